Background: an optimization exercise with open tools, aiming at small area, a short achievable clock period and few clock cycles per item. Do not read the settings as production practice.
Only simulation tests tie the RTL to the original design; equivalence was not proved.
Runs are listed by start time; runs that overlapped did not see each other's results, and the first one shown may already differ from the original design.
Not every run is shown, and edits may drop behaviour that the tests do not exercise.

## run.sh

```bash
#!/bin/bash
# synth_recipe.tcl (not shown) runs the flow's synth.tcl, then flattens the netlist and writes it again
# the make line also repeats each setting of config.mk as NAME=value (left out here)
make -C /OpenROAD-flow-scripts/flow DESIGN_CONFIG=/design/flow/config.mk WORK_HOME=/design/flow/orfs CLKGATE_MAP_FILE= SYNTH_SCRIPT=/design/flow/synth_recipe.tcl finish
```

## config.mk

```make
export PLATFORM = sky130hd
export DESIGN_NAME = dtree_seq_engine
export DESIGN_NICKNAME = dtree_seq_engine
export VERILOG_FILES = /design/flow/design.v
export SDC_FILE = /design/flow/constraint.sdc
export NUM_CORES = 4
export LEC_CHECK = 0
export CAP_MARGIN = 20
export CORE_MARGIN = 2
export CORE_UTILIZATION = 40
export SLEW_MARGIN = 20
```

## constraint.sdc

```tcl
create_clock -name core_clock -period 8.0 [get_ports {clk}]
set_input_delay 1.6000 -clock core_clock [delete_from_list [all_inputs] [get_ports {clk}]]
set_output_delay 1.6000 -clock core_clock [all_outputs]
set_load 0.01 [all_outputs]
```

## design.v

```verilog
module dtree_seq_engine #(
  parameter int unsigned N_FEAT    = 6,
  parameter int unsigned FEAT_W    = 8,
  parameter int unsigned CLASS_W   = 2,
  parameter int unsigned NODE_AW   = 6,
  parameter int unsigned MAX_DEPTH = 16
) (
  input  logic                        clk,
  input  logic                        rst,
  input  logic                        cfg_we,
  input  logic [NODE_AW-1:0]          cfg_addr,
  input  logic [15+2*NODE_AW-1:0]     cfg_wdata,
  output logic                        cfg_ready,
  input  logic                        in_valid,
  output logic                        in_ready,
  input  logic [N_FEAT*FEAT_W-1:0]    in_feat,
  output logic                        out_valid,
  input  logic                        out_ready,
  output logic [CLASS_W-1:0]          out_class,
  output logic                        out_err,
  output logic                        busy
);
  localparam int unsigned ENTRY_W = 15 + 2 * NODE_AW;
  localparam int unsigned N_NODES = 2 ** NODE_AW;
  localparam int unsigned DEPTH_W = (MAX_DEPTH > 1) ? $clog2(MAX_DEPTH) : 1;
  localparam logic [ENTRY_W-1:0] LEAF_CLASS0 = {1'b1, {(ENTRY_W - 1){1'b0}}};
  localparam logic [DEPTH_W-1:0] LAST_DEPTH  = DEPTH_W'(MAX_DEPTH - 1);
  typedef enum logic [1:0] {StIdle, StEval, StDone} state_e;
  state_e                      r_state;
  logic [ENTRY_W-1:0]          r_table [N_NODES];
  logic [N_FEAT*FEAT_W-1:0]    r_feat;
  logic [NODE_AW-1:0]          r_node_ptr;
  logic [DEPTH_W-1:0]          r_depth;
  logic                        r_out_valid;
  logic [CLASS_W-1:0]          r_out_class;
  logic                        r_out_err;
  logic [ENTRY_W-1:0]          w_entry;
  logic                        w_is_leaf;
  logic [2:0]                  w_feat_sel;
  logic [2:0]                  w_shift;
  logic [7:0]                  w_thr;
  logic [NODE_AW-1:0]          w_left;
  logic [NODE_AW-1:0]          w_right;
  logic [FEAT_W-1:0]           w_feat_val;
  logic                        w_feat_bad;
  logic                        w_go_left;
  logic                        w_idle;
  assign w_idle     = (r_state == StIdle);
  assign cfg_ready  = w_idle;
  assign in_ready   = w_idle && !cfg_we;
  assign busy       = !w_idle;
  assign out_valid  = r_out_valid;
  assign out_class  = r_out_class;
  assign out_err    = r_out_err;
  assign w_entry    = r_table[r_node_ptr];
  assign w_is_leaf  = w_entry[ENTRY_W-1];
  assign w_feat_sel = w_entry[ENTRY_W-2 -: 3];
  assign w_shift    = w_entry[ENTRY_W-5 -: 3];
  assign w_thr      = w_entry[ENTRY_W-8 -: 8];
  assign w_left     = w_entry[2*NODE_AW-1 -: NODE_AW];
  assign w_right    = w_entry[NODE_AW-1:0];
  assign w_feat_bad = ({29'd0, w_feat_sel} >= N_FEAT);
  always_comb begin
    w_feat_val = '0;
    for (int i = 0; i < int'(N_FEAT); i++) begin
      if (w_feat_sel == 3'(i)) w_feat_val = r_feat[i*FEAT_W +: FEAT_W];
    end
  end
  assign w_go_left = (32'(w_feat_val >> w_shift) <= 32'(w_thr));
  always_ff @(posedge clk or posedge rst) begin
    if (rst) begin
      for (int i = 0; i < int'(N_NODES); i++) r_table[i] <= LEAF_CLASS0;
    end else if (w_idle && cfg_we) begin
      r_table[cfg_addr] <= cfg_wdata;
    end
  end
  always_ff @(posedge clk or posedge rst) begin
    if (rst) begin
      r_state     <= StIdle;
      r_feat      <= '0;
      r_node_ptr  <= '0;
      r_depth     <= '0;
      r_out_valid <= 1'b0;
      r_out_class <= '0;
      r_out_err   <= 1'b0;
    end else begin
      unique case (r_state)
        StIdle: begin
          if (in_valid && !cfg_we) begin
            r_feat     <= in_feat;
            r_node_ptr <= '0;
            r_depth    <= '0;
            r_state    <= StEval;
          end
        end
        StEval: begin
          if (w_is_leaf) begin
            r_out_class <= w_thr[CLASS_W-1:0];
            r_out_err   <= 1'b0;
            r_out_valid <= 1'b1;
            r_state     <= StDone;
          end else if (w_feat_bad || (r_depth == LAST_DEPTH)) begin
            r_out_class <= '0;
            r_out_err   <= 1'b1;
            r_out_valid <= 1'b1;
            r_state     <= StDone;
          end else begin
            r_node_ptr <= w_go_left ? w_left : w_right;
            r_depth    <= r_depth + 1'b1;
          end
        end
        StDone: begin
          if (out_ready) begin
            r_out_valid <= 1'b0;
            r_state     <= StIdle;
          end
        end
        default: r_state <= StIdle;
      endcase
    end
  end
endmodule
```

==> results of run 1 <==
registers in the layout (all words and copies together), names as in the netlist:
name and count:
r_depth 4, r_out_class 2, r_out_err 1, r_state 2, r_out_valid 1, r_feat 48, r_node_ptr 6, r_table 1728
logic make-up (layout without fill, tap and decap cells):
kind of cell / after synthesis / in the layout / synth area share (%)
mux: 1808 / 1808 / 25.9
flops: 1792 / 1792 / 57.3
compound gates: 920 / 920 / 8.79
simple gates: 775 / 775 / 5.08
buf+inv: 534 / 707 / 2.71
fa+ha+maj: 9 / 9 / 0.144
xor+xnor: 2 / 2 / 0.0224
other cells: 0 / 8 / 0
synthesized netlist by cell type (all sizes together) (21+ instances only):
master and instances:
a21oi 26, and3 62, mux2 1783, a2111oi 21, nand2 229, a22oi 769
nand3 47, nand4 133, clkbuf 432, nor3 57, mux2i 25, dfrtp 1728
nor4 27, o21ai 38, nor2 143, inv 22, dfstp 64, buf 80
cell type report:
class                      count  area (um2)  area share (%)
inverter                      22        86.3          0.0962
timing repair buffer         336        3020            3.36
multi-input combinational   3514       32100            35.8
clock buffer                 297        5630            6.27
clock inverter                52         674           0.751
sequential                  1792       44900            50.0
tap                         2624        3280            3.66
antenna                        8        20.0          0.0223
worst max-delay path: stages, from the launching register on:
cell	delay (ns)
dfrtp_1	0.88
buf_4	0.35
nand2b_1	0.22
a211oi_1	0.08
a2111oi_1	0.84
nand3_1	0.15
or4_1	0.55
o22ai_2	0.65
and2b_2	0.35
a22oi_1	0.26
nor2_1	0.13
a311oi_1	0.39
nor2_1	0.08
ha_1	0.30
a21o_1	0.19
a21o_1	0.18
a21oi_1	0.13
o21ai_0	0.09
nand2_1	0.33
mux2_2	0.40
nand3_1	0.09
o21ai_0	0.09
per-stage QoR:
stage	cell area (um2)	hold slack [ns]	setup slack [ns]	std cells
after global routing	89800	0.511	0.642	8640
after detailed placement	83400	0.484	1.01	8286
after floorplan	78400	0.471	-18.40	5840
final	89800	0.502	1.09	8645
after global placement	83200	0.484	1.13	8279
after CTS	89700	0.504	0.977	8635
path summary, 6_finish.rpt:
check	end	cells after the start
setup / recovery	r_node_ptr[4]	21
hold / removal	r_table[26][17]	1
setup reg to reg	r_node_ptr[4]	21
hold reg to reg	r_table[26][17]	1
max in group asynchronous	r_table[37][9]	5
min in group asynchronous	r_table[53][1]	2
layer usage:
layer	wire length [um]	vias up
met3	39900	1030
met4	23000	16
li1	-	21800
met5	264	-
met1	136000	30500
met2	146000	3849
placed cells by master, fill, tap and decap left out, types with 19 or more instances in the layout:
master / n
mux2_2: 1783
dfrtp_1: 1728
a22oi_1: 767
buf_4: 225
nand2_1: 196
clkbuf_16: 189
nand4_1: 133
nor2_4: 92
clkdlybuf4s50_1: 65
dfstp_2: 64
and3_1: 60
clkbuf_1: 59
nor3_1: 53
nor2_1: 51
clkbuf_8: 49
nand3_1: 47
nand2_2: 32
o21ai_0: 32
nor4_1: 27
clkinv_2: 26
a21oi_1: 25
mux2i_1: 25
buf_12: 21
inv_1: 20
buf_2: 19
==> metrics.md, run 1 <==
| Metric | Value |
|---|---|
| Status | complete, no violations |
| Crit Reg-Reg Startpoint | r_node_ptr[2] |
| M3 GR Usage | 9.54% |
| Final Hold Fails | 0 |
| Post CTS Setup Buffer Count | 0 |
| Yosys cell types | 79 |
| DRT antenna net count | 0 |
| Wire per inst | 39.9 um |
| Crit path DAT | 7.62 ns |
| Drt pass-1 iters | 8 |
| CP required | 8.71 ns |
| Worst-Margin Slew | 1.26 ns |
| Largest net degree at the start of global routing | 183 |
| GP Congestion | 0.924 |
| Dpl hpwl | 202,000 um |
| Post-route clock period utilization | 86.4% |
| CTS tree | done |
| Met1 Use GR | 46.3% |
| Final setup viols | 0 |
| Sum Neg Setup Slack | 0 ns |
| Yosys top cell by area | dfrtp_1 |
| Top-area cell type share of the netlist area | 55.2% |
| Flops & latches, synth | 1,792 |
| Setup slack, reg-to-reg | 1.09 ns |
| First-pass GRT wire length | 469,000 um |
| Cell Rows | 162 |
| Via count | 57,100 |
| Post_cts resized | 0 |
| CP max FO | 25 |
| CTS root buf | clkbuf_16 |
| Synth-to-Final Area Change | 14.5% |
| Hold Crit Class | reg2reg |
| Later-pin clock latency in the skew report | 0.85 ns |
| Remaining Overflow, GRT | 0 |
| RSZ-0062 raised after global routing | no |
| Max-Cap Viols | 0 |
| # hold bufs at CTS | 0 |
| Layout Nets | 5,948 |
| Share of cells above drive strength 1 | 42.8% |
| Slew HR | 15.9% |
| Synthesized area per cell | 13.4 um2 |
| Hold Path Origin | r_table[26][17] |
| Post-Route WL | 345,000 um |
| Clock transition at the registers of the reported paths | 0.06 ns |
| Core Area | 195,000 um2 |
| Initial antenna violation count | 23 |
| Crit Path Class | reg2reg |
| Mapped cell area | 78,400 um2 |
| # fillers | 17,400 |
| Pins over their slew limit | 0 |
| 1st-iter DRT viols | 8,813 |
| Synth warn | 2 |
| CTS Buffer Depth | 3 |
| Synthesized net count | 5,935 |
| GRT Overall Usage | 34.2% |
| Fin util | 46.1% |
| Gr busiest metal | met2 |
| Die height | 447 um |
| Vias per inst | 6.61 |
| Port bufs | 92 |
| Cells taking the most area after synthesis | dfrtp_1 (55%), mux2_2 (26%), a22oi_1 (7.3%) |
| I/O Pins | 93 |
| Fmax | 145 MHz |
| CP Launch Point | r_node_ptr[2] |
| Die area | 199,000 um2 |
| Clk_skew | 0.0415 ns |
| Die span in x | 447 um |
| Top FF cell, synth | dfrtp_1 |
| H-Tree Depth | 4 |
| Clock Sinks | 1,792 |
| DRC viols | 0 |
| Met2 usage | 49.2% |
| Critical Path End Type | flip-flop |
| Synthesized instance count | 5,840 |
| CP Launch Type | flip-flop |
| Initial Util | 40.2% |
| Vias in the first global route | 54,800 |
| Post-synthesis sequential area ratio | 57.3% |
| Number of synthesized flops with an enable pin | 0 |
| Ys async rst share | 100% |
| Num CTS Buffers | 187 |
| Tmin final | 6.91 ns |
Testbench counts, summed over its fixed seeds: cycles 30,023, items 3,840.
Power of run 1 is not shown: the default activity estimate is doubtful for this run.
==> run 2: changes to the inputs <==
==> design.v (replaced) <==
module dtree_seq_engine #(
  parameter int unsigned N_FEAT    = 6,
  parameter int unsigned FEAT_W    = 8,
  parameter int unsigned CLASS_W   = 2,
  parameter int unsigned NODE_AW   = 6,
  parameter int unsigned MAX_DEPTH = 16
) (
  input  logic                        clk,
  input  logic                        rst,
  input  logic                        cfg_we,
  input  logic [NODE_AW-1:0]          cfg_addr,
  input  logic [15+2*NODE_AW-1:0]     cfg_wdata,
  output logic                        cfg_ready,
  input  logic                        in_valid,
  output logic                        in_ready,
  input  logic [N_FEAT*FEAT_W-1:0]    in_feat,
  output logic                        out_valid,
  input  logic                        out_ready,
  output logic [CLASS_W-1:0]          out_class,
  output logic                        out_err,
  output logic                        busy
);
  localparam int unsigned ENTRY_W = 15 + 2 * NODE_AW;
  localparam int unsigned N_NODES = 2 ** NODE_AW;
  localparam int unsigned FW      = N_FEAT * FEAT_W;
  localparam int unsigned ROB_AW  = 3;
  localparam int unsigned ROB_N   = 2 ** ROB_AW;
  logic                 r_busy, r_cfg_ready, r_in_ready, r_out_valid;
  logic [CLASS_W-1:0]   r_out_class;
  logic                 r_out_err;
  logic [ROB_AW:0]      r_cnt;         
  assign busy      = r_busy;
  assign cfg_ready = r_cfg_ready;
  assign in_ready  = r_in_ready;
  assign out_valid = r_out_valid;
  assign out_class = r_out_class;
  assign out_err   = r_out_err;
  logic w_acc, w_take, w_wr;
  assign w_acc  = in_valid && r_in_ready;
  assign w_take = r_out_valid && out_ready;
  assign w_wr   = cfg_we && r_cfg_ready;
  logic                 r_wv;
  logic [NODE_AW-1:0]   r_waddr;
  logic [ENTRY_W-1:0]   r_wdata;
  always_ff @(posedge clk or posedge rst) begin
    if (rst) r_wv <= 1'b0;
    else     r_wv <= w_wr;
  end
  always_ff @(posedge clk) begin
    if (w_wr) begin
      r_waddr <= cfg_addr;
      r_wdata <= cfg_wdata;
    end
  end
  logic       wc_leaf;
  logic [2:0] wc_sel, wc_sh, wc_kind;
  logic [7:0] wc_thr, wc_t;
  logic [8:0] wc_hi;
  assign wc_leaf = r_wdata[26];
  assign wc_sel  = r_wdata[25:23];
  assign wc_sh   = wc_leaf ? 3'd0 : r_wdata[22:20];
  assign wc_thr  = r_wdata[19:12];
  assign wc_kind = wc_leaf ? 3'd0 : (wc_sel >= 3'd6) ? 3'd7 : wc_sel + 3'd1;
  always_comb begin
    wc_hi = {1'b0, wc_thr} >> (4'd8 - {1'b0, wc_sh});
    wc_t  = (wc_hi != 9'd0) ? 8'hff : 8'((wc_thr << wc_sh) | ~(8'hff << wc_sh));
  end
  logic [2:0]          t_kind [N_NODES];
  logic [7:0]          t_t    [N_NODES];
  logic [NODE_AW-1:0]  t_l    [N_NODES];
  logic [NODE_AW-1:0]  t_r    [N_NODES];
  for (genvar i = 0; i < int'(N_NODES); i++) begin : g_tab
    logic we;
    assign we = r_wv && (r_waddr == NODE_AW'(i));
    always_ff @(posedge clk or posedge rst) begin
      if (rst) begin
        t_kind[i]   <= 3'd0;
        t_t[i][1:0] <= 2'd0;
      end else if (we) begin
        t_kind[i]   <= wc_kind;
        t_t[i][1:0] <= wc_t[1:0];
      end
    end
    always_ff @(posedge clk) begin
      if (we) begin
        t_t[i][7:2] <= wc_t[7:2];
        t_l[i]      <= r_wdata[11:6];
        t_r[i]      <= r_wdata[5:0];
      end
    end
  end
  logic                 r_bv;
  logic [FW-1:0]        r_bf;
  logic [ROB_AW-1:0]    r_bseq, r_accp;
  logic                 r_av;
  logic [FW-1:0]        r_af;
  logic [2:0]           r_akind;
  logic [7:0]           r_at;
  logic [NODE_AW-1:0]   r_al, r_ar;
  logic [3:0]           r_ad;
  logic [ROB_AW-1:0]    r_aseq;
  logic                 r_bbv;
  logic [FW-1:0]        r_bbf;
  logic [NODE_AW-1:0]   r_bptr;
  logic [3:0]           r_bd;
  logic [ROB_AW-1:0]    r_bbseq;
  logic [FEAT_W-1:0]    a_v;
  logic                 a_go, a_leaf, a_bad, a_cleaf, a_done;
  logic [1:0]           a_ccls, a_cls;
  logic                 a_err;
  logic [NODE_AW-1:0]   a_nxt;
  always_comb begin
    a_v = '0;
    for (int i = 0; i < int'(N_FEAT); i++)
      if (r_akind == 3'(i + 1)) a_v = r_af[i*FEAT_W +: FEAT_W];
  end
  assign a_go   = (a_v <= r_at);
  assign a_nxt  = a_go ? r_al : r_ar;
  assign a_leaf = (r_akind == 3'd0);
  assign a_bad  = (r_akind == 3'd7) || (r_ad == 4'd15);
  logic       a_lleaf, a_rleaf;
  logic [1:0] a_lcls, a_rcls;
  assign a_lleaf = (t_kind[r_al] == 3'd0);
  assign a_rleaf = (t_kind[r_ar] == 3'd0);
  assign a_lcls  = t_t[r_al][1:0];
  assign a_rcls  = t_t[r_ar][1:0];
  assign a_cleaf = a_go ? a_lleaf : a_rleaf;
  assign a_ccls  = a_go ? a_lcls : a_rcls;
  assign a_done  = a_leaf || a_bad || a_cleaf;
  assign a_cls   = a_leaf ? r_at[1:0] : a_bad ? 2'd0 : a_ccls;
  assign a_err   = !a_leaf && a_bad;
  logic                 ins;    
  assign ins = r_bv && !r_bbv && !r_wv;
  logic [ROB_N-1:0]     r_robv;
  logic [2:0]           r_rob [ROB_N];
  logic [ROB_AW-1:0]    r_hp;
  logic                 w_pop;
  assign w_pop = r_robv[r_hp] && (!r_out_valid || out_ready);
  logic [ROB_AW:0] w_cnt_n;
  logic            w_bv_n, w_bbv_n;
  assign w_cnt_n = r_cnt + (ROB_AW+1)'(w_acc) - (ROB_AW+1)'(w_take);
  assign w_bv_n  = w_acc || (r_bv && !ins);
  assign w_bbv_n = r_av && !a_done;
  always_ff @(posedge clk or posedge rst) begin
    if (rst) begin
      r_cnt       <= '0;
      r_busy      <= 1'b0;
      r_cfg_ready <= 1'b1;
      r_in_ready  <= 1'b1;
      r_out_valid <= 1'b0;
      r_bv        <= 1'b0;
      r_accp      <= '0;
      r_av        <= 1'b0;
      r_bbv       <= 1'b0;
      r_robv      <= '0;
      r_hp        <= '0;
    end else begin
      r_cnt       <= w_cnt_n;
      r_busy      <= (w_cnt_n != '0);
      r_cfg_ready <= (w_cnt_n == '0);
      r_in_ready  <= (w_cnt_n < (ROB_AW+1)'(ROB_N)) && (!w_bv_n || (!w_bbv_n && !w_wr));
      r_bv        <= w_bv_n;
      if (w_acc) r_accp <= r_accp + 1'b1;
      r_av        <= r_bbv || ins;
      r_bbv       <= w_bbv_n;
      if (w_pop) begin
        r_out_valid <= 1'b1;
        r_hp        <= r_hp + 1'b1;
      end else if (w_take) begin
        r_out_valid <= 1'b0;
      end
      for (int i = 0; i < int'(ROB_N); i++) begin
        if (r_av && a_done && r_aseq == ROB_AW'(i)) r_robv[i] <= 1'b1;
        else if (w_pop && r_hp == ROB_AW'(i))       r_robv[i] <= 1'b0;
      end
    end
  end
  always_ff @(posedge clk) begin
    if (w_acc) begin
      r_bf   <= in_feat;
      r_bseq <= r_accp;
    end
    if (w_pop) {r_out_err, r_out_class} <= r_rob[r_hp];
    for (int i = 0; i < int'(ROB_N); i++)
      if (r_av && a_done && r_aseq == ROB_AW'(i)) r_rob[i] <= {a_err, a_cls};
    r_bbf   <= r_af;
    r_bptr  <= a_nxt;
    r_bd    <= r_ad + 1'b1;
    r_bbseq <= r_aseq;
    if (r_bbv) begin
      r_af    <= r_bbf;
      r_akind <= t_kind[r_bptr];
      r_at    <= t_t[r_bptr];
      r_al    <= t_l[r_bptr];
      r_ar    <= t_r[r_bptr];
      r_ad    <= r_bd;
      r_aseq  <= r_bbseq;
    end else begin
      r_af    <= r_bf;
      r_akind <= t_kind[0];
      r_at    <= t_t[0];
      r_al    <= t_l[0];
      r_ar    <= t_r[0];
      r_ad    <= 4'd0;
      r_aseq  <= r_bseq;
    end
  end
endmodule
==> run 2 against run 1 <==
Wire length up 13%. First-iteration DRC count up 19%. Critical path type unchanged. Largest cell class unchanged. Register-to-register slack better by 1.6 ns. Die area down 11%. Critical path depth down 9. Synthesized area down 11%.
==> metrics.md, run 2 <==
| Metric | Value |
|---|---|
| CTS Buffer Depth | 3 (unchanged) |
| Top-area cell type share of the netlist area | 54.3% (-0.86 points) |
| Synth warn | 6 (+4) |
| Wire per inst | 50.5 um (+27%) |
| Core Area | 174,000 um2 (-11%) |
| Post-synthesis mux area share | 2.61% (-23 points) |
| Synth-to-Final Area Change | 16.3% |
| Yosys cell types | 82 (+3.8%) |
| Clock Sinks | 1,748 (-2.5%) |
| Slew HR | 14.5% (-1.4 points) |
| CTS root buf | clkbuf_16 |
| Flops & latches, synth | 1,748 (-2.5%) |
| Synthesized area per cell | 13.9 um2 (+3.8%) |
| Post-synthesis compound-gate area fraction | 15.0% (+6.2 points) |
| Share of cells above drive strength 1 | 15.5% (-27 points) |
| DRT antenna net count | 0 (unchanged) |
| Final worst slack | 2.67 ns (+1.58 ns) |
| Drt pass-1 iters | 6 (-2) |
| Largest family of logic cells by synthesized area | compound AO/OA/AOI/OAI gates |
| Clk_skew | 0.0624 ns (+0.0209 ns) |
| Via count | 54,300 (-4.9%) |
| Critical path's slowest cell | dfxtp_1 |
| Setup slack, reg-to-reg | 2.67 ns (+1.58 ns) |
| Hold Crit Class | reg2reg |
| Die area | 178,000 um2 (-11%) |
| Post-synthesis simple-gate area fraction | 8.59% (+3.5 points) |
| Crit Path Class | reg2reg |
| Design Area, Final | 81,200 um2 (-9.6%) |
| Vias in the first global route | 49,800 (-9.0%) |
| Status | complete, no violations |
| Final setup viols | 0 (unchanged) |
| Most frequent CP cell | a21o_1 |
| Synth cell count leaders | edfxtp_1 (1,263), nand2_1 (422), dfrtp_1 (344), o21ai_0 (332), clkbuf_1 (306) |
| Die span in x | 422 um (-5.6%) |
| Clock transition at the registers of the reported paths | 0.06 ns (about the same) |
| Cells taking the most area after synthesis | edfxtp_1 (54%), dfrtp_1 (12%), dfxtp_1 (4.0%) |
| Largest net degree at the start of global routing | 153 (-16%) |
| RSZ-0062 raised after global routing | no |
| Placed cell area | 75,100 um2 (-9.9%) |
| Fmax | 188 MHz (+30%) |
| Top FF cell, synth | edfxtp_1 |
| GP Congestion | 1.08 (+17%) |
| Initial Util | 40.2% (about the same) |
| CTS tree | done |
| Fin util | 46.8% (+0.68 points) |
| Adder-Cell Fraction of Synth Area | 0.477% (+0.33 points) |
| 1st-iter DRT viols | 10,500 (+19%) |
| Crit path DAT | 5.85 ns (-1.77 ns) |
| I/O Pins | 93 (unchanged) |
| CP Launch Type | flip-flop |
| Yosys top cell by area | edfxtp_1 |
| Dpl hpwl | 243,000 um (+21%) |
| Largest Register | t_t |
| Hold EP | r_bbf[6] |
| Number of synthesized flops with an enable pin | 1,263 (+1,263) |
| Most common cell in the synthesized netlist | edfxtp_1 |
| Final Hold Fails | 0 (unchanged) |
| Crit Reg-Reg Startpoint | r_akind[1] |
| Crit-path cells | mux2_2, a221oi_1, a21oi_1, ha_1, nor2b_1, o211ai_1, a21o_1, a21o_1, nand4_1, nor4_2, o311ai_2, nor3_1 |
| H-Tree Depth | 4 (unchanged) |
| GRT Overall Usage | 42.7% (+8.6 points) |
| Post_cts resized | 0 (unchanged) |
| Pins over their slew limit | 0 (unchanged) |
| Post-Place Worst Slack | 2.77 ns (+1.76 ns) |
| Cell Rows | 153 (-5.6%) |
| Reg-to-Reg End | r_rob[1][0] |
| Later-pin clock latency in the skew report | 0.89 ns (+0.04 ns) |
| # hold bufs at CTS | 0 (unchanged) |
| Delay-heaviest family, CP | compound AO/OA/AOI/OAI gates |
| Tmin final | 5.33 ns (-1.58 ns) |
| Post-Route WL | 388,000 um (+13%) |
| Synthesized instance count | 5,014 (-14%) |
| Initial antenna violation count | 33 (+43%) |
| Most frequent cells in the layout | edfxtp_1 (1,263), nand2_1 (421), dfrtp_1 (343), o21ai_0 (329), a221oi_1 (276) |
| Buf/Inv on CP | 0 (-1) |
| Post-route clock period utilization | 66.7% (-20 points) |
| Largest register FFs | 512 (-70%) |
| Post-synthesis sequential area ratio | 70.7% (+13 points) |
| Ys async rst share | 19.8% (-80 points) |
| Synthesized net count | 5,126 (-14%) |
| Max-Cap Viols | 0 (unchanged) |
| Critical Path End Type | flip-flop |
| Post-synthesis xor/xnor area fraction | 0.100% (+0.078 points) |
| CP peak stage delay | 1.00 ns (+0.12 ns) |
| Largest regs | t_t x512, t_l x384, t_r x384 |
| Sum Neg Setup Slack | 0 ns (unchanged) |
| Hold Crit Depth | 0 (-1) |
| Num CTS Buffers | 180 (-3.7%) |
| DRC viols | 0 (unchanged) |
| Worst-Margin Slew | 1.27 ns (+0.0113 ns) |
| Mapped cell area | 69,800 um2 (-11%) |
| Post CTS Setup Buffer Count | 0 (unchanged) |
| Layout Nets | 5,309 (-11%) |
| FF-to-FF path depth | 12 (-43%) |
| First-pass GRT wire length | 501,000 um (+6.8%) |
| CP max FO | 23 (-8.0%) |
| Die height | 422 um (-5.6%) |
| Remaining Overflow, GRT | 0 (unchanged) |
| Vias per inst | 7.07 (+7.0%) |
| Hold Path Origin | r_af[6] |
| CP required | 8.51 ns (-0.20 ns) |
| Commonest non-fill, non-tap cell in the layout | edfxtp_1 |
| Port bufs | 92 (unchanged) |
## run 2: cell count changes in the layout (fill, tap and decap cells not counted), sizes merged, moves of 77 or more
cell    previous run  this run
a221oi             9       276
o21ai             38       334
nand2            229       422
a22o              14       275
edfxtp             0      1263
a22oi            769       230
mux2            1783       127
clkbuf           297       220
nand3             47       202
dfxtp              0       139
dfrtp           1728       344
## run 2: stage by stage
step | cells | hold slack, ns
finish | 7688 | 0.350
detailed placement | 7335 | 0.339
global placement | 7333 | 0.344
floorplan | 5014 | 0.326
global route | 7667 | 0.359
CTS | 7662 | 0.352
## run 2: area by class of cell
cell class	instances	area [um2]
diodes	21	52.6
clock buffers	219	4760
clock inverters	108	1150
fillers	15300	92400
inverters	88	334
multi-input cells	2812	19500
flip-flops and latches	1748	49400
well taps	2325	2910
repair buffers	367	3100
## run 2: worst max path at each step
stage / from / to / slack [ns] / cells past startpoint
final: r_akind[1] / r_rob[1][0] / 2.67 / 12
after floorplan: rst / r_accp[0] / 1.77 / 1
after global routing: r_akind[1] / r_rob[1][2] / 2.39 / 12
after global placement: r_akind[1] / r_rob[1][2] / 2.84 / 12
after CTS: r_akind[1] / r_rob[1][0] / 2.72 / 12
after detailed placement: r_akind[1] / r_rob[1][0] / 2.77 / 12
## run 2: per-layer routing
metal,part of all wire (%),vias to the layer above,routed length (um),GRT usage (%)
met2,42,4921,162000,61.1
met3,13,1392,50500,13.7
li1,-,20300,-,-
met1,36,27700,142000,54.8
met4,8.9,20,34600,30.4
met5,0.036,-,138,0
## run 2: logic make-up after synthesis
group,after synthesis
DFF,1748
AOI/OAI and AO/OA,1417
and+or+nand+nor,1200
buffers and inverters,454
muxes,161
adders and majority gates,26
xor gates and xnor gates,8
Testbench counts for the RTL of run 2, summed over its fixed seeds: cycles 18,677, items 3,840.
Power of run 2 is not shown: the default activity estimate is doubtful for this run.
==> run 3: changes to the inputs <==
==> design.v (replaced) <==
module dtree_seq_engine #(
  parameter int unsigned N_FEAT    = 6,
  parameter int unsigned FEAT_W    = 8,
  parameter int unsigned CLASS_W   = 2,
  parameter int unsigned NODE_AW   = 6,
  parameter int unsigned MAX_DEPTH = 16
) (
  input  logic                        clk,
  input  logic                        rst,
  input  logic                        cfg_we,
  input  logic [NODE_AW-1:0]          cfg_addr,
  input  logic [15+2*NODE_AW-1:0]     cfg_wdata,
  output logic                        cfg_ready,
  input  logic                        in_valid,
  output logic                        in_ready,
  input  logic [N_FEAT*FEAT_W-1:0]    in_feat,
  output logic                        out_valid,
  input  logic                        out_ready,
  output logic [CLASS_W-1:0]          out_class,
  output logic                        out_err,
  output logic                        busy
);
  localparam int unsigned N_NODES = 2 ** NODE_AW;
  localparam int unsigned FW      = N_FEAT * FEAT_W;
  localparam int unsigned EW      = 3 + 8 + 2 * NODE_AW;    
  localparam int unsigned ROB_AW  = 4;
  localparam int unsigned ROB_N   = 2 ** ROB_AW;
  localparam int unsigned N_SH    = 14;                     
  function automatic logic [2:0] e_kind(input logic [EW-1:0] e);
    e_kind = e[EW-1 -: 3];
  endfunction
  function automatic logic [7:0] e_t(input logic [EW-1:0] e);
    e_t = e[2*NODE_AW +: 8];
  endfunction
  function automatic logic [NODE_AW-1:0] e_l(input logic [EW-1:0] e);
    e_l = e[NODE_AW +: NODE_AW];
  endfunction
  function automatic logic [NODE_AW-1:0] e_r(input logic [EW-1:0] e);
    e_r = e[0 +: NODE_AW];
  endfunction
  function automatic logic le8(input logic [7:0] a, input logic [7:0] b);
    logic lt, eq;
    lt = 1'b0;
    eq = 1'b1;
    for (int i = 7; i >= 0; i--) begin
      lt = lt | (eq & !a[i] & b[i]);
      eq = eq & !(a[i] ^ b[i]);
    end
    le8 = lt | eq;
  endfunction
  function automatic logic e_go(input logic [EW-1:0] e, input logic [FW-1:0] f);
    logic [FEAT_W-1:0] v;
    v = '0;
    for (int i = 0; i < int'(N_FEAT); i++)
      if (e_kind(e) == 3'(i + 1)) v = f[i*FEAT_W +: FEAT_W];
    e_go = le8(v, e_t(e));
  endfunction
  logic                 r_busy, r_cfg_ready, r_in_ready, r_out_valid;
  logic [CLASS_W-1:0]   r_out_class;
  logic                 r_out_err;
  logic [ROB_AW:0]      r_cnt;         
  assign busy      = r_busy;
  assign cfg_ready = r_cfg_ready;
  assign in_ready  = r_in_ready;
  assign out_valid = r_out_valid;
  assign out_class = r_out_class;
  assign out_err   = r_out_err;
  logic w_acc, w_take, w_wr;
  assign w_acc  = in_valid && r_in_ready;
  assign w_take = r_out_valid && out_ready;
  assign w_wr   = cfg_we && r_cfg_ready;
  logic                 r_wv;
  logic [NODE_AW-1:0]   r_waddr;
  logic [26:0]          r_wdata;
  always_ff @(posedge clk or posedge rst) begin
    if (rst) r_wv <= 1'b0;
    else     r_wv <= w_wr;
  end
  always_ff @(posedge clk) begin
    r_waddr <= cfg_addr;
    r_wdata <= cfg_wdata;
  end
  logic       wc_leaf;
  logic [2:0] wc_sel, wc_sh, wc_kind;
  logic [7:0] wc_thr, wc_t;
  logic [8:0] wc_hi;
  assign wc_leaf = r_wdata[26];
  assign wc_sel  = r_wdata[25:23];
  assign wc_sh   = wc_leaf ? 3'd0 : r_wdata[22:20];
  assign wc_thr  = r_wdata[19:12];
  assign wc_kind = wc_leaf ? 3'd0 : (wc_sel >= 3'd6) ? 3'd7 : wc_sel + 3'd1;
  always_comb begin
    wc_hi = {1'b0, wc_thr} >> (4'd8 - {1'b0, wc_sh});
    wc_t  = (wc_hi != 9'd0) ? 8'hff : 8'((wc_thr << wc_sh) | ~(8'hff << wc_sh));
  end
  logic [2:0]          t_kind [N_NODES];
  logic [7:0]          t_t    [N_NODES];
  logic [NODE_AW-1:0]  t_l    [N_NODES];
  logic [NODE_AW-1:0]  t_r    [N_NODES];
  logic [EW-1:0]       ent    [N_NODES];
  logic [N_NODES-1:0]  t_leaf;
  for (genvar i = 0; i < int'(N_NODES); i++) begin : g_tab
    logic we;
    assign we = r_wv && (r_waddr == NODE_AW'(i));
    always_ff @(posedge clk or posedge rst) begin
      if (rst) begin
        t_kind[i]   <= 3'd0;
        t_t[i][1:0] <= 2'd0;
      end else if (we) begin
        t_kind[i]   <= wc_kind;
        t_t[i][1:0] <= wc_t[1:0];
      end
    end
    always_ff @(posedge clk) begin
      if (we) begin
        t_t[i][7:2] <= wc_t[7:2];
        t_l[i]      <= r_wdata[11:6];
        t_r[i]      <= r_wdata[5:0];
      end
    end
    assign ent[i]    = {t_kind[i], t_t[i], t_l[i], t_r[i]};
    assign t_leaf[i] = (t_kind[i] == 3'd0);
  end
  logic [EW-1:0]        sh_d [1:N_SH];
  logic [N_SH:1]        sh_v;
  logic [NODE_AW-1:0]   sh_a [1:N_SH];      
  logic                 all_valid;
  assign all_valid = &sh_v;
  always_comb begin
    sh_a[1] = e_l(ent[0]);
    sh_a[2] = e_r(ent[0]);
    for (int p = 3; p <= int'(N_SH); p++)
      sh_a[p] = p[0] ? e_l(sh_d[(p-1)/2]) : e_r(sh_d[(p-1)/2]);
  end
  logic                 r_rv;              
  logic [3:0]           r_rp;              
  logic                 rf_issue;
  logic [3:0]           rf_p;
  logic [NODE_AW-1:0]   rf_ptr;
  logic [EW-1:0]        port;              
  always_comb begin
    rf_issue = 1'b0;
    rf_p     = '0;
    rf_ptr   = '0;
    for (int p = int'(N_SH); p >= 1; p--) begin
      if (!sh_v[p] && (p <= 2 ? !(r_wv && r_waddr == '0) : sh_v[(p-1)/2]) &&
          !(r_rv && r_rp == 4'(p))) begin
        rf_issue = 1'b1;
        rf_p     = 4'(p);
        rf_ptr   = sh_a[p];
      end
    end
  end
  logic [N_SH:1]        sh_v_n;
  always_comb begin
    for (int p = 1; p <= int'(N_SH); p++) begin
      if ((r_wv && r_waddr == sh_a[p]) ||
          (p <= 2 && r_wv && r_waddr == '0) ||
          (p >= 3 && r_rv && r_rp == 4'((p-1)/2)))
        sh_v_n[p] = 1'b0;
      else if (r_rv && r_rp == 4'(p))
        sh_v_n[p] = 1'b1;
      else
        sh_v_n[p] = sh_v[p];
    end
  end
  always_ff @(posedge clk or posedge rst) begin
    if (rst) begin
      sh_v <= '0;
      r_rv <= 1'b0;
    end else begin
      sh_v <= sh_v_n;
      r_rv <= rf_issue;
    end
  end
  always_ff @(posedge clk) begin
    if (rf_issue) r_rp <= rf_p;
    for (int p = 1; p <= int'(N_SH); p++)
      if (r_rv && r_rp == 4'(p)) sh_d[p] <= port;
  end
  logic                 r_mv;
  logic [FW-1:0]        r_mf;
  logic [ROB_AW-1:0]    r_mseq, r_accp;
  logic                 r_hv;              
  logic                 m_adv;
  assign m_adv = r_mv && !r_hv && all_valid && !r_wv;
  logic [EW-1:0]        nd [0:N_SH];
  always_comb begin
    nd[0] = ent[0];
    for (int p = 1; p <= int'(N_SH); p++) nd[p] = sh_d[p];
  end
  logic                 r_pv;
  logic [FW-1:0]        r_pf;
  logic [ROB_AW-1:0]    r_pseq;
  logic [N_SH:0]        r_pc;
  logic                 fadv;
  assign fadv = !r_hv;
  always_ff @(posedge clk or posedge rst) begin
    if (rst)       r_pv <= 1'b0;
    else if (fadv) r_pv <= m_adv;
  end
  always_ff @(posedge clk) begin
    if (fadv) begin
      r_pf   <= r_mf;
      r_pseq <= r_mseq;
      for (int p = 0; p <= int'(N_SH); p++) r_pc[p] <= e_go(nd[p], r_mf);
    end
  end
  logic               q_done;
  logic [2:0]         q_res;
  logic [NODE_AW-1:0] q_ptr;
  logic               q_ring, q_fin;
  always_comb begin
    logic [3:0] p;
    logic [2:0] k;
    p      = '0;
    q_done = 1'b0;
    q_res  = '0;
    q_ptr  = '0;
    for (int lv = 0; lv < 4; lv++) begin
      k = e_kind(nd[p]);
      if (!q_done) begin
        if (k == 3'd0) begin
          q_done = 1'b1;
          q_res  = {1'b0, nd[p][2*NODE_AW +: 2]};
        end else if (k == 3'd7) begin
          q_done = 1'b1;
          q_res  = 3'b100;
        end else if (lv == 3) begin
          q_ptr  = r_pc[p] ? e_l(nd[p]) : e_r(nd[p]);
        end
      end
      p = 4'(2 * p + 1) + 4'(!r_pc[p]);
    end
  end
  assign q_ring = r_pv && !q_done;
  assign q_fin  = r_pv && q_done && fadv;
  logic                 r_av;
  logic [FW-1:0]        r_af;
  logic [EW-1:0]        r_ae;
  logic [FEAT_W-1:0]    r_aval;            
  logic                 r_aleaf, r_abad;   
  logic [3:0]           r_ad;
  logic [ROB_AW-1:0]    r_aseq;
  logic                 r_bbv, r_bsel;
  logic [FW-1:0]        r_bfc, r_bfn;
  logic [NODE_AW-1:0]   r_bptr;
  logic [3:0]           r_bdc;
  logic [ROB_AW-1:0]    r_bseqc, r_bseqn;
  logic [FW-1:0]        b_f;
  logic [3:0]           b_d;
  logic [ROB_AW-1:0]    b_seq;
  assign b_f   = r_bsel ? r_bfc   : r_bfn;
  assign b_d   = r_bsel ? r_bdc   : 4'd4;
  assign b_seq = r_bsel ? r_bseqc : r_bseqn;
  logic [FW-1:0]        r_hf;
  logic [NODE_AW-1:0]   r_hptr;
  logic [ROB_AW-1:0]    r_hseq;
  assign port = ent[r_bptr];
  logic                 a_go, a_leaf, a_bad, a_cleaf, a_done, a_cont, a_fin;
  logic [1:0]           a_ccls, a_cls;
  logic                 a_err;
  logic [NODE_AW-1:0]   a_nxt;
  assign a_go   = le8(r_aval, e_t(r_ae));
  assign a_nxt  = a_go ? e_l(r_ae) : e_r(r_ae);
  assign a_leaf = r_aleaf;
  assign a_bad  = r_abad;
  logic       a_lleaf, a_rleaf;
  logic [1:0] a_lcls, a_rcls;
  assign a_lleaf = t_leaf[e_l(r_ae)];
  assign a_rleaf = t_leaf[e_r(r_ae)];
  assign a_lcls  = t_t[e_l(r_ae)][1:0];
  assign a_rcls  = t_t[e_r(r_ae)][1:0];
  assign a_cleaf = a_go ? a_lleaf : a_rleaf;
  assign a_ccls  = a_go ? a_lcls : a_rcls;
  assign a_done  = a_leaf || a_bad || a_cleaf;
  assign a_cls   = a_leaf ? r_ae[2*NODE_AW +: 2] : a_bad ? 2'd0 : a_ccls;
  assign a_err   = !a_leaf && a_bad;
  assign a_cont  = r_av && !a_done;
  assign a_fin   = r_av && a_done;
  always_ff @(posedge clk or posedge rst) begin
    if (rst) begin
      r_av  <= 1'b0;
      r_bbv <= 1'b0;
      r_hv  <= 1'b0;
    end else begin
      r_av  <= r_bbv;
      r_bbv <= a_cont || r_hv || q_ring;
      r_hv  <= w_hv_n;
    end
  end
  always_ff @(posedge clk) begin
    r_af    <= b_f;
    r_ae    <= port;
    r_aleaf <= (e_kind(port) == 3'd0);
    r_abad  <= (e_kind(port) == 3'd7) || (b_d == 4'd15);
    r_aval  <= '0;
    for (int i = 0; i < int'(N_FEAT); i++)
      if (e_kind(port) == 3'(i + 1)) r_aval <= b_f[i*FEAT_W +: FEAT_W];
    r_ad    <= b_d;
    r_aseq  <= b_seq;
    r_bsel  <= a_cont;
    r_bfc   <= r_af;
    r_bdc   <= r_ad + 1'b1;
    r_bseqc <= r_aseq;
    r_bfn   <= r_hv ? r_hf   : r_pf;
    r_bseqn <= r_hv ? r_hseq : r_pseq;
    r_bptr  <= a_cont ? a_nxt : r_hv ? r_hptr : q_ring ? q_ptr : rf_ptr;
    if (!r_hv) begin
      r_hf   <= r_pf;
      r_hptr <= q_ptr;
      r_hseq <= r_pseq;
    end
  end
  logic [ROB_N-1:0]     r_robv;
  logic [2:0]           r_rob [ROB_N];
  logic [ROB_AW-1:0]    r_hp;
  logic                 w_pop;
  logic                 r_rwv, r_qwv;
  logic [ROB_AW-1:0]    r_rwseq, r_qwseq;
  logic [2:0]           r_rwres, r_qwres;
  assign w_pop = r_robv[r_hp] && (!r_out_valid || out_ready);
  logic [ROB_AW:0] w_cnt_n;
  logic            w_mv_n, w_hv_n;
  assign w_cnt_n = r_cnt + (ROB_AW+1)'(w_acc) - (ROB_AW+1)'(w_take);
  assign w_mv_n  = (r_mv && !m_adv) || w_acc;
  assign w_hv_n  = a_cont && (r_hv || q_ring);
  always_ff @(posedge clk or posedge rst) begin
    if (rst) begin
      r_cnt       <= '0;
      r_busy      <= 1'b0;
      r_cfg_ready <= 1'b1;
      r_in_ready  <= 1'b1;
      r_out_valid <= 1'b0;
      r_mv        <= 1'b0;
      r_accp      <= '0;
      r_robv      <= '0;
      r_hp        <= '0;
      r_rwv       <= 1'b0;
      r_qwv       <= 1'b0;
    end else begin
      r_rwv       <= a_fin;
      r_qwv       <= q_fin;
      r_cnt       <= w_cnt_n;
      r_busy      <= (w_cnt_n != '0);
      r_cfg_ready <= (w_cnt_n == '0);
      r_in_ready  <= (w_cnt_n < (ROB_AW+1)'(ROB_N)) &&
                     (!w_mv_n || (!w_hv_n && (&sh_v_n) && !w_wr));
      r_mv        <= w_mv_n;
      if (w_acc) r_accp <= r_accp + 1'b1;
      if (w_pop) begin
        r_out_valid <= 1'b1;
        r_hp        <= r_hp + 1'b1;
      end else if (w_take) begin
        r_out_valid <= 1'b0;
      end
      for (int i = 0; i < int'(ROB_N); i++) begin
        if ((r_rwv && r_rwseq == ROB_AW'(i)) || (r_qwv && r_qwseq == ROB_AW'(i)))
          r_robv[i] <= 1'b1;
        else if (w_pop && r_hp == ROB_AW'(i))
          r_robv[i] <= 1'b0;
      end
    end
  end
  always_ff @(posedge clk) begin
    if (m_adv || !r_mv) begin
      r_mf   <= in_feat;
      r_mseq <= r_accp;
    end
    if (w_pop) {r_out_err, r_out_class} <= r_rob[r_hp];
    r_rwseq <= r_aseq;
    r_rwres <= {a_err, a_cls};
    r_qwseq <= r_pseq;
    r_qwres <= q_res;
    for (int i = 0; i < int'(ROB_N); i++) begin
      if (r_rwv && r_rwseq == ROB_AW'(i))      r_rob[i] <= r_rwres;
      else if (r_qwv && r_qwseq == ROB_AW'(i)) r_rob[i] <= r_qwres;
    end
  end
endmodule
--- a/config.mk
+++ b/config.mk
@@ -9,3 +9,5 @@
 export CORE_MARGIN = 2
 export CORE_UTILIZATION = 40
+export SETUP_SLACK_MARGIN = 5
 export SLEW_MARGIN = 20
+export TNS_END_PERCENT = 5
==> run 3 against run 2 <==
Now fails the layout checks on capacitance limit, slew limit. Critical path depth increased by 3. First-iteration DRC count increased by 22%. Count of clock-buffer cells in the layout increased by 117. Sequential cell count increased by 526. Non-clock buffer count increased by 269.
==> metrics.md, run 3 <==
| Metric | Value |
|---|---|
| Crit Path Class | reg2reg |
| Synthesized area per cell | 13.1 um2 (-5.6%) |
| Num CTS Buffers | 233 (+29%) |
| Most frequent cells in the layout | edfxtp_1 (1,706), a22oi_1 (584), nand2_1 (583), o21ai_0 (464), dfrtp_1 (372) |
| Remaining Overflow, GRT | 0 (unchanged) |
| Clock transition at the registers of the reported paths | 0.06 ns (about the same) |
| Post-synthesis sequential area ratio | 66.4% (-4.3 points) |
| H-Tree Depth | 4 (unchanged) |
| Final setup viols | 0 (unchanged) |
| Crit path DAT | 4.51 ns (-1.34 ns) |
| Post-Route WL | 450,000 um (+16%) |
| Initial antenna violation count | 35 (+6.1%) |
| Synth-to-Final Area Change | 19.4% |
| Top FF cell, synth | edfxtp_1 |
| Design Area, Final | 116,000 um2 (+43%) |
| Die span in x | 497 um (+18%) |
| Most common cell in the synthesized netlist | edfxtp_1 |
| Top-area cell type share of the netlist area | 52.8% (-1.6 points) |
| Clk_skew | 0.125 ns (+0.0630 ns) |
| Pins over their slew limit | 4 (+4) |
| Flops & latches, synth | 2,274 (+30%) |
| Die height | 497 um (+18%) |
| Die area | 247,000 um2 (+39%) |
| Yosys top cell by area | edfxtp_1 |
| Initial Util | 40.3% (+0.080 points) |
| Sum Neg Setup Slack | 0 ns (unchanged) |
| Tmin final | 3.72 ns (-1.62 ns) |
| DRT antenna net count | 0 (unchanged) |
| CP Launch Type | flip-flop |
| Port bufs | 92 (unchanged) |
| Vias per inst | 6.74 (-4.7%) |
| Stages on worst setup path | 15 (+3) |
| 1st-iter DRT viols | 12,700 (+22%) |
| Hold_ws | 0.291 ns (-0.0590 ns) |
| CTS Buffer Depth | 3 (unchanged) |
| Worst-Margin Slew | 1.75 ns (+0.472 ns) |
| Yosys cell types | 89 (+8.5%) |
| Wire per inst | 40.4 um (-20%) |
| CTS root buf | clkbuf_16 |
| # hold bufs at CTS | 0 (unchanged) |
| Delay-heaviest family, CP | simple AND/OR/NAND/NOR gates |
| Setup crit end | r_aval[2] |
| Placed cell area | 102,000 um2 (+36%) |
| GP Congestion | 1.03 (-5.2%) |
| Number of synthesized flops with an enable pin | 1,706 (+35%) |
| Setup slack, reg-to-reg | 4.28 ns (+1.62 ns) |
| Largest net degree at the start of global routing | 155 (+1.3%) |
| Critical Path End Type | flip-flop |
| Synthesized instance count | 7,388 (+47%) |
| Slew HR | -16.4% (-31 points) |
| Synthesized net count | 7,509 (+46%) |
| Vias in the first global route | 69,400 (+39%) |
| Largest register FFs | 512 (unchanged) |
| Crit-path cells | buf_12, buf_4, nor4bb_4, buf_4, buf_4, nand3_1, nand4_1, nor4_2, nand4_1, o21ai_4, buf_4, bufbuf_16, mux2i_2, o211ai_1, o21a_1 |
| Via count | 75,000 (+38%) |
| Fin util | 48.1% (+1.3 points) |
| Reg-to-Reg End | r_aval[2] |
| Ys async rst share | 16.5% (-3.3 points) |
| Critical path's slowest cell | nand4_1 |
| DRC viols | 0 (unchanged) |
| CP required | 8.79 ns (+0.28 ns) |
| Synth cell count leaders | edfxtp_1 (1,706), a22oi_1 (601), nand2_1 (591), o21ai_0 (469), clkbuf_1 (453) |
| Max-Cap Viols | 1 (+1) |
| Status | complete, but fails checks |
| Cells taking the most area after synthesis | edfxtp_1 (53%), dfrtp_1 (9.6%), a22oi_1 (4.6%) |
| Mapped cell area | 97,100 um2 (+39%) |
| CP max FO | 14 (-39%) |
| Layout Check Fails | capacitance limit, slew limit |
| Synth warn | 10 (+4) |
| CTS tree | done |
| Clock Sinks | 2,274 (+30%) |
| Final Hold Fails | 0 (unchanged) |
| I/O Pins | 93 (unchanged) |
| Most frequent CP cell | buf_4 |
| Largest regs | t_t x512, t_l x384, t_r x384 |
| Commonest non-fill, non-tap cell in the layout | edfxtp_1 |
| GRT Overall Usage | 35.1% (-7.6 points) |
| Fmax | 269 MHz (+43%) |
| Crit Reg-Reg Startpoint | r_bptr[1] |
| Buf/Inv on CP | 6 (+6) |
| CP Launch Point | r_bptr[1] |
| Post-route clock period utilization | 46.5% (-20 points) |
| RSZ-0062 raised after global routing | yes |
| Drt pass-1 iters | 9 (+3) |
| Layout Nets | 7,839 (+48%) |
| CP peak stage delay | 0.59 ns (-0.41 ns) |
| Share of cells above drive strength 1 | 19.9% (+4.3 points) |
| Later-pin clock latency in the skew report | 0.97 ns (+0.08 ns) |
| Largest Register | t_t |
| Dpl hpwl | 262,000 um (+7.5%) |
| Core Area | 241,000 um2 (+39%) |
| First-pass GRT wire length | 594,000 um (+19%) |
| FF-to-FF path depth | 15 (+3) |
| Hold Crit Class | reg2reg |
| Cell Rows | 180 (+18%) |
run 3: metal layers:
metal / routed length [um] / track usage [%] / part of all wire (%) / up-vias
met5: 184 / 0 / 0.041 / -
met4: 35500 / 21.5 / 7.9 / 24
met3: 60100 / 11.4 / 13 / 1649
met2: 195000 / 53.0 / 43 / 6205
met1: 159000 / 43.8 / 35 / 37500
li1: - / - / - / 29600
run 3: through the flow:
step | cells | setup WS [ns]
after global routing | 11100 | 4.32
after CTS | 11000 | 4.44
after floorplan | 7388 | 1.35
final | 11100 | 4.28
after global placement | 10400 | 2.56
after detailed placement | 10400 | 2.47
run 3: how the worst min path moves through the flow:
stage                         from         to  slack (ns)  cells past startpoint
after floorplan            r_af[0]   r_bfc[0]        0.31                      0
after global placement    r_af[30]  r_bfc[30]        0.31                      0
after detailed placement  r_af[27]  r_bfc[27]        0.31                      0
after CTS                 r_af[37]  r_bfc[37]        0.27                      0
after global routing      r_af[37]  r_bfc[37]        0.28                      0
final                     r_af[37]  r_bfc[37]        0.29                      0
run 3: layout make-up:
type,count,area [um2]
fillers,20900,125000
flip-flops and latches,2274,64600
multi-input cells,4444,32000
clock buffers,336,6760
repair buffers,636,6620
well taps,3185,3990
clock inverters,112,1340
inverters,127,568
diodes,16,40.0
repair inverters,2,16.3
run 3: worst reg2reg max path, delay by kind of cell (launching register included):
kind                   cells  cell delay (ns)
DFF                        1             0.50
buffers and inverters      6             1.11
muxes                      1             0.28
and+or+nand+nor            5             1.20
AOI/OAI and AO/OA          3             0.55
run 3: kinds of logic (layout without fill, tap and decap cells):
logic type / Yosys count / in the layout / share of synthesized area, %
AO/OA/AOI/OAI: 2011 / 2014 / 14.2
buffers and inverters: 679 / 1213 / 2.72
adder cells (fa/ha/maj): 89 / 89 / 1.05
XOR/XNOR: 97 / 97 / 0.875
other: 0 / 16 / 0
AND/OR/NAND/NOR: 1769 / 1775 / 9.11
flip-flops: 2274 / 2274 / 66.4
multiplexers: 469 / 469 / 5.67
run 3: repair_timing:
item                        CTS  global route
setup buffers               136           121
gates resized for setup     377           184
setup endpoints to repair  1652          1743
gates cloned                 16            21
pin swaps                    71            63
Testbench counts for the RTL of run 3, summed over its fixed seeds: cycles 6,859, items 3,840.
Power of run 3 is not shown: the default activity estimate is doubtful for this run.
==> run 4: changes to the inputs <==
--- a/design.v
+++ b/design.v
@@ -39,13 +39,23 @@
     e_r = e[0 +: NODE_AW];
   endfunction
-  function automatic logic le8(input logic [7:0] a, input logic [7:0] b);
+  function automatic logic [1:0] cmp2(input logic [1:0] a, input logic [1:0] b);
     logic lt, eq;
-    lt = 1'b0;
-    eq = 1'b1;
-    for (int i = 7; i >= 0; i--) begin
-      lt = lt | (eq & !a[i] & b[i]);
-      eq = eq & !(a[i] ^ b[i]);
-    end
-    le8 = lt | eq;
+    lt = (!a[1] & b[1]) | (!(a[1] ^ b[1]) & !a[0] & b[0]);
+    eq = !(a[1] ^ b[1]) & !(a[0] ^ b[0]);
+    cmp2 = {lt, eq};
+  endfunction
+  function automatic logic [1:0] cmb(input logic [1:0] hi, input logic [1:0] lo);
+    cmb = {hi[1] | (hi[0] & lo[1]), hi[0] & lo[0]};
+  endfunction
+  function automatic logic le8(input logic [7:0] a, input logic [7:0] b);
+    logic [1:0] c3, c2, c1, c0, h, l, r;
+    c3 = cmp2(a[7:6], b[7:6]);
+    c2 = cmp2(a[5:4], b[5:4]);
+    c1 = cmp2(a[3:2], b[3:2]);
+    c0 = cmp2(a[1:0], b[1:0]);
+    h  = cmb(c3, c2);
+    l  = cmb(c1, c0);
+    r  = cmb(h, l);
+    le8 = r[1] | r[0];
   endfunction
   function automatic logic e_go(input logic [EW-1:0] e, input logic [FW-1:0] f);
@@ -56,12 +66,13 @@
     e_go = le8(v, e_t(e));
   endfunction
-  logic                 r_busy, r_cfg_ready, r_in_ready, r_out_valid;
+  logic                 r_cfg_ready, r_in_ready, r_out_valid;
   logic [CLASS_W-1:0]   r_out_class;
   logic                 r_out_err;
   logic [ROB_AW:0]      r_cnt;         
-  assign busy      = r_busy;
-  assign cfg_ready = r_cfg_ready;
-  assign in_ready  = r_in_ready;
-  assign out_valid = r_out_valid;
+  logic                 r_busy_o, r_in_ready_o, r_out_valid_o;
+  assign busy      = r_busy_o;
+  assign cfg_ready = !r_busy_o;
+  assign in_ready  = r_in_ready_o;
+  assign out_valid = r_out_valid_o;
   assign out_class = r_out_class;
   assign out_err   = r_out_err;
@@ -77,7 +88,12 @@
     else     r_wv <= w_wr;
   end
+  logic [7:0]           r_wahi, r_walo;
   always_ff @(posedge clk) begin
     r_waddr <= cfg_addr;
     r_wdata <= cfg_wdata;
+    for (int i = 0; i < 8; i++) begin
+      r_wahi[i] <= (cfg_addr[5:3] == 3'(i));
+      r_walo[i] <= (cfg_addr[2:0] == 3'(i));
+    end
   end
   logic       wc_leaf;
@@ -102,5 +118,5 @@
   for (genvar i = 0; i < int'(N_NODES); i++) begin : g_tab
     logic we;
-    assign we = r_wv && (r_waddr == NODE_AW'(i));
+    assign we = r_wv && r_wahi[i / 8] && r_walo[i % 8];
     always_ff @(posedge clk or posedge rst) begin
       if (rst) begin
@@ -126,5 +142,13 @@
   logic [NODE_AW-1:0]   sh_a [1:N_SH];      
   logic                 all_valid;
-  assign all_valid = &sh_v;
+  logic [N_SH:1]        sh_need;
+  always_comb begin
+    sh_need[1] = (e_kind(ent[0]) != 3'd0) && (e_kind(ent[0]) != 3'd7);
+    sh_need[2] = sh_need[1];
+    for (int p = 3; p <= int'(N_SH); p++)
+      sh_need[p] = sh_need[(p-1)/2] && (e_kind(sh_d[(p-1)/2]) != 3'd0) &&
+                   (e_kind(sh_d[(p-1)/2]) != 3'd7);
+  end
+  assign all_valid = &(sh_v | ~sh_need);
   always_comb begin
     sh_a[1] = e_l(ent[0]);
@@ -144,5 +168,6 @@
     rf_ptr   = '0;
     for (int p = int'(N_SH); p >= 1; p--) begin
-      if (!sh_v[p] && (p <= 2 ? !(r_wv && r_waddr == '0) : sh_v[(p-1)/2]) &&
+      if (!sh_v[p] && sh_need[p] &&
+          (p <= 2 ? !(r_wv && r_waddr == '0) : sh_v[(p-1)/2]) &&
           !(r_rv && r_rp == 4'(p))) begin
         rf_issue = 1'b1;
@@ -184,5 +209,5 @@
   logic                 r_hv;              
   logic                 m_adv;
-  assign m_adv = r_mv && !r_hv && all_valid && !r_wv;
+  assign m_adv = r_mv && !r_hv && all_valid && !r_wv && r_selok;
   logic [EW-1:0]        nd [0:N_SH];
   always_comb begin
@@ -190,4 +215,23 @@
     for (int p = 1; p <= int'(N_SH); p++) nd[p] = sh_d[p];
   end
+  logic [N_FEAT-1:0]    r_ndsel [0:N_SH];
+  logic                 r_selok;
+  always_ff @(posedge clk) begin
+    for (int p = 0; p <= int'(N_SH); p++)
+      for (int i = 0; i < int'(N_FEAT); i++)
+        r_ndsel[p][i] <= (e_kind(nd[p]) == 3'(i + 1));
+  end
+  always_ff @(posedge clk or posedge rst) begin
+    if (rst) r_selok <= 1'b0;
+    else     r_selok <= all_valid && !r_wv;
+  end
+  function automatic logic [FEAT_W-1:0] fsel(input logic [N_FEAT-1:0] sel,
+                                             input logic [FW-1:0] f);
+    logic [FEAT_W-1:0] v;
+    v = '0;
+    for (int i = 0; i < int'(N_FEAT); i++)
+      v = v | (f[i*FEAT_W +: FEAT_W] & {FEAT_W{sel[i]}});
+    fsel = v;
+  endfunction
   logic                 r_pv;
   logic [FW-1:0]        r_pf;
@@ -204,5 +248,6 @@
       r_pf   <= r_mf;
       r_pseq <= r_mseq;
-      for (int p = 0; p <= int'(N_SH); p++) r_pc[p] <= e_go(nd[p], r_mf);
+      for (int p = 0; p <= int'(N_SH); p++)
+        r_pc[p] <= le8(fsel(r_ndsel[p], r_mf), e_t(nd[p]));
     end
   end
@@ -239,6 +284,6 @@
   logic [FW-1:0]        r_af;
   logic [EW-1:0]        r_ae;
-  logic [FEAT_W-1:0]    r_aval;            
   logic                 r_aleaf, r_abad;   
+  logic [N_FEAT-1:0]    r_aksel;           
   logic [3:0]           r_ad;
   logic [ROB_AW-1:0]    r_aseq;
@@ -262,5 +307,11 @@
   logic                 a_err;
   logic [NODE_AW-1:0]   a_nxt;
-  assign a_go   = le8(r_aval, e_t(r_ae));
+  logic [FEAT_W-1:0]    a_v;
+  always_comb begin
+    a_v = '0;
+    for (int i = 0; i < int'(N_FEAT); i++)
+      a_v = a_v | (r_af[i*FEAT_W +: FEAT_W] & {FEAT_W{r_aksel[i]}});
+  end
+  assign a_go   = le8(a_v, e_t(r_ae));
   assign a_nxt  = a_go ? e_l(r_ae) : e_r(r_ae);
   assign a_leaf = r_aleaf;
@@ -295,7 +346,5 @@
     r_aleaf <= (e_kind(port) == 3'd0);
     r_abad  <= (e_kind(port) == 3'd7) || (b_d == 4'd15);
-    r_aval  <= '0;
-    for (int i = 0; i < int'(N_FEAT); i++)
-      if (e_kind(port) == 3'(i + 1)) r_aval <= b_f[i*FEAT_W +: FEAT_W];
+    for (int i = 0; i < int'(N_FEAT); i++) r_aksel[i] <= (e_kind(port) == 3'(i + 1));
     r_ad    <= b_d;
     r_aseq  <= b_seq;
@@ -326,11 +375,28 @@
   assign w_mv_n  = (r_mv && !m_adv) || w_acc;
   assign w_hv_n  = a_cont && (r_hv || q_ring);
+  logic w_busy_n, w_in_ready_n;
+  assign w_busy_n = (r_cnt > (ROB_AW+1)'(1)) || w_acc ||
+                    (r_cnt == (ROB_AW+1)'(1) && !w_take);
+  logic       w_d0, w_d1, w_d2, w_d3, w_deep_le2, w_deep_le3, w_deep_ok;
+  assign w_d0       = w_mv_n;
+  assign w_d1       = fadv ? m_adv : r_pv;
+  assign w_d2       = r_bbv;
+  assign w_d3       = r_hv || q_ring;
+  assign w_deep_le3 = !(w_d0 && w_d1 && w_d2 && w_d3);
+  assign w_deep_le2 = !((w_d0 && w_d1 && w_d2) || (w_d0 && w_d1 && w_d3) ||
+                        (w_d0 && w_d2 && w_d3) || (w_d1 && w_d2 && w_d3));
+  assign w_deep_ok  = a_cont ? w_deep_le2 : w_deep_le3;
+  assign w_in_ready_n = (r_cnt < (ROB_AW+1)'(ROB_N - 1)) && w_deep_ok &&
+                        ((!(r_mv && !m_adv) && !w_acc) ||
+                         (!w_hv_n && !w_wr && all_valid && !r_wv));
   always_ff @(posedge clk or posedge rst) begin
     if (rst) begin
       r_cnt       <= '0;
-      r_busy      <= 1'b0;
+      r_busy_o    <= 1'b0;
       r_cfg_ready <= 1'b1;
-      r_in_ready  <= 1'b1;
+      r_in_ready  <= 1'b0;
+      r_in_ready_o <= 1'b0;
       r_out_valid <= 1'b0;
+      r_out_valid_o <= 1'b0;
       r_mv        <= 1'b0;
       r_accp      <= '0;
@@ -343,15 +409,17 @@
       r_qwv       <= q_fin;
       r_cnt       <= w_cnt_n;
-      r_busy      <= (w_cnt_n != '0);
-      r_cfg_ready <= (w_cnt_n == '0);
-      r_in_ready  <= (w_cnt_n < (ROB_AW+1)'(ROB_N)) &&
-                     (!w_mv_n || (!w_hv_n && (&sh_v_n) && !w_wr));
+      r_busy_o    <= w_busy_n;
+      r_cfg_ready <= !w_busy_n;
+      r_in_ready  <= w_in_ready_n;
+      r_in_ready_o <= w_in_ready_n;
       r_mv        <= w_mv_n;
       if (w_acc) r_accp <= r_accp + 1'b1;
       if (w_pop) begin
-        r_out_valid <= 1'b1;
-        r_hp        <= r_hp + 1'b1;
+        r_out_valid   <= 1'b1;
+        r_out_valid_o <= 1'b1;
+        r_hp          <= r_hp + 1'b1;
       end else if (w_take) begin
-        r_out_valid <= 1'b0;
+        r_out_valid   <= 1'b0;
+        r_out_valid_o <= 1'b0;
       end
       for (int i = 0; i < int'(ROB_N); i++) begin
--- a/config.mk
+++ b/config.mk
@@ -6,8 +6,8 @@
 export NUM_CORES = 4
 export LEC_CHECK = 0
-export CAP_MARGIN = 20
+export CAP_MARGIN = 40
 export CORE_MARGIN = 2
 export CORE_UTILIZATION = 40
 export SETUP_SLACK_MARGIN = 5
-export SLEW_MARGIN = 20
+export SLEW_MARGIN = 40
 export TNS_END_PERCENT = 5
==> run 4 against run 3 <==
Setup slack got worse by 0.46 ns. First-iteration DRC count rose by 3.8%. Core utilization fell by 0.99 points. Via count fell by 0.57%. Non-clock buffer count fell by 155. Register-to-register slack got worse by 0.46 ns. Final cell count fell by 2.6%. Global-route usage rose by 0.41 points. Largest cell class unchanged. Synthesized area barely moved. Now clean on timing, DRC and antenna.
==> metrics.md, run 4 <==
| Metric | Value |
|---|---|
| CP Launch Point | r_bptr[3] |
| Clk_skew | 0.0975 ns (-0.0279 ns) |
| Via count | 74,600 (-0.57%) |
| Largest regs | t_t x512, t_l x384, t_r x384 |
| Buf/Inv on CP | 2 (-4) |
| Most frequent cells in the layout | edfxtp_1 (1,706), a22oi_1 (945), nand2_1 (628), o21ai_0 (400), dfrtp_1 (376) |
| Drt pass-1 iters | 10 (+1) |
| Initial antenna violation count | 32 (-8.6%) |
| CTS tree | done |
| Status | complete, no violations |
| Post-synthesis compound-gate area fraction | 16.1% (+1.9 points) |
| Ys async rst share | 15.8% (-0.69 points) |
| Most common cell in the synthesized netlist | edfxtp_1 |
| Setup slack, reg-to-reg | 3.82 ns (-0.46 ns) |
| H-Tree Depth | 4 (unchanged) |
| Final setup viols | 0 (unchanged) |
| Final Hold Fails | 0 (unchanged) |
| Number of synthesized flops with an enable pin | 1,706 (unchanged) |
| Largest net degree at the start of global routing | 150 (-3.2%) |
| Wire per inst | 41.5 um (+2.6%) |
| Synthesized instance count | 7,256 (-1.8%) |
| Fmax | 239 MHz (-11%) |
| Post-synthesis mux area share | 1.93% (-3.7 points) |
| DRC viols | 0 (unchanged) |
| GP Congestion | 1.05 (+2.2%) |
| CP max FO | 15 (+1) |
| Synth cell count leaders | edfxtp_1 (1,706), a22oi_1 (949), nand2_1 (635), clkbuf_1 (456), o21ai_0 (435) |
| Layout Nets | 7,612 (-2.9%) |
| Synthesized area per cell | 13.4 um2 (+1.8%) |
| CP required | 8.60 ns (-0.19 ns) |
| Reg-to-Reg End | sh_d[13][18] |
| Post-synthesis sequential area ratio | 68.6% (+2.2 points) |
| Die area | 247,000 um2 (about the same) |
| Largest family of logic cells by synthesized area | compound AO/OA/AOI/OAI gates |
| FF-to-FF path depth | 10 (-5) |
| Crit Reg-Reg Startpoint | r_bptr[3] |
| CP Launch Type | flip-flop |
| Delay-heaviest family, CP | simple AND/OR/NAND/NOR gates |
| Post-route clock period utilization | 52.2% (+5.8 points) |
| Largest register FFs | 512 (unchanged) |
| First-pass GRT wire length | 600,000 um (+0.90%) |
| # hold bufs at CTS | 0 (unchanged) |
| Share of cells above drive strength 1 | 16.3% (-3.6 points) |
| Hold Crit Class | reg2reg |
| Largest Register | t_t |
| Yosys top cell by area | edfxtp_1 |
| DRT antenna net count | 0 (unchanged) |
| Vias per inst | 6.87 (+2.0%) |
| Setup crit end | sh_d[13][18] |
| Crit Path Class | reg2reg |
| Tmin final | 4.18 ns (+0.462 ns) |
| GRT Overall Usage | 35.5% (+0.41 points) |
| Critical Path End Type | flip-flop |
| Yosys cell types | 100 (+12%) |
| Crit-path cells | nor2b_1, nand3_1, nor2_4, buf_4, a22o_1, a221oi_1, nand3_1, nor4_1, a21oi_4, buf_4 |
| Core Area | 241,000 um2 (unchanged) |
| Top-area cell type share of the netlist area | 52.7% (about the same) |
| Dpl hpwl | 278,000 um (+6.3%) |
| Cells taking the most area after synthesis | edfxtp_1 (53%), dfrtp_1 (9.7%), a22oi_1 (7.3%) |
| Later-pin clock latency in the skew report | 0.97 ns (about the same) |
| Post-synthesis xor/xnor area fraction | 0.866% (-0.0092 points) |
| Initial Util | 40.3% (about the same) |
| Crit path DAT | 4.78 ns (+0.27 ns) |
| Die span in x | 497 um (about the same) |
| CTS Buffer Depth | 3 (unchanged) |
| Synth warn | 11 (+1) |
| Flops & latches, synth | 2,379 (+4.6%) |
| Clock transition at the registers of the reported paths | 0.06 ns (about the same) |
| Remaining Overflow, GRT | 0 (unchanged) |
| Adder-Cell Fraction of Synth Area | 1.53% (+0.48 points) |
| Num CTS Buffers | 234 (+0.43%) |
| Worst-Margin Slew | 1.06 ns (-0.684 ns) |
| Top FF cell, synth | edfxtp_1 |
| Pins over their slew limit | 0 (-4) |
| Mapped cell area | 97,100 um2 (about the same) |
| I/O Pins | 93 (unchanged) |
| Commonest non-fill, non-tap cell in the layout | edfxtp_1 |
| Cell Rows | 180 (unchanged) |
| Port bufs | 92 (unchanged) |
| RSZ-0062 raised after global routing | yes |
| Stages on worst setup path | 10 (-5) |
| 1st-iter DRT viols | 13,200 (+3.8%) |
| Sum Neg Setup Slack | 0 ns (unchanged) |
| CTS root buf | clkbuf_16 |
| Post-synthesis simple-gate area fraction | 8.42% (-0.69 points) |
| Vias in the first global route | 69,300 (-0.19%) |
| Max-Cap Viols | 0 (-1) |
| Critical path's slowest cell | nor2_4 |
| Synthesized net count | 7,435 (-0.99%) |
| Synth-to-Final Area Change | 16.9% |
| Post-Route WL | 450,000 um (about the same) |
| CP peak stage delay | 0.78 ns (+0.19 ns) |
| Slew HR | 28.6% (+45 points) |
| Die height | 497 um (about the same) |
| Clock Sinks | 2,379 (+4.6%) |
==> run 4: timing repair <==
| action | 4_1_cts | 5_1_grt |
|---|---|---|
| pin swaps | 67 | 26 |
| cloned | 6 | 7 |
| setup buffers | 98 | 19 |
| gates resized for setup | 200 | 84 |
| endpoints found under the setup margin | 1005 | 1030 |
==> run 4: worst min-delay path by stage <==
| stage | start | endpoint | slack, ns | cells past startpoint |
|---|---|---|---|---|
| finish | r_aseq[1] | r_bseqc[1] | 0.33 | 0 |
| global route | r_aseq[3] | r_bseqc[3] | 0.34 | 0 |
| CTS | r_af[26] | r_bfc[26] | 0.33 | 0 |
| detailed placement | r_aseq[1] | r_bseqc[1] | 0.31 | 0 |
| global placement | r_aseq[1] | r_bseqc[1] | 0.31 | 0 |
| floorplan | r_aseq[0] | r_bseqc[0] | 0.31 | 0 |
==> run 4: logic make-up (layout without fill, tap and decap cells) <==
kind of cell    after synthesis  after routing
flops                      2379           2379
compound gates             2173           2175
simple gates               1661           1665
buf+inv                     660           1037
mux                         163            163
fa+ha+maj                   124            124
xor+xnor                     96             96
other cells                   0             23
==> run 4: per-layer routing <==
| metal | vias up | track usage, % | share of wire (%) |
|---|---|---|---|
| met4 | 22 | 19.4 | 6.5 |
| met2 | 6368 | 52.6 | 43 |
| met1 | 37500 | 45.9 | 37 |
| met5 | - | 0.560 | 0.058 |
| li1 | 29000 | - | - |
| met3 | 1593 | 11.8 | 13 |
==> run 4: stage by stage <==
step	setup slack (ns)	cell area, um2	hold WS [ns]	std cells	utilization [%]
5_1_grt	3.79	113000	0.341	10800	47.1
6_report	3.82	114000	0.327	10800	47.1
4_1_cts	4.00	113000	0.326	10800	46.8
3_3_place_gp	2.12	102000	0.311	10200	42.4
3_5_place_dp	2.22	103000	0.312	10200	42.8
2_1_floorplan	1.34	97100	0.310	7256	-
==> run 4: worst register-to-register path, cell delays in order (launching register included) <==
cell and delay, ns:
dfxtp_1 0.60, nor2b_1 0.36, nand3_1 0.41, nor2_4 0.78
buf_4 0.55, a22o_1 0.21, a221oi_1 0.05, nand3_1 0.15
nor4_1 0.13, a21oi_4 0.17, buf_4 0.45
==> run 4: area by class of cell <==
type	instances	area, um2
clock inverter	136	1530
fill	21100	127000
inverter	114	515
sequential	2379	66700
clock buffer	306	6320
tap	3185	3990
multi-input combinational	4223	29800
timing repair buffer	481	4600
antenna	23	57.6
Testbench counts for the RTL of run 4, summed over its fixed seeds: cycles 7,474, items 3,840.
Power of run 4 is not shown: the default activity estimate is doubtful for this run.
==> run 5: changes to the inputs <==
--- a/design.v
+++ b/design.v
@@ -290,5 +290,5 @@
   logic                 r_bbv, r_bsel;
   logic [FW-1:0]        r_bfc, r_bfn;
-  logic [NODE_AW-1:0]   r_bptr;
+  logic [NODE_AW-1:0]   r_bptrc, r_bptrn, b_ptr;
   logic [3:0]           r_bdc;
   logic [ROB_AW-1:0]    r_bseqc, r_bseqn;
@@ -299,8 +299,9 @@
   assign b_d   = r_bsel ? r_bdc   : 4'd4;
   assign b_seq = r_bsel ? r_bseqc : r_bseqn;
+  assign b_ptr = r_bsel ? r_bptrc : r_bptrn;
   logic [FW-1:0]        r_hf;
   logic [NODE_AW-1:0]   r_hptr;
   logic [ROB_AW-1:0]    r_hseq;
-  assign port = ent[r_bptr];
+  assign port = ent[b_ptr];
   logic                 a_go, a_leaf, a_bad, a_cleaf, a_done, a_cont, a_fin;
   logic [1:0]           a_ccls, a_cls;
@@ -355,5 +356,6 @@
     r_bfn   <= r_hv ? r_hf   : r_pf;
     r_bseqn <= r_hv ? r_hseq : r_pseq;
-    r_bptr  <= a_cont ? a_nxt : r_hv ? r_hptr : q_ring ? q_ptr : rf_ptr;
+    r_bptrc <= a_nxt;
+    r_bptrn <= r_hv ? r_hptr : q_ring ? q_ptr : rf_ptr;
     if (!r_hv) begin
       r_hf   <= r_pf;
==> flow/run.sh (new file) <==
#!/bin/bash
# The standard layout (standard.sh, the standard flow's own ORFS run), with one change:
# the ports are buffered with plain buffers (buf_2) instead of the delay-type
# buffer buffer_ports picks by default, and the delay cells are kept out of
# the design, so the I/O paths are not slowed by them.
set -o pipefail
export BUFFER_PORTS_ARGS="-buffer_cell sky130_fd_sc_hd__buf_2"
dly=""
for c in clkdlybuf4s15_1 clkdlybuf4s15_2 clkdlybuf4s18_1 clkdlybuf4s18_2 \
         clkdlybuf4s25_1 clkdlybuf4s25_2 clkdlybuf4s50_1 clkdlybuf4s50_2 \
         dlygate4sd1_1 dlygate4sd2_1 dlygate4sd3_1 \
         dlymetal6s2s_1 dlymetal6s4s_1 dlymetal6s6s_1; do
  dly="$dly sky130_fd_sc_hd__$c"
done
export DONT_USE_CELLS="$dly"
bash standard.sh > standard.log 2>&1
status=$?
tail -20 standard.log
exit $status
==> standard.sh (new file) <==
#!/bin/bash
# synth_recipe.tcl (not shown) runs the flow's synth.tcl, then flattens the netlist and writes it again
# the make line also repeats each setting of config.mk as NAME=value (left out here)
make -C /OpenROAD-flow-scripts/flow DESIGN_CONFIG=/design/flow/config.mk WORK_HOME=/design/flow/orfs CLKGATE_MAP_FILE= SYNTH_SCRIPT=/design/flow/synth_recipe.tcl "${@:-finish}"
removed: run.sh
==> run 5 against run 4 <==
Sequential share of layout area down 0.28 points. Final cell count down 0.64%. Setup slack got worse by 0.077 ns. Register-to-register slack got worse by 0.08 ns. Core utilization rose by 0.35 points.
==> metrics.md, run 5 <==
| Metric | Value |
|---|---|
| Status | complete, no violations |
| Top FF cell, synth | edfxtp_1 |
| Worst-Margin Slew | 0.944 ns (-0.117 ns) |
| Die height | 496 um (-0.14%) |
| Pins over their slew limit | 0 (unchanged) |
| Setup slack, reg-to-reg | 3.74 ns (-0.08 ns) |
| Commonest non-fill, non-tap cell in the layout | edfxtp_1 |
| Port bufs | 92 (unchanged) |
| CP required | 8.73 ns (+0.13 ns) |
| DRT antenna net count | 0 (unchanged) |
| Crit Path Class | reg2reg |
| Layout Nets | 7,553 (-0.78%) |
| Most frequent cells in the layout | edfxtp_1 (1,706), a22oi_1 (625), nand2_1 (616), o21ai_0 (388), dfrtp_1 (376) |
| Via count | 73,500 (-1.4%) |
| Die span in x | 496 um (-0.14%) |
| Synth cell count leaders | edfxtp_1 (1,706), a22oi_1 (645), nand2_1 (629), clkbuf_1 (435), o21ai_0 (394) |
| Vias per inst | 6.82 (-0.72%) |
| Most common cell in the synthesized netlist | edfxtp_1 |
| Number of synthesized flops with an enable pin | 1,706 (unchanged) |
| Sum Neg Setup Slack | 0 ns (unchanged) |
| Die area | 246,000 um2 (-0.28%) |
| Later-pin clock latency in the skew report | 0.94 ns (-0.03 ns) |
| Synth-to-Final Area Change | 18.0% |
| Reg-to-Reg End | r_in_ready |
| Yosys top cell by area | edfxtp_1 |
| Post-Route WL | 430,000 um (-4.5%) |
| Flops & latches, synth | 2,385 (+0.25%) |
| Synthesized instance count | 7,078 (-2.5%) |
| Largest regs | t_t x512, t_l x384, t_r x384 |
| Initial Util | 40.2% (-0.075 points) |
| Crit Reg-Reg Startpoint | r_aksel[1] |
| Tmin final | 4.26 ns (+0.0770 ns) |
| Clock Sinks | 2,385 (+0.25%) |
| Critical Path End Type | flip-flop |
| Hold_ws | 0.271 ns (-0.0556 ns) |
| Crit path DAT | 4.99 ns (+0.21 ns) |
| H-Tree Depth | 4 (unchanged) |
| RSZ-0062 raised after global routing | yes |
| CP max FO | 19 (+4) |
| DRC viols | 0 (unchanged) |
| M3 GR Usage | 11.6% (-0.25 points) |
| Placed cell area | 102,000 um2 (-0.64%) |
| Met1 Use GR | 43.6% (-2.3 points) |
| Yosys cell types | 107 (+7.0%) |
| Cells taking the most area after synthesis | edfxtp_1 (53%), dfrtp_1 (9.7%), dfxtp_1 (6.2%) |
| Final setup viols | 0 (unchanged) |
| Share of cells above drive strength 1 | 19.5% (+3.2 points) |
| Max-Cap Viols | 0 (unchanged) |
| Wire per inst | 39.9 um (-3.9%) |
| Num CTS Buffers | 238 (+1.7%) |
| Largest register FFs | 512 (unchanged) |
| Initial antenna violation count | 25 (-22%) |
| Largest net degree at the start of global routing | 122 (-19%) |
| Hold Crit Class | reg2reg |
| Top-area cell type share of the netlist area | 52.9% (+0.15 points) |
| CTS root buf | clkbuf_16 |
| Gr busiest metal | met2 |
| Mapped cell area | 96,900 um2 (-0.28%) |
| 1st-iter DRT viols | 14,000 (+6.1%) |
| Core Area | 241,000 um2 (about the same) |
| Post-synthesis sequential area ratio | 68.9% (+0.32 points) |
| FF-to-FF path depth | 19 (+9) |
| Synthesized area per cell | 13.7 um2 (+2.2%) |
| First-pass GRT wire length | 579,000 um (-3.5%) |
| Clk_skew | 0.124 ns (+0.0268 ns) |
| Hold Path Origin | r_aseq[2] |
| GP Congestion | 1.07 (+1.8%) |
| CP Launch Type | flip-flop |
| Hold EP | r_bseqc[2] |
| Clock transition at the registers of the reported paths | 0.07 ns (about the same) |
| Synthesized net count | 7,257 (-2.4%) |
| I/O Pins | 93 (unchanged) |
| Hold Crit Depth | 0 (unchanged) |
| Post-route clock period utilization | 53.2% (+0.96 points) |
| Vias in the first global route | 69,000 (-0.44%) |
| Ys async rst share | 15.8% (-0.040 points) |
| GRT Overall Usage | 34.0% (-1.5 points) |
| Design Area, Final | 114,000 um2 (+0.64%) |
| Fmax | 235 MHz (-1.8%) |
| Final Hold Fails | 0 (unchanged) |
| Largest Register | t_t |
| Drt pass-1 iters | 22 (+12) |
| Slew HR | 36.6% (+8.0 points) |
| CTS tree | done |
| Remaining Overflow, GRT | 0 (unchanged) |
| CP Launch Point | r_aksel[1] |
| Dpl hpwl | 269,000 um (-3.3%) |
| CTS Buffer Depth | 3 (unchanged) |
| Synth warn | 11 (unchanged) |
| Cell Rows | 180 (unchanged) |
| # hold bufs at CTS | 0 (unchanged) |
| Met2 usage | 50.2% (-2.4 points) |
-- run 5: changes by cell type in the layout (fill, tap and decap cells not counted), sizes merged, moves of 92 or more --
cell	before	now
a22oi	952	653
buf	383	573
a22o	86	226
a221oi	237	372
clkdlybuf4s50	92	0
-- run 5: cells by family after synthesis --
kind of cell | Yosys count | synth area share (%)
buffers and inverters | 667 | 2.69
adder cells (fa/ha/maj) | 123 | 1.52
AND/OR/NAND/NOR | 1568 | 8.04
AO/OA/AOI/OAI | 2074 | 16.0
flip-flops | 2385 | 68.9
multiplexers | 165 | 2.00
XOR/XNOR | 96 | 0.868
-- run 5: critical path, cell delays in order, from the launching register on --
cell and delay (ns):
dfxtp_4 0.39, a22oi_2 0.15, nand2_1 0.08, a221oi_2 0.20
ha_1 0.30, a21o_1 0.19, a41oi_2 0.16, o211ai_1 0.12
o211a_4 0.19, buf_12 0.16, mux2i_4 0.33, buf_8 0.29
nor4_1 0.12, o31ai_2 0.37, a41oi_2 0.19, a211oi_2 0.22
buf_4 0.19, o21ai_4 0.09, a211oi_1 0.21, nor3_1 0.09
-- run 5: timing repair --
| item | in CTS | in global routing |
|---|---|---|
| endpoints found under the setup margin | 974 | 970 |
| gates resized for setup | 283 | 69 |
| cloned | 9 | 4 |
| pin swaps | 102 | 18 |
| setup buffers | 169 | 17 |
-- run 5: layout make-up --
cell class                 count  area [um2]
fill                       20600      127000
sequential                  2385       66800
multi-input combinational   4028       29500
clock buffer                 319        6640
timing repair buffer         580        5240
tap                         3185        3990
clock inverter               130        1440
inverter                     139         604
antenna                       10        25.0
timing repair inverter         2        17.5
-- run 5: how the worst max path moves through the flow --
stage	end	cells after the start
5_1_grt	r_in_ready	19
6_report	r_in_ready	19
2_1_floorplan	r_accp[0]	1
4_1_cts	r_in_ready	19
3_3_place_gp	r_in_ready	16
3_5_place_dp	r_in_ready	16
-- run 5: routing by layer --
metal | up-vias | wire [um]
met3 | 1697 | 60900
met2 | 6508 | 183000
met4 | 18 | 31800
met1 | 36700 | 154000
met5 | - | 245
li1 | 28600 | -
-- run 5: through the flow --
stage	cells	setup WS, ns	util, %
after global placement	10100	2.09	42.3
after global routing	10800	3.60	47.4
final	10800	3.74	47.5
after floorplan	7078	1.34	-
after CTS	10700	3.80	47.2
after detailed placement	10100	2.55	42.6
Testbench counts for the RTL of run 5, summed over its fixed seeds: cycles 7,474, items 3,840.
Power of run 5 is not shown: the default activity estimate is doubtful for this run.
==> run 6: changes to the inputs <==
--- a/design.v
+++ b/design.v
@@ -380,5 +380,5 @@
   assign w_busy_n = (r_cnt > (ROB_AW+1)'(1)) || w_acc ||
                     (r_cnt == (ROB_AW+1)'(1) && !w_take);
-  logic       w_d0, w_d1, w_d2, w_d3, w_deep_le2, w_deep_le3, w_deep_ok;
+  logic       w_d0, w_d1, w_d2, w_d3, w_deep_le2, w_deep_le3;
   assign w_d0       = w_mv_n;
   assign w_d1       = fadv ? m_adv : r_pv;
@@ -388,8 +388,11 @@
   assign w_deep_le2 = !((w_d0 && w_d1 && w_d2) || (w_d0 && w_d1 && w_d3) ||
                         (w_d0 && w_d2 && w_d3) || (w_d1 && w_d2 && w_d3));
-  assign w_deep_ok  = a_cont ? w_deep_le2 : w_deep_le3;
-  assign w_in_ready_n = (r_cnt < (ROB_AW+1)'(ROB_N - 1)) && w_deep_ok &&
-                        ((!(r_mv && !m_adv) && !w_acc) ||
-                         (!w_hv_n && !w_wr && all_valid && !r_wv));
+  logic w_mfree, w_move0, w_move1, w_rdy0, w_rdy1;
+  assign w_mfree = !(r_mv && !m_adv) && !w_acc;
+  assign w_move0 = !w_wr && all_valid && !r_wv;
+  assign w_move1 = w_move0 && !w_d3;
+  assign w_rdy0  = (r_cnt < (ROB_AW+1)'(ROB_N - 1)) && w_deep_le3 && (w_mfree || w_move0);
+  assign w_rdy1  = (r_cnt < (ROB_AW+1)'(ROB_N - 1)) && w_deep_le2 && (w_mfree || w_move1);
+  assign w_in_ready_n = a_cont ? w_rdy1 : w_rdy0;
   always_ff @(posedge clk or posedge rst) begin
     if (rst) begin
==> run.sh (new file) <==
#!/bin/bash
# synth_recipe.tcl (not shown) runs the flow's synth.tcl, then flattens the netlist and writes it again
# the make line also repeats each setting of config.mk as NAME=value (left out here)
make -C /OpenROAD-flow-scripts/flow DESIGN_CONFIG=/design/flow/config.mk WORK_HOME=/design/flow/orfs CLKGATE_MAP_FILE= SYNTH_SCRIPT=/design/flow/synth_recipe.tcl finish
removed: flow/run.sh
removed: standard.sh
==> run 6 against run 5 <==
Synthesized area rose by 0.28%. Register-to-register slack got worse by 0.08 ns. Hold slack gained 0.030 ns. Count of clock-buffer cells in the layout up 43.
==> metrics.md, run 6 <==
| Metric | Value |
|---|---|
| Status | complete, no violations |
| Most frequent cells in the layout | edfxtp_1 (1,706), nand2_1 (681), a22oi_1 (633), o21ai_0 (398), dfrtp_1 (374) |
| Initial Util | 40.3% (+0.075 points) |
| Remaining Overflow, GRT | 0 (unchanged) |
| Wire per inst | 40.7 um (+2.0%) |
| Yosys top cell by area | edfxtp_1 |
| Number of synthesized flops with an enable pin | 1,706 (unchanged) |
| Die height | 497 um (+0.14%) |
| Synthesized net count | 7,303 (+0.63%) |
| DRT antenna net count | 0 (unchanged) |
| GRT Overall Usage | 34.7% (+0.65 points) |
| Critical path's slowest cell | mux4_2 |
| Num CTS Buffers | 275 (+16%) |
| Clk_skew | 0.0989 ns (-0.0254 ns) |
| DRC viols | 0 (unchanged) |
| I/O Pins | 93 (unchanged) |
| Hold Path Origin | r_aseq[1] |
| Setup slack, reg-to-reg | 3.66 ns (-0.08 ns) |
| Crit-path cells | a22oi_2, nand2_1, a221oi_2, ha_1, a21o_1, a41oi_4, o2111ai_4, or3_4, nand3_4, and2_4, buf_6, mux4_2, a22o_1, and4bb_2, o211ai_4, mux2i_1 |
| Drt pass-1 iters | 10 (-55%) |
| Crit Path Class | reg2reg |
| Top-area cell type share of the netlist area | 52.7% (-0.15 points) |
| Largest register FFs | 512 (unchanged) |
| Critical Path End Type | flip-flop |
| Clock Sinks | 2,385 (unchanged) |
| Vias in the first global route | 68,200 (-1.1%) |
| Sum Neg Setup Slack | 0 ns (unchanged) |
| Reg-to-Reg End | r_in_ready |
| CTS root buf | clkbuf_16 |
| Dpl cells | 10,100 (+0.27%) |
| CTS tree | done |
| Delay-heaviest family, CP | compound AO/OA/AOI/OAI gates |
| Tmin final | 4.34 ns (+0.0850 ns) |
| Port bufs | 92 (unchanged) |
| Largest Register | t_t |
| Crit path DAT | 5.11 ns (+0.12 ns) |
| Cell Rows | 180 (unchanged) |
| Max-Cap Viols | 0 (unchanged) |
| Synth warn | 11 (unchanged) |
| FF-to-FF path depth | 16 (-3) |
| Hold_ws | 0.301 ns (+0.0296 ns) |
| Final Hold Fails | 0 (unchanged) |
| RSZ-0062 raised after global routing | yes |
| Dpl hpwl | 279,000 um (+3.6%) |
| Post-Route WL | 439,000 um (+2.2%) |
| Slew HR | 32.9% (-3.7 points) |
| Yosys cell types | 99 (-7.5%) |
| Fmax | 230 MHz (-2.0%) |
| Share of cells above drive strength 1 | 17.6% (-1.9 points) |
| Commonest non-fill, non-tap cell in the layout | edfxtp_1 |
| Layout Nets | 7,572 (+0.25%) |
| Top FF cell, synth | edfxtp_1 |
| CP required | 8.77 ns (+0.04 ns) |
| Pins over their slew limit | 0 (unchanged) |
| 1st-iter DRT viols | 12,800 (-8.7%) |
| Initial antenna violation count | 21 (-16%) |
| H-Tree Depth | 5 (+1) |
| CTS Buffer Depth | 4 (+1) |
| CP max FO | 4 (-15) |
| Flops & latches, synth | 2,385 (unchanged) |
| GP Congestion | 1.03 (-3.1%) |
| Hold Crit Class | reg2reg |
| Vias per inst | 6.76 (-0.96%) |
| Post-synthesis sequential area ratio | 68.7% (-0.19 points) |
| Cells taking the most area after synthesis | edfxtp_1 (53%), dfrtp_1 (9.7%), dfxtp_1 (6.2%) |
| Crit Reg-Reg Startpoint | r_aksel[0] |
| Core Area | 241,000 um2 (about the same) |
| Largest net degree at the start of global routing | 152 (+25%) |
| Buf/Inv on CP | 1 (-2) |
| Synth-to-Final Area Change | 18.2% |
| Mapped cell area | 97,100 um2 (+0.28%) |
| Ys async rst share | 15.8% (unchanged) |
| Final setup viols | 0 (unchanged) |
| Clock transition at the registers of the reported paths | 0.06 ns (about the same) |
| Synth cell count leaders | edfxtp_1 (1,706), nand2_1 (702), a22oi_1 (639), clkbuf_1 (427), o21ai_0 (403) |
| Synthesized instance count | 7,126 (+0.68%) |
| Hold EP | r_bseqc[1] |
| Worst-Margin Slew | 0.999 ns (+0.0548 ns) |
| CP Launch Type | flip-flop |
| Die area | 247,000 um2 (+0.28%) |
| Die span in x | 497 um (+0.14%) |
| Final std cells w/o fill | 10,800 (+0.11%) |
| Post-route clock period utilization | 54.3% (+1.1 points) |
| Placed cell area | 103,000 um2 (+0.63%) |
| Synthesized area per cell | 13.6 um2 (-0.40%) |
| Largest regs | t_t x512, t_l x384, t_r x384 |
| Later-pin clock latency in the skew report | 0.96 ns (+0.02 ns) |
| First-pass GRT wire length | 586,000 um (+1.3%) |
| Design Area, Final | 115,000 um2 (+0.47%) |
| Hold Crit Depth | 0 (unchanged) |
| CP peak stage delay | 0.58 ns (+0.19 ns) |
| Most common cell in the synthesized netlist | edfxtp_1 |
| Via count | 72,900 (-0.85%) |
[run 6: cell count changes after synthesis, sizes merged, moves of 15 or more]
cell	delta
a222oi	-23
nor2	-29
a221oi	-21
or4	-15
nor4	-54
nand3	-16
nand2	+70
nor3	+84
and3	+21
mux2	+29
inv	-33
o211ai	+15
[run 6: what timing repair did]
action,in CTS,in global routing
setup buffers,118,22
hold buffers,0,0
endpoints found under the setup margin,1000,1059
gates cloned,7,5
pin swaps,68,14
gates resized for setup,265,55
[run 6: how the worst max path moves through the flow]
stage | startpoint | endpoint | slack (ns) | cells after the start
2_1_floorplan | rst | r_accp[0] | 1.34 | 1
3_3_place_gp | r_bsel | sh_d[10][0] | 2.67 | 11
3_5_place_dp | r_aksel[1] | r_in_ready | 2.63 | 15
4_1_cts | r_aksel[0] | r_in_ready | 3.73 | 16
5_1_grt | r_af[9] | r_in_ready | 3.57 | 16
6_report | r_aksel[0] | r_in_ready | 3.66 | 16
[run 6: cell families after synthesis]
kind of cell / synth area share, %
AND/OR/NAND/NOR: 8.30
flip-flops: 68.7
XOR/XNOR: 0.857
adder cells (fa/ha/maj): 1.50
AO/OA/AOI/OAI: 15.6
multiplexers: 2.54
buffers and inverters: 2.52
[run 6: layer usage]
| layer | track usage, % | share of wire [%] |
|---|---|---|
| met3 | 10.2 | 13 |
| met5 | 0.193 | 0.043 |
| met4 | 20.2 | 7.3 |
| met2 | 51.5 | 43 |
| met1 | 45.1 | 37 |
[run 6: final cells by class]
type                       count  area [um2]
fill                       20900      126000
tap                         3185        3990
timing repair buffer         513        5240
multi-input combinational   4115       29600
sequential                  2385       66800
clock buffer                 362        7610
inverter                     105         463
antenna                       12        30.0
clock inverter               113        1070
[run 6: stage by stage]
stage	util (%)	setup slack, ns
5_1_grt	47.6	3.57
6_report	47.6	3.66
3_3_place_gp	42.4	2.67
4_1_cts	47.4	3.73
3_5_place_dp	42.8	2.63
2_1_floorplan	-	1.34
Testbench counts for the RTL of run 6, summed over its fixed seeds: cycles 7,474, items 3,840.
Power of run 6 is not shown: the default activity estimate is doubtful for this run.

==> re-timing with driven ports <==
Ports are ideal in the flow. The routed layouts listed here were re-timed in OpenROAD.
Step 1: set_driving_cell puts a clkbuf_16 on clk and a buf_2 on each other input, an assumption about the parent block.
Step 2 also shifts input and output timing later by t, the mid clock arrival at the registers, as if the neighbouring blocks saw the same clock.
Three values: no drivers, after step 1, after step 2; two values: the first two.
run | t (ns) | slack for setup (ns) | clock arrival spread, ns | slew at the worst register clock pin (ns)
run 1 | 0.928 | 1.086 / 1.086 / 1.086 | 0.068 / 0.068 | 0.07 / 0.07
run 2 | 0.942 | 2.667 / 2.667 / 2.667 | 0.081 / 0.081 | 0.07 / 0.07
run 3 | 1.019 | 4.284 / 4.284 / 4.159 | 0.127 / 0.126 | 0.07 / 0.07
run 4 | 1.017 | 3.821 / 3.821 / 3.467 | 0.097 / 0.098 | 0.08 / 0.08
run 5 | 0.978 | 3.744 / 3.744 / 3.744 | 0.126 / 0.126 | 0.07 / 0.07
run 6 | 1.009 | 3.659 / 3.659 / 3.635 | 0.100 / 0.100 | 0.07 / 0.07
For run 4, which loses most, drivers alone change the setup slack by 0.000 ns; drivers and shift together by -0.354 ns.
